What follows belongs to an exercise in optimizing a design on an open flow for small area, a short achievable clock period and few clock cycles per item; a production flow would make more cautious choices. In this exercise RTL edits were held to simulation tests only and were not proved equivalent to the original. Runs are listed by start time; runs that overlapped did not see each other's results, and the first one shown may already differ from the original design. Not every run is shown, and edits may drop behaviour that the tests do not exercise. Power figures rest on the tool's default switching activity, not on a simulated workload.

==> design.v <==
module alu_mc #(
  parameter int WIDTH = 64
) (
  input  logic             clk,
  input  logic             rst_n,
  input  logic             in_valid,
  output logic             in_ready,
  input  logic [WIDTH-1:0] A,
  input  logic [WIDTH-1:0] B,
  input  logic [2:0]       ALUop,
  output logic             out_valid,
  input  logic             out_ready,
  output logic [WIDTH-1:0] Y,
  output logic [WIDTH-1:0] Y_hi,
  output logic [WIDTH-1:0] REM,
  output logic             ZERO,
  output logic             COUT,
  output logic             OVF,
  output logic             DIV0
);
  localparam int CW = $clog2(WIDTH + 1);
  localparam logic [2:0] OP_ADD = 3'b000;
  localparam logic [2:0] OP_SUB = 3'b001;
  localparam logic [2:0] OP_AND = 3'b010;
  localparam logic [2:0] OP_OR  = 3'b011;
  localparam logic [2:0] OP_XOR = 3'b100;
  localparam logic [2:0] OP_MUL = 3'b101;
  localparam logic [2:0] OP_DIV = 3'b110;
  typedef enum logic [1:0] {IDLE = 2'd0, BUSY = 2'd1, DONE = 2'd2} state_t;
  state_t           state, state_n;
  logic [CW-1:0]    cnt;
  logic [WIDTH-1:0] acc_hi, acc_lo, opnd;
  logic             is_div;
  logic             div0_fast, multi, accept, last;
  always_comb begin
    div0_fast = 1'b0;
    multi = (ALUop == OP_MUL) || ((ALUop == OP_DIV) && !div0_fast);
  end
  assign accept = in_valid && in_ready;
  assign last   = (state == BUSY) && (cnt == CW'(1));
  always_ff @(posedge clk or negedge rst_n) begin
    if (!rst_n) state <= IDLE;
    else        state <= state_n;
  end
  always_comb begin
    state_n = state;
    case (state)
      IDLE:    if (in_valid) state_n = multi ? BUSY : DONE;
      BUSY:    if (cnt == CW'(1)) state_n = DONE;
      DONE:    if (out_ready) state_n = IDLE;
      default: state_n = IDLE;
    endcase
  end
  always_comb begin
    in_ready  = (state == IDLE);
    out_valid = (state == DONE);
  end
  logic [WIDTH:0]   add_w, sub_w;
  logic [WIDTH-1:0] s_y, s_rem;
  logic             s_cout, s_ovf, s_div0;
  assign add_w = {1'b0, A} + {1'b0, B};
  assign sub_w = {1'b0, A} - {1'b0, B};
  always_comb begin
    s_y    = '0;
    s_rem  = '0;
    s_cout = 1'b0;
    s_ovf  = 1'b0;
    s_div0 = 1'b0;
    case (ALUop)
      OP_ADD: begin
        s_y    = add_w[WIDTH-1:0];
        s_cout = add_w[WIDTH];
        s_ovf  = (A[WIDTH-1] == B[WIDTH-1]) && (add_w[WIDTH-1] != A[WIDTH-1]);
      end
      OP_SUB: begin
        s_y    = sub_w[WIDTH-1:0];
        s_cout = ~sub_w[WIDTH];
        s_ovf  = (A[WIDTH-1] != B[WIDTH-1]) && (sub_w[WIDTH-1] != A[WIDTH-1]);
      end
      OP_AND: s_y = A & B;
      OP_OR:  s_y = A | B;
      OP_XOR: s_y = A ^ B;
      OP_DIV: begin
        s_y    = '1;
        s_rem  = A;
        s_div0 = 1'b1;
      end
      default: ;
    endcase
  end
  logic [WIDTH:0]   mul_sum, rem_sh, rem_sub;
  logic             div_ge;
  logic [WIDTH-1:0] hi_n, lo_n;
  assign mul_sum = {1'b0, acc_hi} + (acc_lo[0] ? {1'b0, opnd} : {(WIDTH+1){1'b0}});
  assign rem_sh  = {acc_hi, acc_lo[WIDTH-1]};
  assign rem_sub = rem_sh - {1'b0, opnd};
  assign div_ge  = ~rem_sub[WIDTH];
  always_comb begin
    if (is_div) begin
      hi_n = div_ge ? rem_sub[WIDTH-1:0] : rem_sh[WIDTH-1:0];
      lo_n = {acc_lo[WIDTH-2:0], div_ge};
    end else begin
      hi_n = mul_sum[WIDTH:1];
      lo_n = {mul_sum[0], acc_lo[WIDTH-1:1]};
    end
  end
  always_ff @(posedge clk or negedge rst_n) begin
    if (!rst_n) begin
      cnt    <= '0;
      is_div <= 1'b0;
      acc_hi <= '0;
      acc_lo <= '0;
      opnd   <= '0;
    end else if (accept && multi) begin
      cnt    <= CW'(WIDTH);
      is_div <= (ALUop == OP_DIV);
      acc_hi <= '0;
      acc_lo <= (ALUop == OP_DIV) ? A : B;
      opnd   <= (ALUop == OP_DIV) ? B : A;
    end else if (state == BUSY) begin
      cnt    <= cnt - CW'(1);
      acc_hi <= hi_n;
      acc_lo <= lo_n;
    end
  end
  always_ff @(posedge clk or negedge rst_n) begin
    if (!rst_n) begin
      Y    <= '0;
      Y_hi <= '0;
      REM  <= '0;
      ZERO <= 1'b1;
      COUT <= 1'b0;
      OVF  <= 1'b0;
      DIV0 <= 1'b0;
    end else if (accept && !multi) begin
      Y    <= s_y;
      Y_hi <= '0;
      REM  <= s_rem;
      ZERO <= (s_y == '0);
      COUT <= s_cout;
      OVF  <= s_ovf;
      DIV0 <= s_div0;
    end else if (last) begin
      Y    <= lo_n;
      ZERO <= (lo_n == '0);
      COUT <= 1'b0;
      OVF  <= 1'b0;
      if (is_div) begin
        Y_hi <= '0;
        REM  <= hi_n;
        DIV0 <= (opnd == '0);
      end else begin
        Y_hi <= hi_n;
        REM  <= '0;
        DIV0 <= 1'b0;
      end
    end
  end
endmodule
==> run.sh <==
#!/bin/bash
# synth_recipe.tcl (not shown) runs the flow's synth.tcl, then flattens the netlist and writes it again
# the make line also repeats each setting of config.mk as NAME=value (left out here)
make -C /OpenROAD-flow-scripts/flow DESIGN_CONFIG=/design/flow/config.mk WORK_HOME=/design/flow/orfs CLKGATE_MAP_FILE= SYNTH_SCRIPT=/design/flow/synth_recipe.tcl finish
==> config.mk <==
export PLATFORM = sky130hd
export DESIGN_NAME = alu_mc
export DESIGN_NICKNAME = alu_mc
export VERILOG_FILES = /design/flow/design.v
export SDC_FILE = /design/flow/constraint.sdc
export NUM_CORES = 4
export LEC_CHECK = 0
export CAP_MARGIN = 20
export CORE_MARGIN = 2
export CORE_UTILIZATION = 40
export SLEW_MARGIN = 20
==> constraint.sdc <==
create_clock -name core_clock -period 6.5 [get_ports {clk}]
set_input_delay 1.3000 -clock core_clock [delete_from_list [all_inputs] [get_ports {clk}]]
set_output_delay 1.3000 -clock core_clock [all_outputs]
set_load 0.01 [all_outputs]
==> reports/metrics.yaml, run 1 <==
cts_tree: "built"
synth_top_area_cell: "dfrtp_1"
arrival_ns: 6.67
core_area_sq_mm: 0.0953
antenna_found_initial: 6
p_comb_frac: 0.619
start_util: 0.405
tightest_slew_ns: 1.31
insertion_delay_ns: 0.66
seq_power_share: 0.225
seqCellArea_sq_mm: 0.00996
period_share: 0.935
final_util: 0.477
gp_congestion: 1.06
rsz0062_at_grt: "no"
row_count: 113
wire_per_inst_microns: 26.4
ctsResizeCount: 0
ys_seq_area_frac: 0.258
final_layout_size_suffix_gt1_frac: 0.0699
route.detailed.drc: 0
hold_path.class: "flip-flop to flip-flop"
ys_types: 110
die_width_microns: 315
synthCells: 5079
async_flop_share: 1.00
post_drt_via_cell_ratio: 6.29
intPower_mw: 9.28
grt_pass1_wl_microns: 258000
setup_viol_count_final: 0
port_buffers: 332
final_hold_viol_count: 0
layout_common_cells: "nand2_1, a21oi_1, o21ai_0"
synth.top_cell.area_share: 0.257
start_kind: "input port"
p_clk_frac: 0.156
place_area_sq_mm: 0.0438
drt_iter0_drc: 4909
final_max_slew_viol_count: 0
synth_edf_count: 0
clock_path_buffers: 3
syn2layout_area_growth_pct: 17.8
fin_area_sq_mm: 0.0455
post-route-worst-setup-slack_ns: 0.420
dp_hpwl_microns: 134000
root_buffer: "clkbuf_16"
multi_input_area_sq_mm: 0.0261
max_freq_mhz: 164
cts.sink_count: 398
relSlewSlack: 0.119
path_class: "input port to flip-flop"
ios: 333
synth_ff_type: "dfrtp_1"
crit_required_ns: 7.09
fin_skew_ns: 0.0445
final_antenna_net_count: 0
yosys-top-cells-area: "dfrtp_1, ha_1, a21oi_1"
synth_area_sq_mm: 0.0386
p_leak_nw: 20.3
vias: 41625
dieArea_sq_mm: 0.0990
gr-total-overflow: 0
postCtsSetupBuffers: 0
min_period_ns: 6.08
syn_nets: 5557
htree_levels: 2
final_common_cell: "nand2_1"
ys_warn_count: 1
maxCapViolCount: 0
n_antenna_cell: 0
p_sw_mw: 9.37
synth-seq-cells: 398
drtPass1Iterations: 9
vdd_drop_max_mv: 0.329
grt_max_degree: 157
first_global_vias: 39698
avgSynthCellArea_sq_um: 7.60
numCtsBuffers: 46
sw_frac_of_total: 0.502
end_kind: "flip-flop"
die_y_microns: 315
worstPathMaxFanout: 8
power_density_mw_per_mm2: 410
pre_cts_slack_ns: -0.0662
nets: 5796
drt_wl_total_microns: 175000
holdBufCountCts: 0
clk_pin_slew_ns: 0.07
n_fill_cell: 9515
status: "complete, no violations"
grt.total_usage: 0.342
[power groups by stage]
stage / combinational, mW / sequential (mW) / clock, mW
after detailed placement: 11.3 / 4.20 / 0
after floorplan: 7.68 / 3.84 / 0
after CTS: 11.3 / 4.16 / 2.97
after global placement: 11.2 / 4.19 / 0
final: 11.5 / 4.19 / 2.91
after global routing: 12.4 / 4.26 / 3.06
[stage by stage]
step,hold slack (ns),total power [mW],std cells,TNS [ns]
after floorplan,0.475,11.5,5079,0
after global placement,0.462,15.4,6534,0
after detailed placement,0.471,15.5,6535,-0.0662
after CTS,0.485,18.5,6617,0
after global routing,0.507,19.8,6617,0
final,0.478,18.7,6617,0
[cells in the mapped netlist, types with 46 or more instances]
cell type / n
a21o_1: 123
and2_1: 79
a22o_1: 63
nor4_1: 61
xor2_1: 48
o21ai_1: 47
nand4_1: 94
a21oi_1: 557
nand2_1: 617
dfrtp_1: 397
mux2i_1: 124
a221o_1: 46
o221ai_1: 59
clkbuf_1: 262
xnor2_1: 84
o22ai_1: 60
inv_1: 305
o21ai_0: 485
nor2_1: 328
nand3_1: 129
ha_1: 339
nor3_1: 53
[final timing paths]
| path | start | end | slack [ns] | cells after the start |
|---|---|---|---|---|
| min in group asynchronous | rst_n | Y_hi[45]$_DFFE_PN0P_ | 0.53 | 1 |
| max in group asynchronous | rst_n | is_div$_DFFE_PN0P_ | 4.68 | 2 |
| worst min register to register | REM[41]$_DFFE_PN0P_ | REM[41]$_DFFE_PN0P_ | 0.48 | 2 |
| worst max register to register | acc_lo[0]$_DFFE_PN0P_ | acc_hi[61]$_DFFE_PN0P_ | 0.84 | 18 |
| worst max-delay path | A[4] | ZERO$_DFFE_PN1P_ | 0.42 | 19 |
| worst min-delay path | REM[41]$_DFFE_PN0P_ | REM[41]$_DFFE_PN0P_ | 0.48 | 2 |
[metal layers]
layer  up-vias  routed length, microns  GRT usage  share of wire
met3       435                   16600     0.0690          0.095
li1      18896                       -          -              -
met5         -                      35          0        0.00020
met2      2172                   75500      0.526           0.43
met1     20116                   73400      0.461           0.42
met4         6                    9350      0.158          0.053
[kinds of logic after synthesis]
family | count (synthesis) | share of synthesized area
xor+xnor | 134 | 0.0311
flops | 398 | 0.258
mux | 138 | 0.0362
simple gates | 1526 | 0.184
fa+ha+maj | 343 | 0.112
compound gates | 1889 | 0.312
buf+inv | 651 | 0.0675
[area by class of cell]
cell class,count,area share
inverter,310,0.0256
sequential,398,0.219
clock inverter,23,0.00809
tap,1265,0.0348
timing repair buffer,532,0.110
multi-input combinational,4030,0.575
clock buffer,59,0.0279
[sequential cells by signal, summed over array words and instances, names as in the netlist, 2 cells and up]
register  cells
Y            64
cnt           7
REM          64
opnd         64
acc_lo       64
state         2
acc_hi       64
Y_hi         64
[critical path, cell delays in order]
cell and delay, ns:
clkdlybuf4s50_1 0.57, inv_1 0.08, ha_1 0.41, a2111oi_1 0.59, a21o_1 0.32, o21ai_1 0.18
a221o_1 0.41, mux2i_1 0.15, a2bb2oi_1 0.17, buf_4 0.18, and4_1 0.28, nand4_1 0.20
nor4_1 0.66, buf_4 0.21, and4_1 0.18, nand4_1 0.14, nor4_1 0.33, nand4_1 0.15
o21ai_1 0.14
Testbench counts, summed over its fixed seeds: cycles 78,912, items 3,200.
==> run 2, diff against run 1 <==
==> design.v (replaced) <==
module alu_mc #(
  parameter int WIDTH = 64
) (
  input  logic             clk,
  input  logic             rst_n,
  input  logic             in_valid,
  output logic             in_ready,
  input  logic [WIDTH-1:0] A,
  input  logic [WIDTH-1:0] B,
  input  logic [2:0]       ALUop,
  output logic             out_valid,
  input  logic             out_ready,
  output logic [WIDTH-1:0] Y,
  output logic [WIDTH-1:0] Y_hi,
  output logic [WIDTH-1:0] REM,
  output logic             ZERO,
  output logic             COUT,
  output logic             OVF,
  output logic             DIV0
);
  localparam logic [2:0] OP_ADD = 3'b000;
  localparam logic [2:0] OP_SUB = 3'b001;
  localparam logic [2:0] OP_AND = 3'b010;
  localparam logic [2:0] OP_OR  = 3'b011;
  localparam logic [2:0] OP_XOR = 3'b100;
  localparam logic [2:0] OP_MUL = 3'b101;
  localparam logic [2:0] OP_DIV = 3'b110;
  localparam logic [2:0] S_IDLE  = 3'd0;
  localparam logic [2:0] S_EXEC  = 3'd1;
  localparam logic [2:0] S_ALIGN = 3'd2;
  localparam logic [2:0] S_DIVS  = 3'd3;
  localparam logic [2:0] S_DIVC  = 3'd4;
  localparam logic [2:0] S_MULS  = 3'd5;
  localparam logic [2:0] S_MULF  = 3'd6;
  localparam logic [2:0] S_DONE  = 3'd7;
  localparam int W = 69;   
  logic [2:0]  state;
  logic [67:0] H;          
  logic [63:0] L;          
  logic [66:0] D;          
  logic [6:0]  cnt;
  logic [6:0]  lzA, lzB;
  logic [2:0]  opr;
  logic        is_mul, is_div, div0_r, cout_r, ovf_r;
  logic        one0, two0, neg0, one1, two1, neg1;    
  logic st_idle, st_exec, st_align, st_divs, st_divc, st_muls, st_mulf, st_done, acc;
  assign st_idle  = (state == S_IDLE);
  assign st_exec  = (state == S_EXEC);
  assign st_align = (state == S_ALIGN);
  assign st_divs  = (state == S_DIVS);
  assign st_divc  = (state == S_DIVC);
  assign st_muls  = (state == S_MULS);
  assign st_mulf  = (state == S_MULF);
  assign st_done  = (state == S_DONE);
  assign out_valid = st_done;
  assign in_ready  = st_idle | (st_done & out_ready);
  assign acc       = in_valid & in_ready;
  function automatic logic [6:0] clz64(input logic [63:0] x);
    logic [31:0]      v1;
    logic [31:0]      p1;
    logic [15:0]      v2;
    logic [15:0][1:0] p2;
    logic [7:0]       v3;
    logic [7:0][2:0]  p3;
    logic [3:0]       v4;
    logic [3:0][3:0]  p4;
    logic [1:0]       v5;
    logic [1:0][4:0]  p5;
    logic             v6;
    logic [5:0]       p6;
    for (int i = 0; i < 32; i++) begin
      v1[i] = x[2*i+1] | x[2*i];
      p1[i] = ~x[2*i+1];
    end
    for (int i = 0; i < 16; i++) begin
      v2[i] = v1[2*i+1] | v1[2*i];
      p2[i] = v1[2*i+1] ? {1'b0, p1[2*i+1]} : {1'b1, p1[2*i]};
    end
    for (int i = 0; i < 8; i++) begin
      v3[i] = v2[2*i+1] | v2[2*i];
      p3[i] = v2[2*i+1] ? {1'b0, p2[2*i+1]} : {1'b1, p2[2*i]};
    end
    for (int i = 0; i < 4; i++) begin
      v4[i] = v3[2*i+1] | v3[2*i];
      p4[i] = v3[2*i+1] ? {1'b0, p3[2*i+1]} : {1'b1, p3[2*i]};
    end
    for (int i = 0; i < 2; i++) begin
      v5[i] = v4[2*i+1] | v4[2*i];
      p5[i] = v4[2*i+1] ? {1'b0, p4[2*i+1]} : {1'b1, p4[2*i]};
    end
    v6 = v5[1] | v5[0];
    p6 = v5[1] ? {1'b0, p5[1]} : {1'b1, p5[0]};
    clz64 = v6 ? {1'b0, p6} : 7'd64;
  endfunction
  logic [W-1:0] Hx, Dx, D2, r0, m1, r1, sv, cv, S;
  logic [W:0]   s70;
  assign Hx  = {H[67], H};
  assign Dx  = {2'b00, D};
  assign D2  = {1'b0, D, 1'b0};
  assign r0  = (({W{one0}} & Dx) | ({W{two0}} & D2)) ^ {W{neg0}};
  assign m1  = (({W{one1}} & Dx) | ({W{two1}} & D2)) ^ {W{neg1}};
  assign r1  = {m1[W-3:0], neg1, neg0};
  assign sv  = Hx ^ r0 ^ r1;
  assign cv  = (Hx & r0) | (Hx & r1) | (r0 & r1);
  assign s70 = {sv, 1'b1} + {cv[W-2:0], neg1, neg1};
  assign S   = s70[W:1];
  logic q;                        
  assign q = ~S[W-1];
  logic [63:0] res;
  always_comb begin
    case (opr)
      OP_ADD, OP_SUB: res = S[63:0];
      OP_AND:         res = cv[63:0];
      OP_OR:          res = cv[63:0] | sv[63:0];
      OP_XOR:         res = sv[63:0];
      default:        res = '0;
    endcase
  end
  logic [7:0] sdiff, sp3;
  logic [4:0] kq;
  assign sdiff = {1'b0, lzB} - {1'b0, lzA};
  assign sp3   = sdiff + 8'd3;
  assign kq    = sp3[6:2];
  function automatic logic [2:0] booth(input logic [2:0] b);   
    booth[2] = b[1] ^ b[0];
    booth[1] = (b[2] & ~b[1] & ~b[0]) | (~b[2] & b[1] & b[0]);
    booth[0] = b[2] & ~(b[1] & b[0]);
  endfunction
  always_ff @(posedge clk or negedge rst_n) begin
    if (!rst_n) state <= S_IDLE;
    else if (acc) begin
      if (ALUop == OP_MUL)      state <= S_MULS;
      else if (ALUop == OP_DIV) state <= S_ALIGN;
      else                      state <= S_EXEC;
    end else begin
      case (state)
        S_EXEC:  state <= S_DONE;
        S_ALIGN: state <= (div0_r || sdiff[7]) ? S_DONE : S_DIVS;
        S_DIVS:  if (cnt == 7'd0) state <= q ? S_DONE : S_DIVC;
        S_DIVC:  state <= S_DONE;
        S_MULS:  if (cnt == 7'd0) state <= L[3] ? S_MULF : S_DONE;
        S_MULF:  state <= S_DONE;
        S_DONE:  if (out_ready) state <= S_IDLE;
        default: ;
      endcase
    end
  end
  always_ff @(posedge clk) begin
    if (acc) begin
      opr    <= ALUop;
      is_mul <= (ALUop == OP_MUL);
      is_div <= (ALUop == OP_DIV);
      div0_r <= (ALUop == OP_DIV) && (B == '0);
      cout_r <= 1'b0;
      ovf_r  <= 1'b0;
      H      <= (ALUop == OP_MUL) ? 68'd0 : {4'd0, A};
      L      <= A;
      D      <= {3'd0, B};
      lzA    <= clz64(A);
      lzB    <= clz64(B);
      cnt    <= 7'd15;
      if (ALUop == OP_MUL) begin
        {one0, two0, neg0} <= booth({A[1:0], 1'b0});
        {one1, two1, neg1} <= booth(A[3:1]);
      end else begin
        {one0, two0, neg0} <= {1'b1, 1'b0, (ALUop == OP_SUB) || (ALUop == OP_DIV)};
        {one1, two1, neg1} <= 3'b000;
      end
    end else begin
      case (state)
        S_EXEC: begin
          L <= res;
          if (opr == OP_ADD) begin
            cout_r <= S[64];
            ovf_r  <= (H[63] == D[63]) && (S[63] != H[63]);
          end else if (opr == OP_SUB) begin
            cout_r <= ~S[64];
            ovf_r  <= (H[63] != D[63]) && (S[63] != H[63]);
          end
        end
        S_ALIGN: begin
          L   <= div0_r ? '1 : '0;
          D   <= D << {kq, 2'b00};
          cnt <= {kq, 2'b00};
        end
        S_DIVS: begin
          H    <= S[67:0];
          L    <= {L[62:0], q};
          neg0 <= q;
          if (cnt != 7'd0) begin
            D   <= D >> 1;
            cnt <= cnt - 7'd1;
          end
        end
        S_DIVC: H <= S[67:0];
        S_MULS: begin
          H   <= {{3{S[W-1]}}, S[W-1:4]};
          L   <= {S[3:0], L[63:4]};
          cnt <= cnt - 7'd1;
          if (cnt == 7'd0) begin
            {one0, two0, neg0} <= 3'b100;
            {one1, two1, neg1} <= 3'b000;
          end else begin
            {one0, two0, neg0} <= booth(L[5:3]);
            {one1, two1, neg1} <= booth(L[7:5]);
          end
        end
        S_MULF: H <= S[67:0];
        default: ;
      endcase
    end
  end
  assign Y    = L;
  assign Y_hi = is_mul ? H[63:0] : '0;
  assign REM  = is_div ? H[63:0] : '0;
  assign ZERO = (L == '0);
  assign COUT = cout_r;
  assign OVF  = ovf_r;
  assign DIV0 = div0_r;
endmodule
==> run 2 against run 1 <==
  * Still clean
  * Setup slack improved by 0.32 ns
  * Flip-flop and latch count shrank 161
  * Final cell count fell by 33%
  * Clock skew is 0.027 ns lower
  * Non-clock buffer count decreased by 129
  * Highest routed layer unchanged
==> reports/metrics.yaml, run 2 <==
r2r_slack_ns: 0.74
largest_reg_flops: 68
min_period_ns: 5.76
seqCellArea_sq_mm: 0.00698
start_util: 0.405
maxCapViolCount: 0
core_area_sq_mm: 0.0673
yosysMostFrequentCell: "a21oi_1"
start_kind: "flip-flop"
arrival_ns: 6.07
ys_warn_count: 1
antenna_found_initial: 3
ios: 333
route.detailed.drc: 0
final_max_slew_viol_count: 0
worstHoldEndpoint: "cnt[0]$_SDFFE_PP1P_"
hold_path_depth: 2
synth_ff_type: "edfxtp_1"
multi_input_area_sq_mm: 0.0183
synthCells: 3369
holdBufCountCts: 0
vias: 29198
dp_hpwl_microns: 97900
avgSynthCellArea_sq_um: 8.08
max_freq_mhz: 174
hp-start: "cnt[0]$_SDFFE_PP1P_"
syn_nets: 3653
synth_common_cells: "a21oi_1, nor2_1, nand2_1"
synth_edf_count: 222
cts.sink_count: 237
path_class: "flip-flop to flip-flop"
numCtsBuffers: 31
synth-seq-cells: 237
gp_congestion: 1.02
hold_slack_ns: 0.538
fin_skew_ns: 0.0172
regMostFlops: "H"
synth_area_sq_mm: 0.0272
root_buffer: "clkbuf_16"
drtPass1Iterations: 6
synth.top_cell.area_share: 0.245
r2r_end: "H[64]$_SDFFCE_PP0P_"
end_kind: "flip-flop"
nets: 3800
post_drt_via_cell_ratio: 6.62
cts_tree: "built"
layout_common_cells: "clkdlybuf4s50_1, a21oi_1, nor2_1"
clock_path_buffers: 3
port_buffers: 332
n_fill_cell: 6639
relSlewSlack: 0.230
worstPathMaxFanout: 49
clk_pin_slew_ns: 0.06
grt.total_usage: 0.354
ctsResizeCount: 0
final_layout_size_suffix_gt1_frac: 0.0588
stdcell_count: 4412
dp.cells: 4355
final_common_cell: "clkdlybuf4s50_1"
status: "complete, no violations"
htree_levels: 1
gr-total-overflow: 0
row_count: 95
ys_types: 91
period_share: 0.886
crit_required_ns: 6.81
hold_path.class: "flip-flop to flip-flop"
drt_iter0_drc: 4298
die_y_microns: 265
grt_pass1_wl_microns: 186000
first_global_vias: 27386
syn2layout_area_growth_pct: 18.5
setup_viol_count_final: 0
die_width_microns: 265
async_flop_share: 0.0127
drt_wl_total_microns: 129000
dieArea_sq_mm: 0.0702
wire_per_inst_microns: 29.2
yosys-top-cells-area: "edfxtp_1, a21oi_1, fa_1"
ff2ff_path_depth: 17
ys_seq_area_frac: 0.256
postCtsSetupBuffers: 0
top_regs: "H (68), D (67), L (64)"
finalSetupTns_ns: 0
final_hold_viol_count: 0
tightest_slew_ns: 1.14
grt_max_degree: 82
insertion_delay_ns: 0.62
final_antenna_net_count: 0
rsz0062_at_grt: "no"
synth_top_area_cell: "edfxtp_1"
r2r_start: "two0$_DFFE_PP_"
[run 2: metal layers]
layer,GRT usage,part of all wire
met5,0,0.00054
met4,0.176,0.060
met3,0.0748,0.12
met2,0.529,0.42
met1,0.484,0.40
[run 2: critical path, stage by stage, from the launching register on]
cell and delay [ns]:
edfxtp_1 0.35, buf_4 0.52, a22oi_1 0.18, xnor2_1 0.31
inv_1 0.10, fa_1 0.51, inv_1 0.05, ha_1 0.32
o21ai_0 0.15, o21a_1 0.24, o21ai_0 0.51, a21o_1 0.22
o211ai_1 0.31, o31ai_1 0.62, a31oi_1 0.20, xnor2_1 0.53
a21o_1 0.27, a21oi_1 0.06
[run 2: kinds of logic (layout without fill, tap and decap cells)]
logic type               count (synthesis)  after routing  synth area share
AO/OA/AOI/OAI                         1124           1124             0.274
XOR/XNOR                               210            210            0.0689
adder cells (fa/ha/maj)                149            149            0.0872
buffers and inverters                  526            694            0.0741
flip-flops                             237            237             0.256
multiplexers                           119            119            0.0609
other                                    0              2                 0
AND/OR/NAND/NOR                       1004           1004             0.178
[run 2: worst max-delay path by stage]
stage               cells after the start                   to  slack, ns            from
detailed placement                     17  H[66]$_SDFFCE_PP0P_       1.02  two0$_DFFE_PP_
finish                                 17  H[64]$_SDFFCE_PP0P_       0.74  two0$_DFFE_PP_
global placement                       17  H[64]$_SDFFCE_PP0P_       1.22  neg1$_DFFE_PP_
floorplan                              19      H[62]$_DFFE_PP_       1.27  neg1$_DFFE_PP_
CTS                                    17  H[64]$_SDFFCE_PP0P_       0.96  two0$_DFFE_PP_
global route                           17  H[64]$_SDFFCE_PP0P_       0.55  two0$_DFFE_PP_
[run 2: cell type report]
cell class	count	share of cell area
diodes	2	0.000155
clock buffers	36	0.0246
clock inverters	18	0.00566
inverters	237	0.0277
multi-input cells	2606	0.568
flip-flops and latches	237	0.216
well taps	873	0.0339
repair buffers	403	0.123
[run 2: metrics by stage]
step | cell area, sq um | setup WS, ns | utilization
after floorplan | 27200 | 1.27 | -
after global placement | 31200 | 1.22 | 0.464
after detailed placement | 31300 | 1.02 | 0.465
after CTS | 32200 | 0.962 | 0.479
after global routing | 32300 | 0.552 | 0.479
final | 32300 | 0.742 | 0.480
Testbench counts for the RTL of run 2, summed over its fixed seeds: cycles 20,224, items 3,200.
Power of run 2 is left out: the tool's default activity adds up to more than one toggle a clock period on the data nets, which glitch-free logic cannot reach.
==> run 3, diff against run 2 <==
==> design.v (replaced) <==
module alu_mc #(
  parameter int WIDTH = 64
) (
  input  logic             clk,
  input  logic             rst_n,
  input  logic             in_valid,
  output logic             in_ready,
  input  logic [WIDTH-1:0] A,
  input  logic [WIDTH-1:0] B,
  input  logic [2:0]       ALUop,
  output logic             out_valid,
  input  logic             out_ready,
  output logic [WIDTH-1:0] Y,
  output logic [WIDTH-1:0] Y_hi,
  output logic [WIDTH-1:0] REM,
  output logic             ZERO,
  output logic             COUT,
  output logic             OVF,
  output logic             DIV0
);
  localparam logic [2:0] OP_ADD = 3'b000;
  localparam logic [2:0] OP_SUB = 3'b001;
  localparam logic [2:0] OP_AND = 3'b010;
  localparam logic [2:0] OP_OR  = 3'b011;
  localparam logic [2:0] OP_XOR = 3'b100;
  localparam logic [2:0] OP_MUL = 3'b101;
  localparam logic [2:0] OP_DIV = 3'b110;
  localparam logic [2:0] S_IDLE  = 3'd0;
  localparam logic [2:0] S_EXEC  = 3'd1;
  localparam logic [2:0] S_ALIGN = 3'd2;
  localparam logic [2:0] S_DIVS  = 3'd3;
  localparam logic [2:0] S_DIVC  = 3'd4;
  localparam logic [2:0] S_MULS  = 3'd5;
  localparam logic [2:0] S_MULF  = 3'd6;
  localparam int W = 69;   
  logic [2:0]  state;
  logic [67:0] H;          
  logic [63:0] L;          
  logic [66:0] D;          
  logic [6:0]  cnt;
  logic [6:0]  lzA, lzB;
  logic [2:0]  opr;
  logic        x_div0;                           
  logic        ov, o_md, o_mul, o_div, div0_r, cout_r, ovf_r;    
  logic [5:0]  sel_a, sel_b;    
  logic        neg0, neg1;
  logic st_idle, st_exec, st_align, st_divs, st_divc, st_muls, st_mulf;
  logic acc, o_free, x_free, md_fin;
  assign st_idle  = (state == S_IDLE);
  assign st_exec  = (state == S_EXEC);
  assign st_align = (state == S_ALIGN);
  assign st_divs  = (state == S_DIVS);
  assign st_divc  = (state == S_DIVC);
  assign st_muls  = (state == S_MULS);
  assign st_mulf  = (state == S_MULF);
  assign o_free    = ~ov | out_ready;                
  assign x_free    = st_idle | (st_exec & o_free);   
  assign out_valid = ov;
  assign in_ready  = x_free & (~(ov & o_md) | out_ready) &
                     ((ALUop != OP_MUL) | (~st_exec & o_free));
  assign acc       = in_valid & in_ready;
  function automatic logic [6:0] clz64(input logic [63:0] x);
    logic [31:0]      v1;
    logic [31:0]      p1;
    logic [15:0]      v2;
    logic [15:0][1:0] p2;
    logic [7:0]       v3;
    logic [7:0][2:0]  p3;
    logic [3:0]       v4;
    logic [3:0][3:0]  p4;
    logic [1:0]       v5;
    logic [1:0][4:0]  p5;
    logic             v6;
    logic [5:0]       p6;
    for (int i = 0; i < 32; i++) begin
      v1[i] = x[2*i+1] | x[2*i];
      p1[i] = ~x[2*i+1];
    end
    for (int i = 0; i < 16; i++) begin
      v2[i] = v1[2*i+1] | v1[2*i];
      p2[i] = v1[2*i+1] ? {1'b0, p1[2*i+1]} : {1'b1, p1[2*i]};
    end
    for (int i = 0; i < 8; i++) begin
      v3[i] = v2[2*i+1] | v2[2*i];
      p3[i] = v2[2*i+1] ? {1'b0, p2[2*i+1]} : {1'b1, p2[2*i]};
    end
    for (int i = 0; i < 4; i++) begin
      v4[i] = v3[2*i+1] | v3[2*i];
      p4[i] = v3[2*i+1] ? {1'b0, p3[2*i+1]} : {1'b1, p3[2*i]};
    end
    for (int i = 0; i < 2; i++) begin
      v5[i] = v4[2*i+1] | v4[2*i];
      p5[i] = v4[2*i+1] ? {1'b0, p4[2*i+1]} : {1'b1, p4[2*i]};
    end
    v6 = v5[1] | v5[0];
    p6 = v5[1] ? {1'b0, p5[1]} : {1'b1, p5[0]};
    clz64 = v6 ? {1'b0, p6} : 7'd64;
  endfunction
  logic [W-1:0] Hx, Dx, D2, one0v, two0v, neg0v, one1v, two1v, neg1v, r0, m1, r1, sv, cv, S;
  assign Hx  = {H[67], H};
  assign Dx  = {2'b00, D};
  assign D2  = {1'b0, D, 1'b0};
  always_comb begin
    for (int i = 0; i < W; i++) begin
      if (i < W/2) begin
        one0v[i] = sel_a[5]; two0v[i] = sel_a[4]; neg0v[i] = sel_a[3];
        one1v[i] = sel_a[2]; two1v[i] = sel_a[1]; neg1v[i] = sel_a[0];
      end else begin
        one0v[i] = ~sel_b[5]; two0v[i] = ~sel_b[4]; neg0v[i] = ~sel_b[3];
        one1v[i] = ~sel_b[2]; two1v[i] = ~sel_b[1]; neg1v[i] = ~sel_b[0];
      end
    end
  end
  assign r0  = ((one0v & Dx) | (two0v & D2)) ^ neg0v;
  assign m1  = ((one1v & Dx) | (two1v & D2)) ^ neg1v;
  assign r1  = {m1[W-3:0], neg1, neg0};
  assign sv  = Hx ^ r0 ^ r1;
  assign cv  = (Hx & r0) | (Hx & r1) | (r0 & r1);
  localparam int N = W + 1;
  logic [N-1:0] ax, ay, pg_g [0:7], pg_p [0:7], cy, s70;
  always_comb begin
    ax = {sv, 1'b1};
    ay = {cv[W-2:0], neg1, neg1};
    pg_g[0] = ax & ay;
    pg_p[0] = ax ^ ay;
    for (int l = 0; l < 7; l++) begin
      for (int i = 0; i < N; i++) begin
        if (i >= (1 << l)) begin
          pg_g[l+1][i] = pg_g[l][i] | (pg_p[l][i] & pg_g[l][i-(1<<l)]);
          pg_p[l+1][i] = pg_p[l][i] & pg_p[l][i-(1<<l)];
        end else begin
          pg_g[l+1][i] = pg_g[l][i];
          pg_p[l+1][i] = pg_p[l][i];
        end
      end
    end
    cy  = {pg_g[7][N-2:0], 1'b0};
    s70 = pg_p[0] ^ cy;
  end
  assign S = s70[W:1];
  assign neg0 = sel_a[3];
  assign neg1 = sel_a[0];
  logic q;                        
  assign q = ~S[W-1];
  logic [63:0] res;
  always_comb begin
    case (opr)
      OP_ADD, OP_SUB: res = S[63:0];
      OP_AND:         res = cv[63:0];
      OP_OR:          res = cv[63:0] | sv[63:0];
      OP_XOR:         res = sv[63:0];
      default:        res = '0;
    endcase
  end
  logic [7:0] sdiff, sp3;
  logic [4:0] kq;
  assign sdiff = {1'b0, lzB} - {1'b0, lzA};
  assign sp3   = sdiff + 8'd3;
  assign kq    = sp3[6:2];
  function automatic logic [2:0] booth(input logic [2:0] b);   
    booth[2] = b[1] ^ b[0];
    booth[1] = (b[2] & ~b[1] & ~b[0]) | (~b[2] & b[1] & b[0]);
    booth[0] = b[2] & ~(b[1] & b[0]);
  endfunction
  assign md_fin = (st_align & o_free & (x_div0 | sdiff[7])) | (st_divs & (cnt == 7'd0) & q) | st_divc |
                  (st_muls & (cnt == 7'd0) & ~L[3]) | st_mulf;
  always_ff @(posedge clk or negedge rst_n) begin
    if (!rst_n) begin
      state <= S_IDLE;
      ov    <= 1'b0;
      o_md  <= 1'b0;
    end else begin
      if (acc) begin
        if (ALUop == OP_MUL)      state <= S_MULS;
        else if (ALUop == OP_DIV) state <= S_ALIGN;
        else                      state <= S_EXEC;
      end else begin
        case (state)
          S_EXEC:  if (o_free) state <= S_IDLE;
          S_ALIGN: if (o_free) state <= (x_div0 || sdiff[7]) ? S_IDLE : S_DIVS;
          S_DIVS:  if (cnt == 7'd0) state <= q ? S_IDLE : S_DIVC;
          S_DIVC:  state <= S_IDLE;
          S_MULS:  if (cnt == 7'd0) state <= L[3] ? S_MULF : S_IDLE;
          S_MULF:  state <= S_IDLE;
          default: ;
        endcase
      end
      if ((st_exec & o_free) | md_fin) begin
        ov   <= 1'b1;
        o_md <= ~st_exec;
      end else if (out_ready) begin
        ov   <= 1'b0;
      end
    end
  end
  always_ff @(posedge clk) begin
    if (acc) begin
      opr    <= ALUop;
      x_div0 <= (B == '0);
      H      <= (ALUop == OP_MUL) ? 68'd0 : {4'd0, A};
      D      <= {3'd0, B};
      lzA    <= clz64(A);
      lzB    <= clz64(B);
      cnt    <= 7'd15;
      if (ALUop == OP_MUL) begin
        sel_a  <= {booth({A[1:0], 1'b0}), booth(A[3:1])};
        sel_b  <= ~{booth({A[1:0], 1'b0}), booth(A[3:1])};
        L      <= A;
        o_mul  <= 1'b1;
        o_div  <= 1'b0;
        div0_r <= 1'b0;
        cout_r <= 1'b0;
        ovf_r  <= 1'b0;
      end else begin
        sel_a <= {2'b10, (ALUop == OP_SUB) || (ALUop == OP_DIV), 3'b000};
        sel_b <= ~{2'b10, (ALUop == OP_SUB) || (ALUop == OP_DIV), 3'b000};
      end
    end
    case (state)
      S_EXEC: if (o_free) begin
        L      <= res;
        o_mul  <= 1'b0;
        o_div  <= 1'b0;
        div0_r <= 1'b0;
        cout_r <= 1'b0;
        ovf_r  <= 1'b0;
        if (opr == OP_ADD) begin
          cout_r <= S[64];
          ovf_r  <= (H[63] == D[63]) && (S[63] != H[63]);
        end else if (opr == OP_SUB) begin
          cout_r <= ~S[64];
          ovf_r  <= (H[63] != D[63]) && (S[63] != H[63]);
        end
      end
      S_ALIGN: if (o_free) begin
        L      <= x_div0 ? '1 : '0;
        D      <= D << {kq, 2'b00};
        cnt    <= {kq, 2'b00};
        o_mul  <= 1'b0;
        o_div  <= 1'b1;
        div0_r <= x_div0;
        cout_r <= 1'b0;
        ovf_r  <= 1'b0;
      end
      S_DIVS: begin
        H        <= S[67:0];
        L        <= {L[62:0], q};
        sel_a[3] <= q;
        sel_b[3] <= ~q;
        if (cnt != 7'd0) begin
          D   <= D >> 1;
          cnt <= cnt - 7'd1;
        end
      end
      S_DIVC: H <= S[67:0];
      S_MULS: begin
        H   <= {{3{S[W-1]}}, S[W-1:4]};
        L   <= {S[3:0], L[63:4]};
        cnt <= cnt - 7'd1;
        if (cnt == 7'd0) begin
          sel_a <= 6'b100000;
          sel_b <= ~6'b100000;
        end else begin
          sel_a <= {booth(L[5:3]), booth(L[7:5])};
          sel_b <= ~{booth(L[5:3]), booth(L[7:5])};
        end
      end
      S_MULF: H <= S[67:0];
      default: ;
    endcase
  end
  assign Y    = L;
  assign Y_hi = o_mul ? H[63:0] : '0;
  assign REM  = o_div ? H[63:0] : '0;
  assign ZERO = (L == '0);
  assign COUT = cout_r;
  assign OVF  = ovf_r;
  assign DIV0 = div0_r;
endmodule
==> run 3 against run 2 <==
  * Register-to-register slack better by 0.13 ns
  * Synthesized area grew 0.57%
  * Still clean on timing, DRC and antenna
  * Flip-flop and latch count rose by 8
  * Core utilization up 0.34 points
==> reports/metrics.yaml, run 3 <==
worstPathMaxFanout: 24
synth_edf_count: 97
final_hold_viol_count: 0
final_max_slew_viol_count: 0
ys_seq_area_frac: 0.216
grt.total_usage: 0.398
drt_iter0_drc: 4791
start_kind: "flip-flop"
final_common_cell: "nand2_1"
htree_levels: 1
path_class: "flip-flop to flip-flop"
ys_warn_count: 3
nets: 4109
postCtsSetupBuffers: 0
finalSetupTns_ns: 0
crit_required_ns: 6.85
synth_area_sq_mm: 0.0274
die_y_microns: 266
route.detailed.drc: 0
end_kind: "flip-flop"
crit_slowest_cell: "a211oi_2"
yosys-top-cells-area: "edfxtp_1, dfxtp_1, a21oi_1"
largest_reg_flops: 68
dp_hpwl_microns: 111000
first_global_vias: 29214
setup_viol_count_final: 0
tightest_slew_ns: 1.26
crit_chain: "inv_2, buf_12, xnor2_1, fa_1, inv_1, ha_1, a21oi_1, o21ai_0, or3_1, a211oi_2, nor2_4, a31oi_2, o311a_1, a21oi_2, xnor2_1, o221ai_1"
die_width_microns: 266
synth-seq-cells: 245
wire_per_inst_microns: 30.8
synth_top_area_cell: "edfxtp_1"
met2_length_microns: 61300
met3_length_microns: 18300
dieArea_sq_mm: 0.0705
max_freq_mhz: 178
avgSynthCellArea_sq_um: 7.50
final_layout_size_suffix_gt1_frac: 0.0640
holdBufCountCts: 0
antenna_found_initial: 7
maxCapViolCount: 0
top_regs: "H (68), D (67), L (64)"
final_antenna_net_count: 0
drt_wl_total_microns: 146000
port_buffers: 332
synth.top_cell.area_share: 0.106
vias: 31258
syn_nets: 3926
regMostFlops: "H"
relSlewSlack: 0.155
synth_ff_type: "dfxtp_1"
clock_path_buffers: 3
rsz0062_at_grt: "no"
async_flop_share: 0.0204
arrival_ns: 5.98
ys_types: 108
synth_common_cells: "nand2_1, a21oi_1, inv_1"
drtPass1Iterations: 9
synthCells: 3651
critPathMostFrequentCell: "xnor2_1"
worst_path_largest_cell_delay_ns: 0.57
hold_path.class: "flip-flop to flip-flop"
cts.sink_count: 245
row_count: 95
yosysMostFrequentCell: "nand2_1"
syn2layout_area_growth_pct: 19.1
min_period_ns: 5.63
critPathBufInv: 3
grt_max_degree: 96
fin_skew_ns: 0.0161
cts_tree: "built"
gr-total-overflow: 0
status: "complete, no violations"
core_area_sq_mm: 0.0675
start_util: 0.405
numCtsBuffers: 31
layout_common_cells: "nand2_1, clkdlybuf4s50_1, a21oi_1"
root_buffer: "clkbuf_16"
ios: 333
period_share: 0.866
cpLargestDelayFamily: "compound AO/OA/AOI/OAI gates"
ctsResizeCount: 0
insertion_delay_ns: 0.63
clk_pin_slew_ns: 0.06
gp_congestion: 1.04
wl_met1_microns: 57100
grt_pass1_wl_microns: 207000
post_drt_via_cell_ratio: 6.60
top_layer_used: "met5"
==> run 3: changes by cell type in the layout (fill, tap and decap cells not counted), moves of 45 or more <==
| cell | before | now |
|---|---|---|
| o221ai_1 | 16 | 78 |
| o22ai_1 | 46 | 94 |
| dfxtp_1 | 12 | 141 |
| mux2i_1 | 69 | 124 |
| a221oi_1 | 81 | 36 |
| nor2_1 | 276 | 217 |
| a22oi_1 | 163 | 106 |
| edfxtp_1 | 222 | 97 |
| nand2_1 | 257 | 427 |
==> run 3: worst reg2reg max path, delay by kind of cell, from the launching register on <==
kind                     cells  cell delay [ns]
flip-flops                   1             0.53
AND/OR/NAND/NOR              2             0.49
adder cells (fa/ha/maj)      2             0.92
AO/OA/AOI/OAI                7             2.25
XOR/XNOR                     2             0.52
buffers and inverters        3             0.66
==> run 3: worst paths after layout <==
check	depth (start not counted)	slack (ns)	endpoint	start
max in group asynchronous	1	5.24	state[0]$_DFFE_PN0P_	rst_n
min in group asynchronous	1	0.97	state[1]$_DFFE_PN0P_	rst_n
worst max-delay path	16	0.87	H[58]$_DFFE_PP_	sel_a[0]$_DFFE_PN_
worst min register to register	2	0.46	div0_r$_DFF_P_	div0_r$_DFF_P_
worst max register to register	16	0.87	H[58]$_DFFE_PP_	sel_a[0]$_DFFE_PN_
worst min-delay path	2	0.46	div0_r$_DFF_P_	div0_r$_DFF_P_
==> run 3: routing by layer <==
metal	track usage	up-vias
li1	-	13585
met1	0.525	14923
met2	0.593	2322
met3	0.112	420
met4	0.203	8
met5	0	-
==> run 3: logic make-up after synthesis <==
group | Yosys count | synth area share
buf+inv | 564 | 0.0825
compound gates | 1202 | 0.291
mux | 141 | 0.0548
flops | 245 | 0.216
xor+xnor | 230 | 0.0750
fa+ha+maj | 142 | 0.0834
simple gates | 1127 | 0.198
==> run 3: area by class of cell <==
type | instances | area (sq um)
flip-flops and latches | 245 | 5900
repair buffers | 444 | 4260
diodes | 2 | 5.00
inverters | 270 | 1010
well taps | 873 | 1090
clock buffers | 38 | 802
multi-input cells | 2842 | 19400
clock inverters | 20 | 150
fillers | 6788 | 34900
==> run 3: per-stage QoR <==
stage | area, sq um | utilization | hold slack [ns] | cells | setup WS, ns
after floorplan | 27400 | - | 0.449 | 3651 | 1.98
after detailed placement | 31600 | 0.469 | 0.449 | 4673 | 1.10
after global routing | 32600 | 0.483 | 0.492 | 4732 | 0.841
final | 32600 | 0.483 | 0.459 | 4734 | 0.873
after global placement | 31600 | 0.468 | 0.445 | 4672 | 1.10
after CTS | 32600 | 0.483 | 0.464 | 4731 | 1.10
Testbench counts for the RTL of run 3, summed over its fixed seeds: cycles 18,528, items 3,200.
Power of run 3 is left out for the same reason.
==> run 4, diff against run 3 <==
--- a/config.mk
+++ b/config.mk
@@ -8,4 +8,5 @@
 export CAP_MARGIN = 20
 export CORE_MARGIN = 2
-export CORE_UTILIZATION = 40
+export CORE_UTILIZATION = 62
+export SETUP_SLACK_MARGIN = 3
 export SLEW_MARGIN = 20
==> run 4 against run 3 <==
  * Synthesized area unchanged
  * Synthesized cell count is the same
  * The run now fails in global routing (5_1_grt)
==> reports/metrics.yaml, run 4 <==
status: "did not finish"
stop_stage: "global routing (5_1_grt)"
firstError: "[ERROR GRT-0232] Routing congestion too high. Check the congestion heatmap in the GUI."
gp_congestion: 1.23
yosysMostFrequentCell: "nand2_1"
synth_common_cells: "nand2_1, a21oi_1, inv_1"
die_width_microns: 214
grt_max_degree: 69
ys_types: 108
synth.top_cell.area_share: 0.106
synth-seq-cells: 245
ios: 333
synth_ff_type: "dfxtp_1"
gr-total-overflow: 1
synthAdderAreaFrac: 0.0834
avgSynthCellArea_sq_um: 7.50
synthCells: 3651
synth_edf_count: 97
die_y_microns: 214
synth_compound_area_frac: 0.291
yosys-top-cells-area: "edfxtp_1, dfxtp_1, a21oi_1"
synth_simple_gate_area_frac: 0.198
dp.cells: 4348
synth_area_sq_mm: 0.0274
synth_xor_area_frac: 0.0750
synth_comb_area_leader: "compound AO/OA/AOI/OAI gates"
port_buffers: 332
root_buffer: "clkbuf_16"
syn_nets: 3926
numCtsBuffers: 31
start_util: 0.631
synth_top_area_cell: "edfxtp_1"
async_flop_share: 0.0204
cts.sink_count: 245
ys_seq_area_frac: 0.216
muxShareOfSynthArea: 0.0548
grt.total_usage: 0.782
dp_hpwl_microns: 98800
ys_warn_count: 3
clock_path_buffers: 3
row_count: 76
htree_levels: 1
pre_cts_slack_ns: 1.13
-- run 4: logic make-up after synthesis --
family / count (synthesis)
AO/OA/AOI/OAI: 1202
XOR/XNOR: 230
adder cells (fa/ha/maj): 142
buffers and inverters: 564
flip-flops: 245
multiplexers: 141
AND/OR/NAND/NOR: 1127
-- run 4: stage by stage --
stage	instance area [sq um]	hold slack [ns]
4_1_cts	37300	0.480
3_5_place_dp	31400	0.452
3_3_place_gp	31400	0.440
2_1_floorplan	28100	0.449
-- run 4: timing repair --
item | in CTS
hold buffers | 0
resized for setup | 630
pin swaps | 206
setup buffers | 205
gates cloned | 8
setup endpoints to repair | 428
-- run 4: worst min path at each step --
stage                   start             end  depth (start not counted)
2_1_floorplan   D[58]$_DFF_P_   D[57]$_DFF_P_                          2
3_3_place_gp   div0_r$_DFF_P_  div0_r$_DFF_P_                          2
3_5_place_dp   div0_r$_DFF_P_  div0_r$_DFF_P_                          2
4_1_cts        div0_r$_DFF_P_  div0_r$_DFF_P_                          2
-- run 4: metal layers --
layer  global-route usage  GRT overflow
met1                0.772             0
met2                0.918             0
met3                0.660             1
met4                0.791             0
met5                0.453             0
==> run 5, diff against run 4 <==
--- a/design.v
+++ b/design.v
@@ -39,5 +39,4 @@
   logic [66:0] D;          
   logic [6:0]  cnt;
-  logic [6:0]  lzA, lzB;
   logic [2:0]  opr;
   logic        x_div0;                           
@@ -60,41 +59,4 @@
                      ((ALUop != OP_MUL) | (~st_exec & o_free));
   assign acc       = in_valid & in_ready;
-  function automatic logic [6:0] clz64(input logic [63:0] x);
-    logic [31:0]      v1;
-    logic [31:0]      p1;
-    logic [15:0]      v2;
-    logic [15:0][1:0] p2;
-    logic [7:0]       v3;
-    logic [7:0][2:0]  p3;
-    logic [3:0]       v4;
-    logic [3:0][3:0]  p4;
-    logic [1:0]       v5;
-    logic [1:0][4:0]  p5;
-    logic             v6;
-    logic [5:0]       p6;
-    for (int i = 0; i < 32; i++) begin
-      v1[i] = x[2*i+1] | x[2*i];
-      p1[i] = ~x[2*i+1];
-    end
-    for (int i = 0; i < 16; i++) begin
-      v2[i] = v1[2*i+1] | v1[2*i];
-      p2[i] = v1[2*i+1] ? {1'b0, p1[2*i+1]} : {1'b1, p1[2*i]};
-    end
-    for (int i = 0; i < 8; i++) begin
-      v3[i] = v2[2*i+1] | v2[2*i];
-      p3[i] = v2[2*i+1] ? {1'b0, p2[2*i+1]} : {1'b1, p2[2*i]};
-    end
-    for (int i = 0; i < 4; i++) begin
-      v4[i] = v3[2*i+1] | v3[2*i];
-      p4[i] = v3[2*i+1] ? {1'b0, p3[2*i+1]} : {1'b1, p3[2*i]};
-    end
-    for (int i = 0; i < 2; i++) begin
-      v5[i] = v4[2*i+1] | v4[2*i];
-      p5[i] = v4[2*i+1] ? {1'b0, p4[2*i+1]} : {1'b1, p4[2*i]};
-    end
-    v6 = v5[1] | v5[0];
-    p6 = v5[1] ? {1'b0, p5[1]} : {1'b1, p5[0]};
-    clz64 = v6 ? {1'b0, p6} : 7'd64;
-  endfunction
   logic [W-1:0] Hx, Dx, D2, one0v, two0v, neg0v, one1v, two1v, neg1v, r0, m1, r1, sv, cv, S;
   assign Hx  = {H[67], H};
@@ -153,9 +115,17 @@
     endcase
   end
-  logic [7:0] sdiff, sp3;
-  logic [4:0] kq;
-  assign sdiff = {1'b0, lzB} - {1'b0, lzA};
-  assign sp3   = sdiff + 8'd3;
-  assign kq    = sp3[6:2];
+  logic [66:0] pa, mk, pl [0:6];
+  logic        z0, c0, c12;    
+  always_comb begin
+    pl[0] = {3'b000, H[63:0]};
+    for (int l = 0; l < 6; l++)
+      for (int i = 0; i < 67; i++)
+        pl[l+1][i] = (i + (1 << l) < 67) ? (pl[l][i] | pl[l][i+(1<<l)]) : pl[l][i];
+    pa = pl[6];
+    mk = ~{1'b0, pa[66:1]};
+  end
+  assign z0  = |(D & ~pa) & (cnt == 7'd0);  
+  assign c0  = |(D & mk);                   
+  assign c12 = |({D[54:0], 12'd0} & mk) | (|D[66:55]);    
   function automatic logic [2:0] booth(input logic [2:0] b);   
     booth[2] = b[1] ^ b[0];
@@ -163,5 +133,5 @@
     booth[0] = b[2] & ~(b[1] & b[0]);
   endfunction
-  assign md_fin = (st_align & o_free & (x_div0 | sdiff[7])) | (st_divs & (cnt == 7'd0) & q) | st_divc |
+  assign md_fin = (st_align & o_free & (x_div0 | z0)) | (st_divs & (cnt == 7'd0) & q) | st_divc |
                   (st_muls & (cnt == 7'd0) & ~L[3]) | st_mulf;
   always_ff @(posedge clk or negedge rst_n) begin
@@ -178,5 +148,8 @@
         case (state)
           S_EXEC:  if (o_free) state <= S_IDLE;
-          S_ALIGN: if (o_free) state <= (x_div0 || sdiff[7]) ? S_IDLE : S_DIVS;
+          S_ALIGN: if (o_free) begin
+            if (x_div0 || z0) state <= S_IDLE;
+            else if (c0)      state <= S_DIVS;
+          end
           S_DIVS:  if (cnt == 7'd0) state <= q ? S_IDLE : S_DIVC;
           S_DIVC:  state <= S_IDLE;
@@ -200,7 +173,5 @@
       H      <= (ALUop == OP_MUL) ? 68'd0 : {4'd0, A};
       D      <= {3'd0, B};
-      lzA    <= clz64(A);
-      lzB    <= clz64(B);
-      cnt    <= 7'd15;
+      cnt    <= (ALUop == OP_MUL) ? 7'd15 : 7'd0;
       if (ALUop == OP_MUL) begin
         sel_a  <= {booth({A[1:0], 1'b0}), booth(A[3:1])};
@@ -235,6 +206,8 @@
       S_ALIGN: if (o_free) begin
         L      <= x_div0 ? '1 : '0;
-        D      <= D << {kq, 2'b00};
-        cnt    <= {kq, 2'b00};
+        if (!c0) begin
+          D   <= c12 ? {D[62:0], 4'd0} : {D[50:0], 16'd0};
+          cnt <= cnt + (c12 ? 7'd4 : 7'd16);
+        end
         o_mul  <= 1'b0;
         o_div  <= 1'b1;
--- a/config.mk
+++ b/config.mk
@@ -8,5 +8,5 @@
 export CAP_MARGIN = 20
 export CORE_MARGIN = 2
-export CORE_UTILIZATION = 62
-export SETUP_SLACK_MARGIN = 3
+export CORE_UTILIZATION = 50
+export SETUP_SLACK_MARGIN = 2
 export SLEW_MARGIN = 20
==> run 5 against run 4 <==
  * The run now finishes clean
  * Synthesized cell count shrank 11%
  * Synthesized area shrank 8.2%
==> reports/metrics.yaml, run 5 <==
numCtsBuffers: 31
worst_path_largest_cell_delay_ns: 0.51
holdBufCountCts: 0
dp_hpwl_microns: 98200
dieArea_sq_mm: 0.0521
tightest_slew_ns: 1.23
wl_met1_microns: 49200
arrival_ns: 4.88
final_layout_size_suffix_gt1_frac: 0.193
fin_skew_ns: 0.0244
ys_warn_count: 4
rsz0062_at_grt: "yes"
finalSetupTns_ns: 0
largest_reg_flops: 68
drt_wl_total_microns: 136000
synth.top_cell.area_share: 0.112
row_count: 82
gp_congestion: 1.07
maxCapViolCount: 0
path_class: "flip-flop to flip-flop"
avgSynthCellArea_sq_um: 7.77
cts_tree: "built"
top_regs: "H (68), D (67), L (64)"
synth_top_area_cell: "dfxtp_1"
status: "complete, no violations"
regMostFlops: "H"
dp.cells: 4040
final_max_slew_viol_count: 0
clock_path_buffers: 3
grt_pass1_wl_microns: 192000
met2_length_microns: 54600
ys_types: 98
synth_edf_count: 86
port_buffers: 332
relSlewSlack: 0.180
crit_required_ns: 6.77
syn2layout_area_growth_pct: 33.3
final_hold_viol_count: 0
max_freq_mhz: 217
vias: 31071
wire_per_inst_microns: 32.0
die_y_microns: 228
syn_nets: 3507
yosys-top-cells-area: "dfxtp_1, edfxtp_1, mux2i_1"
synth_area_sq_mm: 0.0251
core_area_sq_mm: 0.0499
layout_common_cells: "clkdlybuf4s50_1, nand2_1, inv_1"
end_kind: "flip-flop"
async_flop_share: 0.0216
grt.total_usage: 0.488
ios: 333
grt_max_degree: 76
drt_iter0_drc: 5532
first_global_vias: 28741
synth_ff_type: "dfxtp_1"
hold_path.class: "flip-flop to flip-flop"
htree_levels: 1
start_kind: "flip-flop"
post_drt_via_cell_ratio: 7.32
cpLargestDelayFamily: "compound AO/OA/AOI/OAI gates"
synth_common_cells: "nand2_1, inv_1, clkbuf_1"
stdcell_count: 4243
synthCells: 3237
root_buffer: "clkbuf_16"
met3_length_microns: 22500
gr-total-overflow: 0
crit_slowest_cell: "fa_2"
nets: 3813
route.detailed.drc: 0
crit_chain: "buf_4, a22oi_2, xnor2_2, fa_2, ha_4, inv_2, a221oi_2, or3_4, o211a_4, or3_4, a31oi_4, o21ai_1, a21oi_2, xor2_2, o221ai_1"
start_util: 0.504
ys_seq_area_frac: 0.220
die_width_microns: 228
period_share: 0.708
final_common_cell: "clkdlybuf4s50_1"
drtPass1Iterations: 12
min_period_ns: 4.60
antenna_found_initial: 2
final_antenna_net_count: 0
critPathMostFrequentCell: "or3_4"
cts.sink_count: 232
critPathBufInv: 2
hold_slack_ns: 0.466
top_layer_used: "met5"
worstPathMaxFanout: 4
r2r_slack_ns: 1.90
yosysMostFrequentCell: "nand2_1"
insertion_delay_ns: 0.63
clk_pin_slew_ns: 0.06
setup_viol_count_final: 0
synth-seq-cells: 232
## run 5: changes by cell type after synthesis, moves of 21 or more
cell / before / now
o221ai_1: 78 / 124
a21oi_1: 331 / 234
nor2_1: 223 / 151
clkbuf_2: 29 / 0
a211oi_1: 37 / 11
nand2_1: 430 / 314
nor3_1: 76 / 37
clkbuf_1: 203 / 239
a221oi_1: 36 / 63
mux2i_1: 124 / 145
o21ai_0: 200 / 176
a221o_1: 44 / 23
inv_1: 268 / 242
## run 5: through the flow
step | setup slack (ns) | instance area (sq um) | util
finish | 1.90 | 33500 | 0.672
global route | 1.80 | 33500 | 0.672
detailed placement | 0.766 | 28900 | 0.580
CTS | 1.97 | 31800 | 0.639
floorplan | 2.00 | 25100 | -
global placement | 0.631 | 28900 | 0.580
## run 5: logic make-up after synthesis
group,synth area share
compound gates,0.299
xor+xnor,0.0773
fa+ha+maj,0.0888
buf+inv,0.0811
flops,0.220
mux,0.0582
simple gates,0.175
## run 5: worst reg2reg max path: stages, from the launching register on
cell and delay [ns]:
edfxtp_1 0.46, buf_4 0.17, a22oi_2 0.21, xnor2_2 0.16
fa_2 0.51, ha_4 0.27, inv_2 0.07, a221oi_2 0.06
or3_4 0.43, o211a_4 0.30, or3_4 0.39, a31oi_4 0.33
o21ai_1 0.18, a21oi_2 0.21, xor2_2 0.25, o221ai_1 0.28
## run 5: worst paths after layout
| kind | start | to | cells after the start |
|---|---|---|---|
| min in group asynchronous | rst_n | state[1]$_DFFE_PN0P_ | 1 |
| max | sel_a[5]$_DFFE_PN_ | H[33]$_DFFE_PP_ | 15 |
| min | cout_r$_DFF_P_ | cout_r$_DFF_P_ | 2 |
| min reg2reg | cout_r$_DFF_P_ | cout_r$_DFF_P_ | 2 |
| max in group asynchronous | rst_n | state[2]$_DFFE_PN0P_ | 1 |
| max reg2reg | sel_a[5]$_DFFE_PN_ | H[33]$_DFFE_PP_ | 15 |
## run 5: area by class of cell
cell class / count / area, sq um
inverter: 247 / 943
fill: 4056 / 16300
clock buffer: 42 / 921
multi-input combinational: 2478 / 19900
sequential: 232 / 5570
antenna: 4 / 10.0
tap: 672 / 841
timing repair buffer: 553 / 5170
clock inverter: 15 / 144
## run 5: per-layer routing
metal / vias to the layer above / global-route usage
met5: - / 0
met4: 2 / 0.254
met2: 3027 / 0.694
met3: 645 / 0.179
met1: 14858 / 0.644
li1: 12539 / -
## run 5: what timing repair did
action | CTS | global route
setup buffers | 76 | 66
gates resized for setup | 268 | 229
setup endpoints to repair | 170 | 139
pin swaps | 79 | 119
hold endpoints to repair | 0 | 0
Testbench counts for the RTL of run 5, summed over its fixed seeds: cycles 19,048, items 3,200.
Power of run 5 is left out for the same reason.
==> run 6, diff against run 5 <==
--- a/design.v
+++ b/design.v
@@ -41,4 +41,5 @@
   logic [2:0]  opr;
   logic        x_div0;                           
+  logic        mfirst;                           
   logic        ov, o_md, o_mul, o_div, div0_r, cout_r, ovf_r;    
   logic [5:0]  sel_a, sel_b;    
@@ -56,9 +57,8 @@
   assign x_free    = st_idle | (st_exec & o_free);   
   assign out_valid = ov;
-  assign in_ready  = x_free & (~(ov & o_md) | out_ready) &
-                     ((ALUop != OP_MUL) | (~st_exec & o_free));
+  assign in_ready  = x_free & (~(ov & o_md) | out_ready);
   assign acc       = in_valid & in_ready;
   logic [W-1:0] Hx, Dx, D2, one0v, two0v, neg0v, one1v, two1v, neg1v, r0, m1, r1, sv, cv, S;
-  assign Hx  = {H[67], H};
+  assign Hx  = {H[67], H} & {W{~mfirst}};
   assign Dx  = {2'b00, D};
   assign D2  = {1'b0, D, 1'b0};
@@ -133,4 +133,6 @@
     booth[0] = b[2] & ~(b[1] & b[0]);
   endfunction
+  logic [7:0] ml;                 
+  assign ml = mfirst ? H[7:0] : L[7:0];
   assign md_fin = (st_align & o_free & (x_div0 | z0)) | (st_divs & (cnt == 7'd0) & q) | st_divc |
                   (st_muls & (cnt == 7'd0) & ~L[3]) | st_mulf;
@@ -154,5 +156,5 @@
           S_DIVS:  if (cnt == 7'd0) state <= q ? S_IDLE : S_DIVC;
           S_DIVC:  state <= S_IDLE;
-          S_MULS:  if (cnt == 7'd0) state <= L[3] ? S_MULF : S_IDLE;
+          S_MULS:  if ((cnt == 7'd0) && (~mfirst | o_free)) state <= L[3] ? S_MULF : S_IDLE;
           S_MULF:  state <= S_IDLE;
           default: ;
@@ -171,5 +173,6 @@
       opr    <= ALUop;
       x_div0 <= (B == '0);
-      H      <= (ALUop == OP_MUL) ? 68'd0 : {4'd0, A};
+      H      <= {4'd0, A};
+      mfirst <= (ALUop == OP_MUL);
       D      <= {3'd0, B};
       cnt    <= (ALUop == OP_MUL) ? 7'd15 : 7'd0;
@@ -177,10 +180,4 @@
         sel_a  <= {booth({A[1:0], 1'b0}), booth(A[3:1])};
         sel_b  <= ~{booth({A[1:0], 1'b0}), booth(A[3:1])};
-        L      <= A;
-        o_mul  <= 1'b1;
-        o_div  <= 1'b0;
-        div0_r <= 1'b0;
-        cout_r <= 1'b0;
-        ovf_r  <= 1'b0;
       end else begin
         sel_a <= {2'b10, (ALUop == OP_SUB) || (ALUop == OP_DIV), 3'b000};
@@ -227,14 +224,22 @@
       end
       S_DIVC: H <= S[67:0];
-      S_MULS: begin
-        H   <= {{3{S[W-1]}}, S[W-1:4]};
-        L   <= {S[3:0], L[63:4]};
-        cnt <= cnt - 7'd1;
+      S_MULS: if (~mfirst | o_free) begin
+        H      <= {{3{S[W-1]}}, S[W-1:4]};
+        L      <= {S[3:0], mfirst ? H[63:4] : L[63:4]};
+        cnt    <= cnt - 7'd1;
+        mfirst <= 1'b0;
+        if (mfirst) begin
+          o_mul  <= 1'b1;
+          o_div  <= 1'b0;
+          div0_r <= 1'b0;
+          cout_r <= 1'b0;
+          ovf_r  <= 1'b0;
+        end
         if (cnt == 7'd0) begin
           sel_a <= 6'b100000;
           sel_b <= ~6'b100000;
         end else begin
-          sel_a <= {booth(L[5:3]), booth(L[7:5])};
-          sel_b <= ~{booth(L[5:3]), booth(L[7:5])};
+          sel_a <= {booth(ml[5:3]), booth(ml[7:5])};
+          sel_b <= ~{booth(ml[5:3]), booth(ml[7:5])};
         end
       end
==> flow/run.sh (new file) <==
#!/bin/bash
# The standard layout (standard.sh, unchanged synthesis and steps), except that buffer_ports
# builds the port buffers from sky130_fd_sc_hd__buf_1 instead of the cell it picks by default.
# Every port still gets its own buffer; later repair steps may resize them as usual.
# Each make target's full output goes to its own log file in the work folder.
set -euo pipefail
export BUFFER_PORTS_ARGS="-buffer_cell sky130_fd_sc_hd__buf_1"
for step in synth floorplan place cts route finish; do
  bash standard.sh "$step" > "flow_${step}.log" 2>&1
done
test -f out/final.def
==> standard.sh (new file) <==
#!/bin/bash
# synth_recipe.tcl (not shown) runs the flow's synth.tcl, then flattens the netlist and writes it again
# the make line also repeats each setting of config.mk as NAME=value (left out here)
make -C /OpenROAD-flow-scripts/flow DESIGN_CONFIG=/design/flow/config.mk WORK_HOME=/design/flow/orfs CLKGATE_MAP_FILE= SYNTH_SCRIPT=/design/flow/synth_recipe.tcl "${@:-finish}"
--- a/config.mk
+++ b/config.mk
@@ -8,5 +8,5 @@
 export CAP_MARGIN = 20
 export CORE_MARGIN = 2
-export CORE_UTILIZATION = 50
+export CORE_UTILIZATION = 45
 export SETUP_SLACK_MARGIN = 2
 export SLEW_MARGIN = 20
removed: run.sh
==> run 6 against run 5 <==
  * Still clean
  * Global-route usage shrank 6.4 points
  * Clock skew grew 0.013 ns
  * Flip-flop and latch count grew 1
  * Sequential share of layout area grew 1.4 points
  * Final cell count grew 2.3%
  * Critical path depth grew 2
  * Largest cell class unchanged
  * Highest routed layer unchanged
==> reports/metrics.yaml, run 6 <==
avgSynthCellArea_sq_um: 7.88
row_count: 88
end_kind: "flip-flop"
use_met1: 0.543
regMostFlops: "H"
async_flop_share: 0.0215
yosys-top-cells-area: "dfxtp_1, edfxtp_1, mux2i_1"
place_area_sq_mm: 0.0277
crit_required_ns: 6.83
busiest_layer: "met2"
gr-total-overflow: 0
cts.sink_count: 233
dp_hpwl_microns: 96100
drtPass1Iterations: 8
post_drt_via_cell_ratio: 6.80
synth_top_area_cell: "dfxtp_1"
holdBufCountCts: 0
pre_cts_slack_ns: 0.647
maxCapViolCount: 0
final_layout_size_suffix_gt1_frac: 0.176
synth_edf_count: 75
final_hold_viol_count: 0
insertion_delay_ns: 0.58
final_antenna_net_count: 0
die_y_microns: 244
top_regs: "H (68), D (67), L (64)"
synth_common_cells: "nand2_1, a21oi_1, clkbuf_1"
drt_iter0_drc: 4226
fin_skew_ns: 0.0378
drt_wl_total_microns: 133000
wire_per_inst_microns: 30.7
status: "complete, no violations"
tightest_slew_ns: 1.09
arrival_ns: 4.82
clock_path_buffers: 3
path_class: "flip-flop to flip-flop"
syn_nets: 3583
port_buffers: 332
grt_max_degree: 84
relSlewSlack: 0.271
hold_path.class: "flip-flop to flip-flop"
root_buffer: "clkbuf_16"
nets: 3827
clk_pin_slew_ns: 0.06
setup_viol_count_final: 0
ys_seq_area_frac: 0.209
period_share: 0.690
final_max_slew_viol_count: 0
largest_reg_flops: 68
synth.top_cell.area_share: 0.118
synth_ff_type: "dfxtp_1"
core_area_sq_mm: 0.0575
post-route-worst-setup-slack_ns: 2.01
ios: 333
multi_input_area_sq_mm: 0.0200
numCtsBuffers: 34
cts_tree: "built"
synth-seq-cells: 233
final_common_cell: "buf_1"
synthCells: 3303
fin_area_sq_mm: 0.0313
min_period_ns: 4.49
synth_area_sq_mm: 0.0260
seqCellArea_sq_mm: 0.00562
worstPathMaxFanout: 24
final_util: 0.544
n_fill_cell: 5510
route.detailed.drc: 0
ys_types: 98
ys_warn_count: 4
start_kind: "flip-flop"
gp_congestion: 1.13
grt.total_usage: 0.425
vias: 29518
grt_pass1_wl_microns: 188000
max_freq_mhz: 223
htree_levels: 2
first_global_vias: 27552
start_util: 0.453
dieArea_sq_mm: 0.0598
die_width_microns: 244
grtUsageMet2: 0.640
finalSetupTns_ns: 0
rsz0062_at_grt: "yes"
yosysMostFrequentCell: "nand2_1"
grt_util_met3: 0.0927
antenna_found_initial: 13
syn2layout_area_growth_pct: 20.1
layout_common_cells: "buf_1, nand2_1, a21oi_1"
run 6: cell types whose count changed in the layout (fill, tap and decap cells not counted), moves of 53 or more:
cell / change
a221o_1: +82
clkdlybuf4s50_1: -332
inv_1: -53
nand2b_1: +57
o221ai_1: -95
buf_1: +332
run 6: worst max-delay path, stage by stage (launching register included):
cell and delay (ns):
dfxtp_4 0.37, buf_12 0.17, a22oi_1 0.29, xor2_1 0.13
fa_1 0.56, inv_1 0.06, ha_1 0.40, nand2_1 0.13
o21ai_0 0.23, a21oi_2 0.11, o21ai_1 0.25, o2111ai_2 0.24
a21bo_1 0.27, and2_2 0.26, o21ai_2 0.18, xnor2_2 0.16
a211oi_2 0.13, a211o_1 0.29
run 6: through the flow:
step	hold WS [ns]	instances
2_1_floorplan	0.427	3303
3_3_place_gp	0.475	4180
3_5_place_dp	0.473	4180
4_1_cts	0.487	4275
5_1_grt	0.503	4337
6_report	0.484	4341
run 6: worst paths after layout:
path                                   from  slack (ns)                    to  cells past startpoint
hold / removal                H[66]$_DFF_P_        0.48         H[66]$_DFF_P_                      1
max in group asynchronous             rst_n        5.69  state[0]$_DFFE_PN0P_                      1
setup reg to reg           sel_a[5]$_DFF_P_        2.01       L[54]$_DFFE_PP_                     17
min in group asynchronous             rst_n        0.58  state[2]$_DFFE_PN0P_                      1
hold reg to reg               H[66]$_DFF_P_        0.48         H[66]$_DFF_P_                      1
setup / recovery           sel_a[5]$_DFF_P_        2.01       L[54]$_DFFE_PP_                     17
run 6: layout make-up:
cell class	instances	share of cell area
Tap cell	765	0.0306
Timing Repair Buffer	507	0.0899
Sequential cell	233	0.180
Antenna cell	4	0.000320
Multi-Input combinational cell	2586	0.640
Clock inverter	12	0.00316
Clock buffer	49	0.0330
Inverter	185	0.0237
run 6: cell families (layout without fill, tap and decap cells):
| logic type | Yosys count | count (layout) | share of synthesized area |
|---|---|---|---|
| AOI/OAI and AO/OA | 1094 | 1094 | 0.294 |
| and+or+nand+nor | 957 | 957 | 0.192 |
| buffers and inverters | 484 | 753 | 0.0756 |
| DFF | 233 | 233 | 0.209 |
| xor gates and xnor gates | 212 | 212 | 0.0719 |
| muxes | 178 | 178 | 0.0686 |
| adders and majority gates | 145 | 145 | 0.0890 |
| other | 0 | 4 | 0 |
run 6: timing repair:
| item | CTS | global route |
|---|---|---|
| pin swaps | 30 | 71 |
| resized for setup | 213 | 191 |
| cloned | 2 | 0 |
| setup endpoints to repair | 142 | 138 |
| setup buffers | 32 | 62 |
| hold endpoints to repair | 0 | 0 |
run 6: layer usage:
| layer | routed length [microns] | up-vias |
|---|---|---|
| li1 | - | 12570 |
| met1 | 50300 | 14290 |
| met2 | 57300 | 2189 |
| met3 | 15200 | 463 |
| met4 | 10600 | 6 |
| met5 | 33 | - |
Testbench counts for the RTL of run 6, summed over its fixed seeds: cycles 18,682, items 3,200.
Power of run 6 is left out for the same reason.
==> run 7, diff against run 6 <==
==> run.sh (new file) <==
#!/bin/bash
# synth_recipe.tcl (not shown) runs the flow's synth.tcl, then flattens the netlist and writes it again
# the make line also repeats each setting of config.mk as NAME=value (left out here)
make -C /OpenROAD-flow-scripts/flow DESIGN_CONFIG=/design/flow/config.mk WORK_HOME=/design/flow/orfs CLKGATE_MAP_FILE= SYNTH_SCRIPT=/design/flow/synth_recipe.tcl finish
removed: flow/run.sh
removed: standard.sh
==> run 7 against run 6 <==
  * Still clean on timing, DRC and antenna
  * Via count rose by 0.18%
  * Non-clock buffer count fell by 17
  * Register-to-register slack got worse by 0.05 ns
  * Synthesized cell count did not move
  * First-iteration DRC count fell by 1.3%
  * Fmax fell by 1.1%
  * Wire length rose by 1.6%
  * Hold slack improved by 0.044 ns
  * Sequential share of layout area fell by 1.1 points
  * Die area did not move
  * Global-route usage rose by 0.71 points
  * Core utilization rose by 3.4 points
  * Critical path type unchanged
==> reports/metrics.yaml, run 7 <==
start_kind: "flip-flop"
ys_types: 98
hp-start: "H[65]$_DFF_P_"
syn2layout_area_growth_pct: 27.6
cts_tree: "built"
rsz0062_at_grt: "yes"
startpoint: "sel_a[2]$_DFF_P_"
async_flop_share: 0.0215
hold_path.class: "flip-flop to flip-flop"
final_layout_size_suffix_gt1_frac: 0.173
relSlewSlack: 0.212
row_count: 88
ios: 333
route.detailed.drc: 0
status: "complete, no violations"
wire_per_inst_microns: 31.3
r2r_start: "sel_a[2]$_DFF_P_"
ys_warn_count: 4
antenna_found_initial: 8
dieArea_sq_mm: 0.0598
multi_input_area_sq_mm: 0.0201
first_global_vias: 27986
synth_top_area_cell: "dfxtp_1"
final_common_cell: "clkdlybuf4s50_1"
min_period_ns: 4.54
avgSynthCellArea_sq_um: 7.88
max_freq_mhz: 220
synth_common_cells: "nand2_1, a21oi_1, clkbuf_1"
gr-total-overflow: 0
syn_nets: 3583
vias: 29572
crit_required_ns: 6.88
yosysMostFrequentCell: "nand2_1"
final_antenna_net_count: 0
ys_seq_area_frac: 0.209
finalSetupTns_ns: 0
cts.sink_count: 233
path_class: "flip-flop to flip-flop"
die_width_microns: 244
n_fill_cell: 5278
maxCapViolCount: 0
numCtsBuffers: 30
clk_pin_slew_ns: 0.06
final_hold_viol_count: 0
dp_hpwl_microns: 98400
core_area_sq_mm: 0.0575
drt_wl_total_microns: 135000
layout_common_cells: "clkdlybuf4s50_1, nand2_1, a21oi_1"
end_kind: "flip-flop"
holdBufCountCts: 0
largest_reg_flops: 68
drtPass1Iterations: 6
grt.total_usage: 0.432
grt_pass1_wl_microns: 192000
htree_levels: 1
arrival_ns: 4.92
drt_iter0_drc: 4173
start_util: 0.453
die_y_microns: 244
port_buffers: 332
regMostFlops: "H"
period_share: 0.698
insertion_delay_ns: 0.63
grt_max_degree: 68
final_max_slew_viol_count: 0
synth-seq-cells: 233
synth_edf_count: 75
synth_ff_type: "dfxtp_1"
post_drt_via_cell_ratio: 6.84
fin_skew_ns: 0.0198
nets: 3806
worstPathMaxFanout: 9
synthCells: 3303
clock_path_buffers: 3
top_regs: "H (68), D (67), L (64)"
yosys-top-cells-area: "dfxtp_1, edfxtp_1, mux2i_1"
synth_area_sq_mm: 0.0260
setup_viol_count_final: 0
tightest_slew_ns: 1.18
seqCellArea_sq_mm: 0.00562
gp_congestion: 1.07
synth.top_cell.area_share: 0.118
root_buffer: "clkbuf_16"
run 7: repair_timing:
item,CTS,global route
pin swaps,34,70
setup buffers,31,40
setup endpoints to repair,128,135
gates resized for setup,231,203
gates cloned,1,2
run 7: stage by stage:
step	utilization	cell area, sq um	setup slack, ns	instances	hold slack (ns)
2_1_floorplan	-	26000	2.01	3303	0.427
3_3_place_gp	0.518	29800	0.748	4185	0.517
3_5_place_dp	0.518	29800	0.699	4185	0.519
4_1_cts	0.554	31900	2.00	4271	0.532
5_1_grt	0.577	33200	1.91	4313	0.549
6_report	0.578	33200	1.96	4321	0.528
run 7: kinds of logic after synthesis:
logic type,count (synthesis),share of synthesized area
compound gates,1094,0.294
simple gates,957,0.192
buf+inv,484,0.0756
flops,233,0.209
xor+xnor,212,0.0719
mux,178,0.0686
fa+ha+maj,145,0.0890
run 7: metal layers:
metal  part of all wire  track usage
met2               0.42        0.654
met5            0.00036            0
met4              0.081        0.289
met3               0.11       0.0870
met1               0.38        0.555
run 7: area by class of cell:
type	count	area share
antenna	8	0.000603
multi-input combinational	2586	0.606
timing repair buffer	490	0.143
tap	765	0.0288
sequential	233	0.169
clock buffer	44	0.0266
clock inverter	10	0.00298
inverter	185	0.0226
run 7: worst max-delay path: stages (launching register included):
cell and delay [ns]:
dfxtp_4 0.40, clkbuf_16 0.20, a22oi_2 0.30, xnor2_2 0.15
fa_1 0.55, inv_1 0.08, ha_4 0.31, o21ai_2 0.09
a211oi_4 0.25, o211ai_1 0.21, a211oi_2 0.31, o2111ai_2 0.19
a21bo_2 0.29, and2_4 0.20, o21ai_4 0.18, xnor2_4 0.18
a211oi_2 0.10, a211o_1 0.27
run 7: path summary, 6_finish.rpt:
check / to / slack, ns / cells after the start
hold / removal: H[65]$_DFF_P_ / 0.53 / 1
max in group asynchronous: state[1]$_DFFE_PN0P_ / 5.30 / 1
setup / recovery: L[54]$_DFFE_PP_ / 1.96 / 17
setup reg to reg: L[54]$_DFFE_PP_ / 1.96 / 17
hold reg to reg: H[65]$_DFF_P_ / 0.53 / 1
min in group asynchronous: ov$_DFFE_PN0P_ / 0.95 / 1
Power of run 7 is left out for the same reason.
==> run 8, diff against run 7 <==
==> flow/run.sh (new file) <==
#!/bin/bash
# The standard layout (standard.sh, unchanged synthesis and steps), except that buffer_ports
# builds the port buffers from sky130_fd_sc_hd__buf_1 instead of the cell it picks by default.
# Every port still gets its own buffer; later repair steps may resize them as usual.
# Each make target's full output goes to its own log file in the work folder.
set -euo pipefail
export BUFFER_PORTS_ARGS="-buffer_cell sky130_fd_sc_hd__buf_1"
for step in synth floorplan place cts route finish; do
  bash standard.sh "$step" > "flow_${step}.log" 2>&1
done
test -f out/final.def
==> standard.sh (new file) <==
#!/bin/bash
# synth_recipe.tcl (not shown) runs the flow's synth.tcl, then flattens the netlist and writes it again
# the make line also repeats each setting of config.mk as NAME=value (left out here)
make -C /OpenROAD-flow-scripts/flow DESIGN_CONFIG=/design/flow/config.mk WORK_HOME=/design/flow/orfs CLKGATE_MAP_FILE= SYNTH_SCRIPT=/design/flow/synth_recipe.tcl "${@:-finish}"
--- a/config.mk
+++ b/config.mk
@@ -9,4 +9,5 @@
 export CORE_MARGIN = 2
 export CORE_UTILIZATION = 45
+export CTS_BUF_LIST = sky130_fd_sc_hd__clkbuf_8
 export SETUP_SLACK_MARGIN = 2
 export SLEW_MARGIN = 20
removed: run.sh
==> run 8 against run 7 <==
  * Clock skew rose by 0.018 ns
  * Flip-flop and latch count unchanged
  * Register-to-register slack improved by 0.08 ns
  * Core utilization is 4.0 points lower
  * Final cell count up 0.56%
  * Cell area down 6.9%
  * Critical path depth is 12 lower
==> reports/metrics.yaml, run 8 <==
drtPass1Iterations: 9
numCtsBuffers: 45
final_antenna_net_count: 0
period_share: 0.702
max_freq_mhz: 219
clk_pin_slew_ns: 0.07
stdcell_count: 4345
root_buffer: "clkbuf_8"
cpLargestDelayFamily: "simple AND/OR/NAND/NOR gates"
dp_hpwl_microns: 96100
worst_path_largest_cell_delay_ns: 0.81
htree_levels: 2
grt_max_degree: 84
ys_types: 98
critPathBufInv: 2
grt.total_usage: 0.423
layout_common_cells: "buf_1, nand2_1, a21oi_1"
port_buffers: 332
gp_congestion: 1.13
nets: 3820
final_common_cell: "buf_1"
hold_slack_ns: 0.489
relSlewSlack: 0.257
yosys-top-cells-area: "dfxtp_1, edfxtp_1, mux2i_1"
synth_common_cells: "nand2_1, a21oi_1, clkbuf_1"
die_y_microns: 244
post-route-worst-setup-slack_ns: 1.94
wire_per_inst_microns: 30.8
final_hold_viol_count: 0
ys_warn_count: 4
grtUsageMet2: 0.647
status: "complete, no violations"
async_flop_share: 0.0215
post_drt_via_cell_ratio: 6.78
end_kind: "output port"
start_util: 0.453
top_regs: "H (68), D (67), L (64)"
maxCapViolCount: 0
grt_pass1_wl_microns: 188000
synth_area_sq_mm: 0.0260
avgSynthCellArea_sq_um: 7.88
syn_nets: 3583
synth.top_cell.area_share: 0.118
drt_wl_total_microns: 134000
holdBufCountCts: 0
use_met1: 0.537
ys_seq_area_frac: 0.209
synth_edf_count: 75
grt_util_met3: 0.0930
synthCells: 3303
synth_ff_type: "dfxtp_1"
ios: 333
vias: 29446
pre_cts_slack_ns: 0.647
die_width_microns: 244
critPathMostFrequentCell: "nor4_1"
synth_top_area_cell: "dfxtp_1"
core_area_sq_mm: 0.0575
hold_path.class: "flip-flop to flip-flop"
finalSetupTns_ns: 0
insertion_delay_ns: 0.68
arrival_ns: 3.26
final_max_slew_viol_count: 0
gr-total-overflow: 0
cts.sink_count: 233
drt_iter0_drc: 3989
antenna_found_initial: 16
cts_tree: "built"
dp.cells: 4180
row_count: 88
route.detailed.drc: 0
tightest_slew_ns: 1.11
setup_viol_count_final: 0
dieArea_sq_mm: 0.0598
largest_reg_flops: 68
syn2layout_area_growth_pct: 18.8
path_class: "flip-flop to output port"
start_kind: "flip-flop"
yosysMostFrequentCell: "nand2_1"
regMostFlops: "H"
fin_skew_ns: 0.0377
worstPathMaxFanout: 6
synth-seq-cells: 233
crit_chain: "nor4_1, buf_4, nand4_1, nor4_1, buf_1"
rsz0062_at_grt: "yes"
crit_slowest_cell: "nor4_1"
busiest_layer: "met2"
first_global_vias: 27536
clock_path_buffers: 3
final_layout_size_suffix_gt1_frac: 0.175
crit_required_ns: 5.20
min_period_ns: 4.56
## run 8: cell counts after synthesis
No cell type changed its count.
## run 8: cell families (layout without fill, tap and decap cells)
family | Yosys count | after routing | share of synthesized area
DFF | 233 | 233 | 0.209
muxes | 178 | 178 | 0.0686
AOI/OAI and AO/OA | 1094 | 1094 | 0.294
and+or+nand+nor | 957 | 958 | 0.192
other | 0 | 6 | 0
adders and majority gates | 145 | 145 | 0.0890
xor gates and xnor gates | 212 | 212 | 0.0719
buffers and inverters | 484 | 754 | 0.0756
## run 8: through the flow
step,util,area [sq um]
after global routing,0.538,30900
after CTS,0.515,29600
after floorplan,-,26000
final,0.538,30900
after detailed placement,0.481,27700
after global placement,0.481,27700
## run 8: area by class of cell
cell class,instances,area [sq um]
Inverter,185,741
Timing Repair Buffer,488,2660
Fill cell,5579,26600
Sequential cell,233,5630
Clock buffer,53,729
Tap cell,765,957
Antenna cell,6,15.0
Multi-Input combinational cell,2587,20000
Clock inverter,28,141
## run 8: repair_timing
action / CTS / global route
setup buffers: 29 / 45
gates cloned: 2 / 2
gates resized for setup: 218 / 203
endpoints found under the setup margin: 137 / 92
pin swaps: 33 / 87
## run 8: routing by layer
metal	vias up	routed length, microns
li1	12564	-
met1	14268	50500
met2	2159	58100
met3	447	15300
met4	8	9940
met5	-	50
## run 8: path summary, 6_finish.rpt
check,slack (ns),startpoint,cells past startpoint,endpoint
worst max-delay path,1.94,L[5]$_DFFE_PP_,5,ZERO
max in group asynchronous,5.76,rst_n,1,state[0]$_DFFE_PN0P_
worst max register to register,2.04,D[35]$_DFF_P_,18,H[67]$_DFF_P_
worst min-delay path,0.49,H[66]$_DFF_P_,1,H[66]$_DFF_P_
worst min register to register,0.49,H[66]$_DFF_P_,1,H[66]$_DFF_P_
min in group asynchronous,0.50,rst_n,1,state[2]$_DFFE_PN0P_
## run 8: worst reg2reg max path, delay by kind of cell, from the launching register on
family	cells	cell delay [ns]
AND/OR/NAND/NOR	2	0.44
AO/OA/AOI/OAI	9	1.88
flip-flops	1	0.39
buffers and inverters	3	0.51
adder cells (fa/ha/maj)	2	0.88
XOR/XNOR	2	0.24
Power of run 8 is left out for the same reason.

[port drivers added, routing unchanged]
The results above use ideal ports. As a check the final layouts listed here were re-extracted and re-timed, cells and wires unchanged. Step 1 assumes that a clkbuf_16 drives the clock port and a buf_2 every other input. Step 2 also shifts input and output timing later by t, the mid clock arrival at the registers, as if the neighbouring blocks saw the same clock. Slacks: ideal / step 1 / step 2; pairs: ideal / step 1.
| run | t (ns) | setup WS [ns] | hold slack, ns |
|---|---|---|---|
| run 1 | 0.703 | 0.420 / 0.459 / -0.244 | 0.478 / 0.478 / 0.478 |
| run 2 | 0.670 | 0.742 / 0.742 / 0.742 | 0.538 / 0.538 / 0.538 |
| run 3 | 0.689 | 0.873 / 0.873 / 0.873 | 0.459 / 0.459 / 0.459 |
| run 5 | 0.677 | 1.897 / 1.897 / 1.295 | 0.466 / 0.466 / 0.466 |
| run 6 | 0.624 | 2.013 / 1.997 / 1.900 | 0.484 / 0.484 / 0.484 |
| run 7 | 0.687 | 1.962 / 1.962 / 1.962 | 0.528 / 0.528 / 0.528 |
| run 8 | 0.723 | 1.940 / 1.877 / 1.963 | 0.489 / 0.489 / 0.489 |
With both steps, setup timing fails in run 1, where it was met with ideal ports. For run 1, which loses most, drivers alone change the setup slack by +0.039 ns; drivers and shift together by -0.664 ns.
